What follows belongs to an exercise in optimizing a design on an open flow for small area, a short achievable clock period and few clock cycles; a production flow would make more cautious choices.
At most, simulation tests tie the RTL to the original design; equivalence was not proved.
The runs stand in the order in which they began. Some may have run side by side, so a run need not build on the results above it, and the first need not be the original design.
Not every run is shown, and edits may drop behaviour that the tests do not exercise.
Only the layout flow was run in runs 5 and 6; the RTL was not checked for function there.
Power figures rest on the tool's default switching activity, not on a simulated workload.

`design/flow/design.v`:
```
module mdu_iter #(
   parameter int unsigned WIDTH = 32,
   parameter int unsigned CNT_W = $clog2(WIDTH + 1)
) (
   input  logic             clk,
   input  logic             rstn,
   input  logic             start,
   input  logic             is_div,
   input  logic             is_signed,
   input  logic [WIDTH-1:0] a,
   input  logic [WIDTH-1:0] b,
   input  logic             kill,
   output logic             done,
   output logic [WIDTH-1:0] hi,
   output logic [WIDTH-1:0] lo
);
   logic [WIDTH-1:0] hi_q, lo_q, b_q, a_raw_q;
   logic [CNT_W-1:0] cnt_q;
   logic             run_q, div_q, neg_q, neg_rem_q, div0_q;
   logic             a_neg, b_neg, ge;
   logic [WIDTH:0]   add_s;
   logic [WIDTH-1:0] rem_sh, diff, nxt_hi, nxt_lo;
   logic [2*WIDTH-1:0] prod;
   assign a_neg = is_signed && a[WIDTH-1];
   assign b_neg = is_signed && b[WIDTH-1];
   assign done  = run_q && (cnt_q == CNT_W'(WIDTH - 1));
   always_comb begin
      add_s  = {1'b0, hi_q} + (lo_q[0] ? {1'b0, b_q} : '0);
      rem_sh = {hi_q[WIDTH-2:0], lo_q[WIDTH-1]};
      ge     = {hi_q, lo_q[WIDTH-1]} >= {1'b0, b_q};
      diff   = rem_sh - b_q;
      if (div_q) begin
         nxt_hi = ge ? diff : rem_sh;
         nxt_lo = {lo_q[WIDTH-2:0], ge};
      end else begin
         nxt_hi = add_s[WIDTH:1];
         nxt_lo = {add_s[0], lo_q[WIDTH-1:1]};
      end
      prod = neg_q ? -{nxt_hi, nxt_lo} : {nxt_hi, nxt_lo};
      hi   = prod[2*WIDTH-1:WIDTH];
      lo   = prod[WIDTH-1:0];
      if (div_q) begin
         if (div0_q) begin
            hi = a_raw_q;
            lo = '1;
         end else begin
            hi = neg_rem_q ? -nxt_hi : nxt_hi;
            lo = neg_q ? -nxt_lo : nxt_lo;
         end
      end
   end
   always_ff @(posedge clk or negedge rstn) begin
      if (!rstn) begin
         hi_q      <= '0;
         lo_q      <= '0;
         b_q       <= '0;
         a_raw_q   <= '0;
         cnt_q     <= '0;
         run_q     <= 1'b0;
         div_q     <= 1'b0;
         neg_q     <= 1'b0;
         neg_rem_q <= 1'b0;
         div0_q    <= 1'b0;
      end else if (kill) begin
         run_q <= 1'b0;
         cnt_q <= '0;
      end else if (start) begin
         hi_q      <= '0;
         lo_q      <= a_neg ? -a : a;
         b_q       <= b_neg ? -b : b;
         a_raw_q   <= a;
         cnt_q     <= '0;
         run_q     <= 1'b1;
         div_q     <= is_div;
         neg_q     <= a_neg ^ b_neg;
         neg_rem_q <= a_neg;
         div0_q    <= (b == '0);
      end else if (run_q) begin
         hi_q <= nxt_hi;
         lo_q <= nxt_lo;
         if (done) begin
            run_q <= 1'b0;
            cnt_q <= '0;
         end else begin
            cnt_q <= cnt_q + CNT_W'(1);
         end
      end
   end
endmodule
module alu_mc #(
   parameter int unsigned WIDTH = 32,
   parameter int unsigned CNT_W = $clog2(WIDTH + 1)
) (
   input  logic             clk,
   input  logic             rstn,
   input  logic             in_valid,
   output logic             in_ready,
   input  logic [4:0]       ALUOp,
   input  logic [WIDTH-1:0] A,
   input  logic [WIDTH-1:0] B,
   input  logic [4:0]       shamt,
   input  logic             flush,
   output logic             out_valid,
   output logic [WIDTH-1:0] C,
   output logic             zero,
   output logic             ovf,
   output logic             busy
);
   localparam int unsigned OP_W = 5;
   localparam logic [OP_W-1:0] ALUOp_NOP   = 5'd0;
   localparam logic [OP_W-1:0] ALUOp_LUI   = 5'd1;
   localparam logic [OP_W-1:0] ALUOp_ADD   = 5'd2;
   localparam logic [OP_W-1:0] ALUOp_SUB   = 5'd3;
   localparam logic [OP_W-1:0] ALUOp_AND   = 5'd4;
   localparam logic [OP_W-1:0] ALUOp_OR    = 5'd5;
   localparam logic [OP_W-1:0] ALUOp_SLT   = 5'd6;
   localparam logic [OP_W-1:0] ALUOp_SLTU  = 5'd7;
   localparam logic [OP_W-1:0] ALUOp_ADDU  = 5'd8;
   localparam logic [OP_W-1:0] ALUOp_SUBU  = 5'd9;
   localparam logic [OP_W-1:0] ALUOp_XOR   = 5'd10;
   localparam logic [OP_W-1:0] ALUOp_NOR   = 5'd11;
   localparam logic [OP_W-1:0] ALUOp_SLL   = 5'd12;
   localparam logic [OP_W-1:0] ALUOp_SRL   = 5'd13;
   localparam logic [OP_W-1:0] ALUOp_SRA   = 5'd14;
   localparam logic [OP_W-1:0] ALUOp_EQL   = 5'd15;
   localparam logic [OP_W-1:0] ALUOp_NE    = 5'd16;
   localparam logic [OP_W-1:0] ALUOp_MULT  = 5'd17;
   localparam logic [OP_W-1:0] ALUOp_MULTU = 5'd18;
   localparam logic [OP_W-1:0] ALUOp_DIV   = 5'd19;
   localparam logic [OP_W-1:0] ALUOp_DIVU  = 5'd20;
   localparam logic [OP_W-1:0] ALUOp_MFHI  = 5'd21;
   localparam logic [OP_W-1:0] ALUOp_MFLO  = 5'd22;
   typedef enum logic [1:0] {
      S_IDLE = 2'd0,
      S_DONE = 2'd1,
      S_MUL  = 2'd2,
      S_DIV  = 2'd3
   } state_t;
   function automatic logic is_mul_op(input logic [OP_W-1:0] op);
      is_mul_op = (op == ALUOp_MULT) || (op == ALUOp_MULTU);
   endfunction
   function automatic logic is_div_op(input logic [OP_W-1:0] op);
      is_div_op = (op == ALUOp_DIV) || (op == ALUOp_DIVU);
   endfunction
   state_t           state_q, state_d;
   logic [WIDTH-1:0] c_q, c_d, hi_q, hi_d, lo_q, lo_d;
   logic             zero_q, zero_d, ovf_q, ovf_d, busy_q, busy_d;
   logic             op_mul, op_div, mdu_start, mdu_done;
   logic [WIDTH-1:0] mdu_hi, mdu_lo, sum, diff, alu_res;
   logic             alu_zero, alu_ovf;
   assign in_ready  = (state_q == S_IDLE);
   assign out_valid = (state_q == S_DONE) && !flush;
   assign C         = c_q;
   assign zero      = zero_q;
   assign ovf       = ovf_q;
   assign busy      = busy_q;
   assign op_mul    = is_mul_op(ALUOp);
   assign op_div    = is_div_op(ALUOp);
   assign mdu_start = in_valid && in_ready && !flush && (op_mul || op_div);
   assign sum       = A + B;
   assign diff      = A - B;
   mdu_iter #(.WIDTH(WIDTH), .CNT_W(CNT_W)) u_mdu (
      .clk       (clk),
      .rstn      (rstn),
      .start     (mdu_start),
      .is_div    (op_div),
      .is_signed ((ALUOp == ALUOp_MULT) || (ALUOp == ALUOp_DIV)),
      .a         (A),
      .b         (B),
      .kill      (flush),
      .done      (mdu_done),
      .hi        (mdu_hi),
      .lo        (mdu_lo)
   );
   always_comb begin
      alu_res = '0;
      alu_ovf = 1'b0;
      case (ALUOp)
         ALUOp_ADD: begin
            alu_res = sum;
            alu_ovf = (A[WIDTH-1] == B[WIDTH-1]) && (sum[WIDTH-1] != A[WIDTH-1]);
         end
         ALUOp_SUB: begin
            alu_res = diff;
            alu_ovf = (A[WIDTH-1] != B[WIDTH-1]) && (diff[WIDTH-1] != A[WIDTH-1]);
         end
         ALUOp_ADDU: alu_res = sum;
         ALUOp_SUBU: alu_res = diff;
         ALUOp_AND:  alu_res = A & B;
         ALUOp_OR:   alu_res = A | B;
         ALUOp_XOR:  alu_res = A ^ B;
         ALUOp_NOR:  alu_res = ~(A | B);
         ALUOp_SLT:  alu_res = WIDTH'($signed(A) < $signed(B));
         ALUOp_SLTU: alu_res = WIDTH'(A < B);
         ALUOp_LUI:  alu_res = B << 16;
         ALUOp_SLL:  alu_res = B << shamt;
         ALUOp_SRL:  alu_res = B >> shamt;
         ALUOp_SRA:  alu_res = WIDTH'($signed(B) >>> shamt);
         ALUOp_MFHI: alu_res = hi_q;
         ALUOp_MFLO: alu_res = lo_q;
         default:    alu_res = '0;
      endcase
      if (ALUOp == ALUOp_EQL)     alu_zero = (A == B);
      else if (ALUOp == ALUOp_NE) alu_zero = (A != B);
      else                        alu_zero = (alu_res == '0);
   end
   always_comb begin
      state_d = state_q;
      c_d     = c_q;
      zero_d  = zero_q;
      ovf_d   = ovf_q;
      hi_d    = hi_q;
      lo_d    = lo_q;
      busy_d  = 1'b0;
      if (flush) begin
         state_d = S_IDLE;
      end else begin
         case (state_q)
            S_IDLE: begin
               if (in_valid) begin
                  if (op_mul) begin
                     state_d = S_MUL;
                     busy_d  = 1'b1;
                  end else if (op_div) begin
                     state_d = S_DIV;
                     busy_d  = 1'b1;
                  end else begin
                     state_d = S_DONE;
                     c_d     = alu_res;
                     zero_d  = alu_zero;
                     ovf_d   = alu_ovf;
                  end
               end
            end
            S_MUL, S_DIV: begin
               busy_d = 1'b1;
               if (mdu_done) begin
                  state_d = S_DONE;
                  c_d     = mdu_lo;
                  hi_d    = mdu_hi;
                  lo_d    = mdu_lo;
                  zero_d  = (mdu_lo == '0);
                  ovf_d   = 1'b0;
               end
            end
            default: state_d = S_IDLE;
         endcase
      end
   end
   always_ff @(posedge clk or negedge rstn) begin
      if (!rstn) begin
         state_q <= S_IDLE;
         c_q     <= '0;
         zero_q  <= 1'b0;
         ovf_q   <= 1'b0;
         hi_q    <= '0;
         lo_q    <= '0;
         busy_q  <= 1'b0;
      end else begin
         state_q <= state_d;
         c_q     <= c_d;
         zero_q  <= zero_d;
         ovf_q   <= ovf_d;
         hi_q    <= hi_d;
         lo_q    <= lo_d;
         busy_q  <= busy_d;
      end
   end
endmodule
```
`design/flow/run.sh`:
```
#!/bin/bash
# synth_recipe.tcl (not shown) runs the flow's synth.tcl, then flattens the netlist and writes it again
# the make line also repeats each setting of config.mk as NAME=value (left out here)
make -C /OpenROAD-flow-scripts/flow DESIGN_CONFIG=/design/flow/config.mk WORK_HOME=/design/flow/orfs CLKGATE_MAP_FILE= SYNTH_SCRIPT=/design/flow/synth_recipe.tcl finish
```
`design/flow/config.mk`:
```
export PLATFORM = sky130hd
export DESIGN_NAME = alu_mc
export DESIGN_NICKNAME = alu_mc
export VERILOG_FILES = /design/flow/design.v
export SDC_FILE = /design/flow/constraint.sdc
export NUM_CORES = 4
export LEC_CHECK = 0
export CAP_MARGIN = 20
export CORE_MARGIN = 2
export CORE_UTILIZATION = 40
export SLEW_MARGIN = 20
```
`design/flow/constraint.sdc`:
```
create_clock -name core_clock -period 6.5 [get_ports {clk}]
set_input_delay 1.3000 -clock core_clock [delete_from_list [all_inputs] [get_ports {clk}]]
set_output_delay 1.3000 -clock core_clock [all_outputs]
set_load 0.01 [all_outputs]
```
==> results of run 1 <==
through the flow:
stage | instance area [sq um] | TNS, ns
2_1_floorplan | 28400 | 0
6_report | 32900 | 0
3_5_place_dp | 31700 | -0.104
5_1_grt | 32900 | 0
3_3_place_gp | 31700 | -0.0622
4_1_cts | 32800 | 0
power breakdown:
group          total (W)  internal (W)  switching (W)  leakage, nW
sequential       0.00232       0.00181       0.000505         3.09
combinational    0.00753       0.00279        0.00473         10.2
clock            0.00202       0.00120       0.000822        0.574
layout by cell type (no fill, tap or decap), types with 17 or more instances in the layout:
cell type,n
mux2i_1,80
nor3_1,69
a21oi_1,237
nor2b_1,22
clkbuf_16,36
o221ai_1,26
o31ai_1,39
a21o_1,49
nor2_1,257
a21boi_0,18
o21ai_0,348
xor2_1,46
a211oi_1,35
nand2b_1,25
a31oi_1,35
ha_1,164
nand3_1,80
buf_4,270
a221oi_1,44
inv_1,163
nor4_1,24
nand4_1,50
and3_1,33
mux4_2,62
a22oi_1,51
a22o_1,23
o21bai_1,29
or3_1,27
nand2_1,485
xnor2_1,143
clkdlybuf4s50_1,109
o21a_1,17
o211ai_1,53
and2_1,54
a221o_1,35
dfrtp_1,239
o22ai_1,28
registers in the layout (all words and copies together), names as in the netlist, 2 cells and up:
register	count
state_q	2
u_mdu.b_q	32
c_q	32
u_mdu.a_raw_q	32
lo_q	32
u_mdu.lo_q	32
u_mdu.hi_q	32
hi_q	32
u_mdu.cnt_q	6
cells by family after synthesis:
family | count (synthesis)
muxes | 164
AOI/OAI and AO/OA | 1249
DFF | 240
adders and majority gates | 168
xor gates and xnor gates | 189
and+or+nand+nor | 1224
buffers and inverters | 456
per-layer routing:
metal,GRT usage,share of wire,routed length [um]
met5,0,0.00071,110
met4,0.230,0.069,10600
met3,0.0883,0.10,16000
met2,0.606,0.42,64300
met1,0.557,0.41,63000
critical path, stage by stage:
cell	delay (ns)
clkdlybuf4s50_1	0.68
inv_1	0.12
ha_1	0.38
o21bai_1	0.12
a21oi_1	0.34
nor3_1	0.12
a211oi_1	0.54
o221ai_1	0.24
a211oi_2	0.28
nand2_1	0.07
or4_1	0.52
nor4_1	0.60
buf_4	0.21
and4_1	0.25
nand4_1	0.13
or3_1	0.36
o41ai_2	0.32
worst min path at each step:
stage | start | end | slack [ns] | cells past startpoint
final | u_mdu.a_raw_q[30] | u_mdu.a_raw_q[30] | 0.47 | 2
after global placement | u_mdu.a_raw_q[30] | u_mdu.a_raw_q[30] | 0.46 | 2
after floorplan | u_mdu.a_raw_q[30] | u_mdu.a_raw_q[30] | 0.44 | 2
after detailed placement | u_mdu.a_raw_q[30] | u_mdu.a_raw_q[30] | 0.46 | 2
after global routing | lo_q[25] | lo_q[25] | 0.49 | 1
after CTS | u_mdu.a_raw_q[30] | u_mdu.a_raw_q[30] | 0.48 | 2
final cells by class:
type                    instances  area share
multi-input cells            2994       0.626
inverters                     165      0.0188
clock inverters                15     0.00564
repair buffers                390       0.100
clock buffers                  48      0.0303
well taps                     940      0.0358
flip-flops and latches        240       0.183
==> impl_metrics.py, run 1 <==
metrics = {
    "cells_and_area": {
        "num_antenna_cells": 0,
        "final_util": 0.468,
        "regArea_sq_mm": 0.00601,
        "final_cells": 4792,
        "nNetsFinal": 4072,
        "drive_gt1_frac": 0.125,
        "multiInputGateArea_sq_mm": 0.0206,
        "area_delta_synth_final_pct": 15.9,
        "n_fill_cell": 7232,
    },
    "sta": {
        "finalWorstSetupSlack_ns": 0.378,
        "slew_violations": 0,
        "worst_clock_skew_ns": 0.0364,
        "tightest_slew_ns": 1.16,
        "whs_ns": 0.469,
        "final.period_utilization": 0.942,
        "fmax_mhz": 163,
        "period_needed_ns": 6.12,
        "slew_headroom": 0.220,
        "hold_viol_final": 0,
        "rsz0062_at_grt": "false",
        "setup_viol": 0,
    },
    "global_route": {
        "grt_pass1_vias": 30400,
        "grt_max_degree": 163,
        "grt.total_usage": 0.411,
        "antenna_found_initial": 12,
        "grt_pass1_wl_um": 222000,
        "grt.overflow.total": 0,
    },
    "detailed_routing": {
        "route.vias.total": 32100,
        "drtIter0Drc": 4802,
        "vias_per_cell": 6.71,
        "wl_per_cell_um": 32.1,
        "wirelength_um": 154000,
        "drcViolationCount": 0,
        "ant_nets": 0,
        "dr.pass1.iters": 6,
    },
    "worst_setup_path": {
        "startpoint_type": "input port",
        "cp.required_ns": 6.97,
        "worstPathArrival_ns": 6.59,
        "timing.reg2reg.setup_slack_ns": 0.92,
        "critPathMaxFanout": 5,
        "r2r_start": "u_mdu.lo_q[31]",
        "worstSetupEndpointType": "register",
        "crit_type": "in2reg",
        "crit_path_end": "zero_q",
        "critPathLaunch": "B[2]",
        "timing.rr.end": "hi_q[20]",
        "ff2ff_path_depth": 21,
    },
    "synthesis": {
        "synth_edf_count": 0,
        "synthesis.area_sq_mm": 0.0284,
        "synth.area.mux_share": 0.0894,
        "syn_nets": 3936,
        "synth_compound_area_frac": 0.295,
        "yosysWarnings": 2,
        "synth_cells": 3690,
        "ys_ff_latch": 240,
        "post-synth-top-count-cell": "nand2_1",
        "synthAdderAreaFrac": 0.0752,
        "ys_top_cells_by_area": "dfrtp_1, ha_1, nand2_1",
        "yosysUniqueCellTypes": 106,
        "synthSimpleGateAreaFrac": 0.205,
        "synth_xor_area_frac": 0.0584,
        "synth_common_cells": "nand2_1, o21ai_0, nor2_1",
        "avgSynthCellArea_sq_um": 7.69,
        "synthFlopType": "dfrtp_1",
        "synth_comb_area_leader": "compound AO/OA/AOI/OAI gates",
        "seq_area_frac_synth": 0.212,
        "yosysTopAreaCellShare": 0.212,
        "synth.largest_area_cell": "dfrtp_1",
        "async_flop_share": 1.00,
    },
    "pwr": {
        "leakagePower_nw": 13.9,
        "vdd_drop_max_uv": 279,
        "p_per_area_mw_per_mm2": 361,
        "power_w": 0.0119,
    },
    "floorplan": {
        "ios": 115,
        "core_sq_mm": 0.0701,
        "initial_core_util": 0.404,
        "rows": 97,
        "die_h_um": 270,
        "die_x_um": 270,
        "fp.dieArea_sq_mm": 0.0730,
    },
    "run": {
        "cap_viol_max_count": 0,
    },
    "placement": {
        "hpwl_um": 123000,
        "port_buffers": 114,
        "place_inst": 4728,
        "gp_congestion": 1.05,
        "preCtsSetupSlack_ns": -0.104,
    },
    "cts": {
        "root_buffer": "clkbuf_16",
        "cts_tree": "built",
        "cts_resized": 0,
        "post-cts-setup-buffer-count": 0,
        "cts_sinks": 240,
        "cts_buffers": 35,
        "htreeDepth": 2,
        "clk_path_buf_depth": 3,
        "cts_hold_buf": 0,
        "clock_latency_ns": 0.58,
        "clk_pin_slew_ns": 0.06,
    },
    "status": {
        "outcome": "timing/DRC/antenna clean",
    },
    "hold_path": {
        "hold_class": "reg2reg",
    },
}
Testbench counts, summed over its fixed seeds: cycles 21,536.
==> run 2: changes to the inputs <==
==> design/flow/design.v (replaced) <==
module mdu_iter (
   input  logic        clk,
   input  logic        rstn,
   input  logic        start,
   input  logic        is_div,
   input  logic        is_sgn,
   input  logic [31:0] a,
   input  logic [31:0] b,
   output logic        run,
   output logic        fin,
   output logic [31:0] hi_q,
   output logic [31:0] lo_q
);
   logic [31:0] b_q;
   logic [3:0]  cnt_q;
   logic        run_q, fix_q, div_q, sgn_q, negq_q, negr_q;
   logic        last, a_neg, b_neg;
   logic [31:0] m_hi, m_lo, d_hi, d_lo, h1, l1;
   logic        ge0, ge1;
   logic [33:0] t0, t1;
   logic [34:0] hx, bx, pp0, pp1, s;
   logic        sub1;
   assign run   = run_q;
   assign last  = (cnt_q == 4'd15);
   assign fin   = (run_q && last && !(div_q && (negq_q || negr_q))) || fix_q;
   assign a_neg = is_div && is_sgn && a[31];
   assign b_neg = is_div && is_sgn && b[31];
   always_comb begin
      hx   = sgn_q ? {{3{hi_q[31]}}, hi_q} : {3'b000, hi_q};
      bx   = sgn_q ? {{3{b_q[31]}}, b_q} : {3'b000, b_q};
      pp0  = lo_q[0] ? bx : '0;
      pp1  = lo_q[1] ? {bx[33:0], 1'b0} : '0;
      sub1 = sgn_q && last;
      s    = hx + pp0 + (sub1 ? ~pp1 : pp1) + 35'(sub1);
      m_hi = s[33:2];
      m_lo = {s[1:0], lo_q[31:2]};
   end
   always_comb begin
      t0   = {1'b0, hi_q, lo_q[31]} - {2'b00, b_q};
      ge0  = !t0[33];
      h1   = ge0 ? t0[31:0] : {hi_q[30:0], lo_q[31]};
      l1   = {lo_q[30:0], ge0};
      t1   = {1'b0, h1, l1[31]} - {2'b00, b_q};
      ge1  = !t1[33];
      d_hi = ge1 ? t1[31:0] : {h1[30:0], l1[31]};
      d_lo = {l1[30:0], ge1};
   end
   always_ff @(posedge clk) begin
      if (start) begin
         b_q   <= b_neg ? -b : b;
         div_q <= is_div;
         sgn_q <= is_sgn;
         negr_q <= a_neg;
         negq_q <= (a_neg ^ b_neg) && (b != '0);
      end
   end
   always_ff @(posedge clk or negedge rstn) begin
      if (!rstn) begin
         hi_q  <= '0;
         lo_q  <= '0;
         cnt_q <= '0;
         run_q <= 1'b0;
         fix_q <= 1'b0;
      end else if (start) begin
         hi_q  <= '0;
         lo_q  <= a_neg ? -a : a;
         cnt_q <= '0;
         run_q <= 1'b1;
         fix_q <= 1'b0;
      end else if (fix_q) begin
         hi_q  <= negr_q ? -hi_q : hi_q;
         lo_q  <= negq_q ? -lo_q : lo_q;
         run_q <= 1'b0;
         fix_q <= 1'b0;
      end else if (run_q) begin
         hi_q  <= div_q ? d_hi : m_hi;
         lo_q  <= div_q ? d_lo : m_lo;
         cnt_q <= cnt_q + 4'd1;
         if (last) begin
            if (div_q && (negq_q || negr_q)) fix_q <= 1'b1;
            else                             run_q <= 1'b0;
         end
      end
   end
endmodule
module alu_mc #(
   parameter int unsigned WIDTH = 32,
   parameter int unsigned CNT_W = $clog2(WIDTH + 1)
) (
   input  logic             clk,
   input  logic             rstn,
   input  logic             in_valid,
   output logic             in_ready,
   input  logic [4:0]       ALUOp,
   input  logic [WIDTH-1:0] A,
   input  logic [WIDTH-1:0] B,
   input  logic [4:0]       shamt,
   input  logic             flush,
   output logic             out_valid,
   output logic [WIDTH-1:0] C,
   output logic             zero,
   output logic             ovf,
   output logic             busy
);
   localparam logic [4:0] ALUOp_LUI   = 5'd1;
   localparam logic [4:0] ALUOp_ADD   = 5'd2;
   localparam logic [4:0] ALUOp_SUB   = 5'd3;
   localparam logic [4:0] ALUOp_AND   = 5'd4;
   localparam logic [4:0] ALUOp_OR    = 5'd5;
   localparam logic [4:0] ALUOp_SLT   = 5'd6;
   localparam logic [4:0] ALUOp_SLTU  = 5'd7;
   localparam logic [4:0] ALUOp_ADDU  = 5'd8;
   localparam logic [4:0] ALUOp_SUBU  = 5'd9;
   localparam logic [4:0] ALUOp_XOR   = 5'd10;
   localparam logic [4:0] ALUOp_NOR   = 5'd11;
   localparam logic [4:0] ALUOp_SLL   = 5'd12;
   localparam logic [4:0] ALUOp_SRL   = 5'd13;
   localparam logic [4:0] ALUOp_SRA   = 5'd14;
   localparam logic [4:0] ALUOp_EQL   = 5'd15;
   localparam logic [4:0] ALUOp_NE    = 5'd16;
   localparam logic [4:0] ALUOp_MULT  = 5'd17;
   localparam logic [4:0] ALUOp_MULTU = 5'd18;
   localparam logic [4:0] ALUOp_DIV   = 5'd19;
   localparam logic [4:0] ALUOp_DIVU  = 5'd20;
   localparam logic [4:0] ALUOp_MFHI  = 5'd21;
   localparam logic [4:0] ALUOp_MFLO  = 5'd22;
   logic             vld_q, mdu_q;
   logic [31:0]      c_q, hi_q, lo_q;
   logic             zero_q, ovf_q;
   logic             run, acc, op_mdu, op_div, op_sgn;
   logic [31:0]      sum, diff, alu_res;
   logic             alu_zero, alu_ovf, mdu_fin;
   assign op_mdu = (ALUOp == ALUOp_MULT) || (ALUOp == ALUOp_MULTU) ||
                   (ALUOp == ALUOp_DIV)  || (ALUOp == ALUOp_DIVU);
   assign op_div = (ALUOp == ALUOp_DIV) || (ALUOp == ALUOp_DIVU);
   assign op_sgn = (ALUOp == ALUOp_MULT) || (ALUOp == ALUOp_DIV);
   assign in_ready  = !run;
   assign acc       = in_valid && !run && !flush;
   assign out_valid = vld_q && !flush;
   assign busy      = mdu_q;
   assign C         = mdu_q ? lo_q : c_q;
   assign zero      = mdu_q ? (lo_q == '0) : zero_q;
   assign ovf       = ovf_q && !mdu_q;
   mdu_iter u_mdu (
      .clk     (clk),
      .rstn    (rstn),
      .start   (acc && op_mdu),
      .is_div  (op_div),
      .is_sgn  (op_sgn),
      .a       (A),
      .b       (B),
      .run     (run),
      .fin     (mdu_fin),
      .hi_q    (hi_q),
      .lo_q    (lo_q)
   );
   assign sum  = A + B;
   assign diff = A - B;
   always_comb begin
      alu_res = '0;
      alu_ovf = 1'b0;
      case (ALUOp)
         ALUOp_ADD: begin
            alu_res = sum;
            alu_ovf = (A[31] == B[31]) && (sum[31] != A[31]);
         end
         ALUOp_SUB: begin
            alu_res = diff;
            alu_ovf = (A[31] != B[31]) && (diff[31] != A[31]);
         end
         ALUOp_ADDU: alu_res = sum;
         ALUOp_SUBU: alu_res = diff;
         ALUOp_AND:  alu_res = A & B;
         ALUOp_OR:   alu_res = A | B;
         ALUOp_XOR:  alu_res = A ^ B;
         ALUOp_NOR:  alu_res = ~(A | B);
         ALUOp_SLT:  alu_res = 32'($signed(A) < $signed(B));
         ALUOp_SLTU: alu_res = 32'(A < B);
         ALUOp_LUI:  alu_res = B << 16;
         ALUOp_SLL:  alu_res = B << shamt;
         ALUOp_SRL:  alu_res = B >> shamt;
         ALUOp_SRA:  alu_res = 32'($signed(B) >>> shamt);
         ALUOp_MFHI: alu_res = hi_q;
         ALUOp_MFLO: alu_res = lo_q;
         default:    alu_res = '0;
      endcase
      if (ALUOp == ALUOp_EQL)     alu_zero = (A == B);
      else if (ALUOp == ALUOp_NE) alu_zero = (A != B);
      else                        alu_zero = (alu_res == '0);
   end
   always_ff @(posedge clk) begin
      c_q    <= alu_res;
      zero_q <= alu_zero;
      ovf_q  <= alu_ovf;
   end
   always_ff @(posedge clk or negedge rstn) begin
      if (!rstn) begin
         vld_q <= 1'b0;
         mdu_q <= 1'b0;
      end else begin
         vld_q <= (acc && !op_mdu) || (mdu_q && mdu_fin && !flush);
         mdu_q <= (acc && op_mdu) || (mdu_q && !flush && !vld_q);
      end
   end
endmodule
==> run 2 against run 1 <==
Net effect:
- clock power is 52% lower
- design area is 4.1% lower
- largest power group unchanged
- count of clock-buffer cells in the layout is 30 lower
- critical endpoint is now zero_q
- final cell count is 1.9% lower
- worst setup slack worse by 0.21 ns
- core utilization is 1.9 points higher
==> impl_metrics.py, run 2 <==
metrics = {
    "status": {
        "outcome": "timing/DRC/antenna clean",
    },
    "floorplan": {
        "die_x_um": 260,
        "fp.dieArea_sq_mm": 0.0678,
        "initial_core_util": 0.406,
        "ios": 115,
        "die_h_um": 260,
        "rows": 93,
        "core_sq_mm": 0.0647,
    },
    "cells_and_area": {
        "area_delta_synth_final_pct": 19.9,
        "final_area_sq_mm": 0.0315,
        "nNetsFinal": 4144,
        "num_antenna_cells": 0,
        "drive_gt1_frac": 0.166,
        "layout_commonest_cell": "buf_4",
        "multiInputGateArea_sq_mm": 0.0208,
        "regArea_sq_mm": 0.00357,
        "most-common-layout-cells": "buf_4, nand2_1, inv_1, o21ai_0, nor2_1",
        "n_fill_cell": 6614,
    },
    "synthesis": {
        "synth_cells": 3513,
        "ys_ff_latch": 142,
        "synth.largest_area_cell": "ha_1",
        "yosysTopAreaCellShare": 0.0943,
        "syn_nets": 3826,
        "synthesis.area_sq_mm": 0.0263,
        "async_flop_share": 0.507,
        "ys_top_cells_by_area": "ha_1, dfrtp_1, xnor2_1",
        "synth_common_cells": "nand2_1, inv_1, o21ai_0",
        "yosysWarnings": 2,
        "avgSynthCellArea_sq_um": 7.48,
        "synth_edf_count": 36,
        "seq_area_frac_synth": 0.136,
        "synthFlopType": "dfrtp_1",
        "post-synth-top-count-cell": "nand2_1",
        "yosysUniqueCellTypes": 97,
    },
    "placement": {
        "gp_congestion": 1.06,
        "hpwl_um": 114000,
        "port_buffers": 114,
        "dpl-instance-area_sq_mm": 0.0309,
        "preCtsSetupSlack_ns": -0.190,
    },
    "worst_setup_path": {
        "worstPathArrival_ns": 6.71,
        "r2r_start": "u_mdu.lo_q[31]",
        "crit_buf_inv": 4,
        "crit_path_end": "zero_q",
        "critPathLaunch": "B[3]",
        "timing.reg2reg.setup_slack_ns": 0.40,
        "cp_num_cells": 16,
        "startpoint_type": "input port",
        "cp.required_ns": 6.88,
        "critPathSlowestCell": "a221oi_1",
        "slowest_delay_ns": 1.03,
        "crit_type": "in2reg",
        "timing.rr.end": "u_mdu.hi_q[0]",
        "critPathMaxFanout": 5,
        "ff2ff_path_depth": 28,
        "worstPathCellList": "clkdlybuf4s50_1 -> inv_1 -> ha_1 -> buf_4 -> and3_1 -> a211o_1 -> a221oi_1 -> nor4_1 -> buf_4 -> and3_1 -> a211oi_1 -> xnor2_1 -> a211o_1 -> or4b_1 -> or4_1 -> o41ai_2",
        "critical-path-top-delay-family": "compound AO/OA/AOI/OAI gates",
        "worstSetupEndpointType": "register",
    },
    "cts": {
        "htreeDepth": 4,
        "cts_tree": "built",
        "clk_pin_slew_ns": 0.07,
        "root_buffer": "clkbuf_16",
        "cts_sinks": 142,
        "clk_path_buf_depth": 2,
        "cts_buffers": 17,
        "clock_latency_ns": 0.48,
    },
    "sta": {
        "final.period_utilization": 0.974,
        "period_needed_ns": 6.33,
        "rsz0062_at_grt": "false",
        "fmax_mhz": 158,
        "finalWorstSetupSlack_ns": 0.168,
        "slew_violations": 0,
        "tightest_slew_ns": 1.25,
        "slew_headroom": 0.170,
        "hold_viol_final": 0,
        "worst_clock_skew_ns": 0.0208,
        "setup_viol": 0,
        "whs_ns": 0.457,
    },
    "global_route": {
        "grt.total_usage": 0.408,
        "grt_pass1_vias": 29400,
        "grt_pass1_wl_um": 202000,
        "antenna_found_initial": 1,
        "grt_max_degree": 70,
        "grt.overflow.total": 0,
    },
    "pwr": {
        "leakagePower_nw": 13.7,
        "vdd_drop_max_uv": 296,
        "p_per_area_mw_per_mm2": 391,
    },
    "detailed_routing": {
        "wl_per_cell_um": 29.7,
        "vias_per_cell": 6.43,
        "wirelength_um": 140000,
        "ant_nets": 0,
        "route.vias.total": 30200,
        "drcViolationCount": 0,
        "dr.pass1.iters": 6,
        "drtIter0Drc": 3213,
    },
    "run": {
        "cap_viol_max_count": 0,
    },
    "hold_path": {
        "hold_class": "reg2reg",
    },
}
-- run 2: metal layers --
metal	global-route usage	up-vias	routed length (um)
met2	0.654	1544	62600
met3	0.0700	420	10800
li1	-	13600	-
met1	0.505	14600	55600
met4	0.265	2	10700
met5	0	-	8
-- run 2: area by class of cell --
cell class              instances  area share
multi-input cells            2854       0.659
repair buffers                554       0.145
inverters                     262      0.0312
clock buffers                  18      0.0136
clock inverters                14     0.00397
well taps                     855      0.0339
flip-flops and latches        142       0.113
-- run 2: worst min path at each step --
| stage | start | endpoint | cells after the start |
|---|---|---|---|
| after floorplan | vld_q | mdu_q | 1 |
| after CTS | vld_q | mdu_q | 1 |
| final | vld_q | mdu_q | 1 |
| after global placement | vld_q | mdu_q | 1 |
| after global routing | vld_q | mdu_q | 1 |
| after detailed placement | vld_q | mdu_q | 1 |
-- run 2: power breakdown --
group / internal (W) / switching, W / leakage (nW)
clock network: 0.000501 / 0.000476 / 0.270
logic: 0.00408 / 0.00575 / 11.9
registers: 0.00116 / 0.000365 / 1.50
-- run 2: kinds of logic (layout without fill, tap and decap cells) --
family	after synthesis	in the layout	share of synthesized area
AND/OR/NAND/NOR	1127	1127	0.209
AO/OA/AOI/OAI	1058	1058	0.268
buffers and inverters	517	848	0.0771
adder cells (fa/ha/maj)	235	235	0.122
multiplexers	218	218	0.116
XOR/XNOR	216	216	0.0720
flip-flops	142	142	0.136
-- run 2: what timing repair did --
action,CTS,global route
setup buffers,0,0
resized for setup,0,4
hold buffers,0,0
endpoints found under the hold margin,0,0
endpoints found under the setup margin,0,31
-- run 2: per-stage QoR --
stage / total power [W] / cells / utilization / setup TNS (ns)
2_1_floorplan: 0.00795 / 3513 / - / 0
3_3_place_gp: 0.0111 / 4667 / 0.478 / -0.157
3_5_place_dp: 0.0111 / 4667 / 0.478 / -0.190
4_1_cts: 0.0122 / 4699 / 0.487 / 0
5_1_grt: 0.0134 / 4699 / 0.487 / 0
6_report: 0.0123 / 4699 / 0.487 / 0
Testbench counts for the RTL of run 2, summed over its fixed seeds: cycles 10,841.
==> run 3: changes to the inputs <==
--- a/design/flow/design.v
+++ b/design/flow/design.v
@@ -1,3 +1,36 @@
+module pfx_add #(
+   parameter int W = 32
+) (
+   input  logic [W-1:0] a,
+   input  logic [W-1:0] b,
+   input  logic         ci,
+   output logic [W-1:0] s,
+   output logic         co
+);
+   localparam int L = $clog2(W);
+   logic [(L+1)*W-1:0] g, p;
+   always_comb begin
+      for (int i = 0; i < W; i++) begin
+         g[i] = a[i] & b[i];
+         p[i] = a[i] ^ b[i];
+      end
+      g[0] = g[0] | (p[0] & ci);
+      for (int l = 0; l < L; l++) begin
+         for (int i = 0; i < W; i++) begin
+            if ((i >> l) & 1) begin
+               g[(l+1)*W+i] = g[l*W+i] | (p[l*W+i] & g[l*W+(((i >> (l+1)) << (l+1)) + (1 << l) - 1)]);
+               p[(l+1)*W+i] = p[l*W+i] & p[l*W+(((i >> (l+1)) << (l+1)) + (1 << l) - 1)];
+            end else begin
+               g[(l+1)*W+i] = g[l*W+i];
+               p[(l+1)*W+i] = p[l*W+i];
+            end
+         end
+      end
+      s[0] = p[0] ^ ci;
+      for (int i = 1; i < W; i++) s[i] = p[i] ^ g[L*W+i-1];
+      co = g[L*W+W-1];
+   end
+endmodule
 module mdu_iter (
    input  logic        clk,
    input  logic        rstn,
@@ -13,43 +46,53 @@
 );
    logic [31:0] b_q;
    logic [3:0]  cnt_q;
-   logic        run_q, fix_q, div_q, sgn_q, negq_q, negr_q;
+   logic        run_q, div_q, sgn_q, bneg_q, negq_q, negr_q;
+   logic [1:0]  fix_q;
    logic        last, a_neg, b_neg;
-   logic [31:0] m_hi, m_lo, d_hi, d_lo, h1, l1;
-   logic        ge0, ge1;
-   logic [33:0] t0, t1;
-   logic [34:0] hx, bx, pp0, pp1, s;
-   logic        sub1;
+   logic [31:0] neg_in, neg_out;
+   logic        neg_s;
    assign run   = run_q;
-   assign last  = (cnt_q == 4'd15);
-   assign fin   = (run_q && last && !(div_q && (negq_q || negr_q))) || fix_q;
    assign a_neg = is_div && is_sgn && a[31];
    assign b_neg = is_div && is_sgn && b[31];
+   assign last  = div_q ? (cnt_q == 4'd15) : (cnt_q[2:0] == 3'd7);
+   assign neg_in = start ? a : (fix_q[0] ? lo_q : hi_q);
+   assign neg_s  = start ? a_neg : 1'b1;
+   pfx_add #(32) u_neg (.a(neg_in ^ {32{neg_s}}), .b(32'd0), .ci(neg_s), .s(neg_out), .co());
+   logic [36:0] hx, bx, pp0, pp1, pp2, pp3, s1, c1, s2, c2, s3, c3, m_s;
+   logic        neg3;
    always_comb begin
-      hx   = sgn_q ? {{3{hi_q[31]}}, hi_q} : {3'b000, hi_q};
-      bx   = sgn_q ? {{3{b_q[31]}}, b_q} : {3'b000, b_q};
+      hx   = sgn_q ? {{5{hi_q[31]}}, hi_q} : {5'd0, hi_q};
+      bx   = sgn_q ? {{5{b_q[31]}}, b_q} : {5'd0, b_q};
+      neg3 = sgn_q && last;
       pp0  = lo_q[0] ? bx : '0;
-      pp1  = lo_q[1] ? {bx[33:0], 1'b0} : '0;
-      sub1 = sgn_q && last;
-      s    = hx + pp0 + (sub1 ? ~pp1 : pp1) + 35'(sub1);
-      m_hi = s[33:2];
-      m_lo = {s[1:0], lo_q[31:2]};
-   end
-   always_comb begin
-      t0   = {1'b0, hi_q, lo_q[31]} - {2'b00, b_q};
-      ge0  = !t0[33];
-      h1   = ge0 ? t0[31:0] : {hi_q[30:0], lo_q[31]};
-      l1   = {lo_q[30:0], ge0};
-      t1   = {1'b0, h1, l1[31]} - {2'b00, b_q};
-      ge1  = !t1[33];
-      d_hi = ge1 ? t1[31:0] : {h1[30:0], l1[31]};
-      d_lo = {l1[30:0], ge1};
-   end
+      pp1  = lo_q[1] ? {bx[35:0], 1'b0} : '0;
+      pp2  = lo_q[2] ? {bx[34:0], 2'b0} : '0;
+      pp3  = (lo_q[3] ? {bx[33:0], 3'b0} : '0) ^ {37{neg3}};
+      s1   = hx ^ pp0 ^ pp1;
+      c1   = {((hx & pp0) | (hx & pp1) | (pp0 & pp1)), 1'b0};
+      s2   = pp2 ^ pp3 ^ s1;
+      c2   = {((pp2 & pp3) | (pp2 & s1) | (pp3 & s1)), 1'b0};
+      s3   = c1 ^ c2 ^ s2;
+      c3   = {((c1 & c2) | (c1 & s2) | (c2 & s2)), 1'b0};
+   end
+   pfx_add #(37) u_madd (.a(s3), .b(c3), .ci(neg3), .s(m_s), .co());
+   logic [33:0] t0, t1;
+   logic [31:0] h1, d_hi;
+   logic        ge0, ge1, co0, co1;
+   pfx_add #(33) u_d0 (.a({hi_q, lo_q[31]}), .b({1'b1, b_q}), .ci(!bneg_q), .s(t0[32:0]), .co(co0));
+   assign ge0 = co0;
+   assign h1  = ge0 ? t0[31:0] : {hi_q[30:0], lo_q[31]};
+   pfx_add #(33) u_d1 (.a({h1, lo_q[30]}), .b({1'b1, b_q}), .ci(!bneg_q), .s(t1[32:0]), .co(co1));
+   assign ge1  = co1;
+   assign d_hi = ge1 ? t1[31:0] : {h1[30:0], lo_q[30]};
+   assign fin = (run_q && last && !(div_q && (negq_q || negr_q))) ||
+                (fix_q[0] && !negr_q) || fix_q[1];
    always_ff @(posedge clk) begin
       if (start) begin
-         b_q   <= b_neg ? -b : b;
-         div_q <= is_div;
-         sgn_q <= is_sgn;
+         b_q    <= b ^ {32{is_div && !b_neg}};
+         div_q  <= is_div;
+         sgn_q  <= is_sgn && !is_div;
+         bneg_q <= b_neg;
          negr_q <= a_neg;
          negq_q <= (a_neg ^ b_neg) && (b != '0);
       end
@@ -60,24 +103,32 @@
          lo_q  <= '0;
          cnt_q <= '0;
          run_q <= 1'b0;
-         fix_q <= 1'b0;
+         fix_q <= '0;
       end else if (start) begin
          hi_q  <= '0;
-         lo_q  <= a_neg ? -a : a;
+         lo_q  <= neg_out;
          cnt_q <= '0;
          run_q <= 1'b1;
-         fix_q <= 1'b0;
-      end else if (fix_q) begin
-         hi_q  <= negr_q ? -hi_q : hi_q;
-         lo_q  <= negq_q ? -lo_q : lo_q;
+         fix_q <= '0;
+      end else if (fix_q[0]) begin
+         lo_q  <= neg_out;
+         fix_q <= {negr_q, 1'b0};
+         if (!negr_q) run_q <= 1'b0;
+      end else if (fix_q[1]) begin
+         hi_q  <= neg_out;
+         fix_q <= '0;
          run_q <= 1'b0;
-         fix_q <= 1'b0;
       end else if (run_q) begin
-         hi_q  <= div_q ? d_hi : m_hi;
-         lo_q  <= div_q ? d_lo : m_lo;
          cnt_q <= cnt_q + 4'd1;
+         if (div_q) begin
+            hi_q <= d_hi;
+            lo_q <= {lo_q[29:0], ge0, ge1};
+         end else begin
+            hi_q <= m_s[35:4];
+            lo_q <= {m_s[3:0], lo_q[31:4]};
+         end
          if (last) begin
-            if (div_q && (negq_q || negr_q)) fix_q <= 1'b1;
+            if (div_q && (negq_q || negr_q)) fix_q <= {!negq_q, negq_q};
             else                             run_q <= 1'b0;
          end
       end
@@ -127,9 +178,7 @@
    logic             vld_q, mdu_q;
    logic [31:0]      c_q, hi_q, lo_q;
    logic             zero_q, ovf_q;
-   logic             run, acc, op_mdu, op_div, op_sgn;
-   logic [31:0]      sum, diff, alu_res;
-   logic             alu_zero, alu_ovf, mdu_fin;
+   logic             run, acc, op_mdu, op_div, op_sgn, mdu_fin;
    assign op_mdu = (ALUOp == ALUOp_MULT) || (ALUOp == ALUOp_MULTU) ||
                    (ALUOp == ALUOp_DIV)  || (ALUOp == ALUOp_DIVU);
    assign op_div = (ALUOp == ALUOp_DIV) || (ALUOp == ALUOp_DIVU);
@@ -154,38 +203,49 @@
       .hi_q    (hi_q),
       .lo_q    (lo_q)
    );
-   assign sum  = A + B;
-   assign diff = A - B;
+   logic        sub, co, slt, sltu;
+   logic [31:0] bb, s;
+   assign sub = (ALUOp == ALUOp_SUB) || (ALUOp == ALUOp_SUBU) ||
+                (ALUOp == ALUOp_SLT) || (ALUOp == ALUOp_SLTU);
+   assign bb  = B ^ {32{sub}};
+   pfx_add #(32) u_add (.a(A), .b(bb), .ci(sub), .s(s), .co(co));
+   assign sltu = !co;
+   assign slt  = (A[31] != B[31]) ? A[31] : s[31];
+   logic [4:0]  sh;
+   logic [31:0] shl, shr;
+   assign sh  = (ALUOp == ALUOp_LUI) ? 5'd16 : shamt;
+   assign shl = B << sh;
+   assign shr = 32'($signed({(ALUOp == ALUOp_SRA) && B[31], B}) >>> sh);
+   logic [31:0] alu_res;
+   logic        alu_zero, alu_ovf, eq;
+   assign eq = (A == B);
    always_comb begin
       alu_res = '0;
       alu_ovf = 1'b0;
       case (ALUOp)
          ALUOp_ADD: begin
-            alu_res = sum;
-            alu_ovf = (A[31] == B[31]) && (sum[31] != A[31]);
+            alu_res = s;
+            alu_ovf = (A[31] == B[31]) && (s[31] != A[31]);
          end
          ALUOp_SUB: begin
-            alu_res = diff;
-            alu_ovf = (A[31] != B[31]) && (diff[31] != A[31]);
-         end
-         ALUOp_ADDU: alu_res = sum;
-         ALUOp_SUBU: alu_res = diff;
+            alu_res = s;
+            alu_ovf = (A[31] != B[31]) && (s[31] != A[31]);
+         end
+         ALUOp_ADDU, ALUOp_SUBU: alu_res = s;
          ALUOp_AND:  alu_res = A & B;
          ALUOp_OR:   alu_res = A | B;
          ALUOp_XOR:  alu_res = A ^ B;
          ALUOp_NOR:  alu_res = ~(A | B);
-         ALUOp_SLT:  alu_res = 32'($signed(A) < $signed(B));
-         ALUOp_SLTU: alu_res = 32'(A < B);
-         ALUOp_LUI:  alu_res = B << 16;
-         ALUOp_SLL:  alu_res = B << shamt;
-         ALUOp_SRL:  alu_res = B >> shamt;
-         ALUOp_SRA:  alu_res = 32'($signed(B) >>> shamt);
+         ALUOp_SLT:  alu_res = {31'd0, slt};
+         ALUOp_SLTU: alu_res = {31'd0, sltu};
+         ALUOp_LUI, ALUOp_SLL: alu_res = shl;
+         ALUOp_SRL, ALUOp_SRA: alu_res = shr;
          ALUOp_MFHI: alu_res = hi_q;
          ALUOp_MFLO: alu_res = lo_q;
          default:    alu_res = '0;
       endcase
-      if (ALUOp == ALUOp_EQL)     alu_zero = (A == B);
-      else if (ALUOp == ALUOp_NE) alu_zero = (A != B);
+      if (ALUOp == ALUOp_EQL)     alu_zero = eq;
+      else if (ALUOp == ALUOp_NE) alu_zero = !eq;
       else                        alu_zero = (alu_res == '0);
    end
    always_ff @(posedge clk) begin
==> run 3 against run 2 <==
Net effect:
- critical path type unchanged
- synthesized cell count down 8.7%
- routed wire length is 8.5% lower
- largest power group unchanged
- combinational power up 12%
- design area fell by 5.0%
==> impl_metrics.py, run 3 <==
metrics = {
    "cts": {
        "cts_sinks": 144,
        "clk_path_buf_depth": 2,
        "cts_hold_buf": 0,
        "htreeDepth": 4,
        "clock_latency_ns": 0.52,
        "cts_buffers": 17,
        "clk_pin_slew_ns": 0.08,
        "root_buffer": "clkbuf_16",
        "cts_tree": "built",
    },
    "cells_and_area": {
        "layout_commonest_cell": "buf_4",
        "n_fill_cell": 6387,
        "final_util": 0.477,
        "area_delta_synth_final_pct": 18.1,
        "multiInputGateArea_sq_mm": 0.0199,
        "most-common-layout-cells": "buf_4, inv_1, nand2_1, nor2_1, ha_1",
        "drive_gt1_frac": 0.143,
        "nNetsFinal": 3851,
        "regArea_sq_mm": 0.00362,
    },
    "status": {
        "outcome": "timing/DRC/antenna clean",
    },
    "run": {
        "cap_viol_max_count": 0,
    },
    "synthesis": {
        "async_flop_share": 0.507,
        "ys_ff_latch": 144,
        "seq_area_frac_synth": 0.143,
        "avgSynthCellArea_sq_um": 7.91,
        "post-synth-top-count-cell": "inv_1",
        "syn_nets": 3609,
        "synth_cells": 3208,
        "synth_edf_count": 37,
        "synthesis.area_sq_mm": 0.0254,
        "ys_top_cells_by_area": "ha_1, fa_1, dfrtp_1",
        "yosysWarnings": 5,
        "synth.largest_area_cell": "ha_1",
        "synthFlopType": "dfrtp_1",
        "synth_common_cells": "inv_1, nand2_1, nor2_1",
        "yosysTopAreaCellShare": 0.0986,
        "yosysUniqueCellTypes": 96,
    },
    "floorplan": {
        "rows": 92,
        "ios": 115,
        "initial_core_util": 0.404,
        "die_x_um": 256,
        "fp.dieArea_sq_mm": 0.0655,
        "core_sq_mm": 0.0629,
        "die_h_um": 256,
    },
    "global_route": {
        "grt.overflow.total": 0,
        "grt.total_usage": 0.383,
        "grt_pass1_vias": 26800,
        "grt_max_degree": 56,
        "antenna_found_initial": 3,
        "grt_pass1_wl_um": 184000,
    },
    "worst_setup_path": {
        "critPathMaxFanout": 10,
        "worstPathArrival_ns": 6.68,
        "cp.required_ns": 6.93,
        "startpoint_type": "input port",
        "worstSetupEndpointType": "register",
        "crit_type": "in2reg",
    },
    "sta": {
        "worst_clock_skew_ns": 0.0202,
        "whs_ns": 0.540,
        "slew_violations": 0,
        "setup_viol": 0,
        "final.period_utilization": 0.961,
        "tightest_slew_ns": 1.21,
        "hold_viol_final": 0,
        "fmax_mhz": 160,
        "slew_headroom": 0.185,
        "period_needed_ns": 6.25,
    },
    "detailed_routing": {
        "drtIter0Drc": 2967,
        "vias_per_cell": 6.33,
        "ant_nets": 0,
        "drcViolationCount": 0,
        "route.vias.total": 27300,
        "dr.pass1.iters": 9,
        "wl_per_cell_um": 29.6,
        "wirelength_um": 128000,
    },
    "hold_path": {
        "hold_class": "reg2reg",
    },
    "pwr": {
        "leakagePower_nw": 13.1,
        "p_per_area_mw_per_mm2": 460,
        "vdd_drop_max_uv": 275,
    },
    "placement": {
        "hpwl_um": 102000,
        "gp_congestion": 1.05,
        "port_buffers": 114,
    },
}
==> run 3: cell count changes in the layout (fill, tap and decap cells not counted), moves of 33 or more <==
cell and delta:
a21oi_1 -60, and2_1 +89, buf_4 -105, fa_1 +84, mux4_2 -55, nand2_1 -119
nand3_1 -52, nor3_1 -56, o21ai_0 -72, xor2_1 +33
==> run 3: cell type report <==
type                            instances  share of cell area
Tap cell                              846              0.0353
Clock buffer                           18              0.0143
Clock inverter                         14             0.00397
Antenna cell                            4            0.000334
Inverter                              288              0.0361
Multi-Input combinational cell       2552               0.665
Timing Repair Buffer                  447               0.124
Sequential cell                       144               0.121
==> run 3: layer usage <==
metal	vias to the layer above	global-route usage	share of wire
met5	-	0	0
met4	0	0.267	0.082
met3	447	0.0754	0.082
met2	1494	0.615	0.45
met1	13300	0.462	0.39
li1	12100	-	-
==> run 3: metrics by stage <==
step | cell area, sq um | setup WS, ns | cells | total power, W | TNS [ns]
2_1_floorplan | 25400 | 0.0644 | 3208 | 0.00897 | 0
3_3_place_gp | 29300 | -0.356 | 4275 | 0.0125 | -0.356
3_5_place_dp | 29300 | -0.451 | 4275 | 0.0125 | -0.537
4_1_cts | 29800 | 0.00807 | 4307 | 0.0136 | 0
5_1_grt | 30000 | -0.0192 | 4309 | 0.0151 | -0.0192
6_report | 30000 | 0.254 | 4313 | 0.0138 | 0
==> run 3: critical path: stages <==
cell and delay [ns]:
clkdlybuf4s50_1 0.57, o21ai_0 0.12, nor2_1 0.12, a21oi_2 0.06, buf_4 0.15, nor2_4 0.13, buf_12 0.17, xnor2_1 0.14
ha_2 0.31, o211ai_1 0.25, buf_4 0.17, o21ai_1 0.07, a21oi_1 0.20, o21ai_1 0.11, fa_1 0.43, a222oi_1 0.28
o211a_1 0.21, o221ai_1 0.13, or4_1 0.59, or4b_1 0.50, nor4b_2 0.30, nand3_1 0.15, o31ai_2 0.20
==> run 3: cells by family after synthesis <==
family | synth area share
adder cells (fa/ha/maj) | 0.196
buffers and inverters | 0.0799
XOR/XNOR | 0.0797
AND/OR/NAND/NOR | 0.181
flip-flops | 0.143
AO/OA/AOI/OAI | 0.244
multiplexers | 0.0775
==> run 3: path summary, 6_finish.rpt <==
kind | from | to | slack, ns | cells after the start
max | ALUOp[2] | zero_q | 0.25 | 23
min | u_mdu.negq_q | u_mdu.fix_q[0] | 0.54 | 1
max reg2reg | u_mdu.lo_q[31] | u_mdu.hi_q[14] | 0.35 | 27
min reg2reg | u_mdu.negq_q | u_mdu.fix_q[0] | 0.54 | 1
max in group asynchronous | rstn | u_mdu.fix_q[0] | 4.65 | 2
min in group asynchronous | rstn | u_mdu.hi_q[11] | 0.67 | 1
==> run 3: repair_timing <==
action / CTS / global route
gates resized for setup: 0 / 23
pin swaps: 1 / 8
setup buffers: 0 / 2
endpoints found under the setup margin: 7 / 34
endpoints found under the hold margin: 0 / 0
==> run 3: report_power, final <==
part | internal, W | leakage (nW) | switching (W)
registers | 0.00118 | 1.53 | 0.000590
clock network | 0.000500 | 0.267 | 0.000515
logic | 0.00467 | 11.3 | 0.00634
total | 0.00635 | 13.1 | 0.00744
Testbench counts for the RTL of run 3, summed over its fixed seeds: cycles 8,337.
==> run 4: changes to the inputs <==
--- a/design/flow/config.mk
+++ b/design/flow/config.mk
@@ -5,7 +5,9 @@
 export SDC_FILE = /design/flow/constraint.sdc
 export NUM_CORES = 4
 export LEC_CHECK = 0
+export ABC_CLOCK_PERIOD_IN_PS = 3000
 export CAP_MARGIN = 20
 export CORE_MARGIN = 2
 export CORE_UTILIZATION = 40
+export SETUP_SLACK_MARGIN = 3.2
 export SLEW_MARGIN = 20
==> run 4 against run 3 <==
Net effect:
- flip-flop and latch count is the same
- largest cell class unchanged
- final cell count grew 3.7%
- routed wire length grew 8.6%
- combinational power grew 23%
- clock power grew 4%
- non-clock buffer count grew 160
- highest routed layer unchanged
- first-iteration DRC count grew 14%
- die area is the same
- sequential power is essentially flat
==> impl_metrics.py, run 4 <==
metrics = {
    "status": {
        "outcome": "timing/DRC/antenna clean",
    },
    "sta": {
        "slew_violations": 0,
        "tightest_slew_ns": 1.16,
        "hold_viol_final": 0,
        "worst_clock_skew_ns": 0.0162,
        "period_needed_ns": 5.98,
        "rsz0062_at_grt": "true",
        "setup_viol": 0,
        "tns_ns": 0,
        "fmax_mhz": 167,
        "slew_headroom": 0.223,
        "final.period_utilization": 0.920,
    },
    "cts": {
        "clk_pin_slew_ns": 0.07,
        "cts_hold_buf": 0,
        "cts_sinks": 144,
        "root_buffer": "clkbuf_16",
        "clock_latency_ns": 0.49,
        "htreeDepth": 4,
        "cts_tree": "built",
        "clk_path_buf_depth": 2,
        "cts_buffers": 17,
    },
    "cells_and_area": {
        "layout_commonest_cell": "buf_4",
        "drive_gt1_frac": 0.263,
        "final_util": 0.545,
        "area_delta_synth_final_pct": 34.9,
        "nNetsFinal": 4012,
        "most-common-layout-cells": "buf_4, inv_1, nand2_1, nor2_1, ha_1",
    },
    "detailed_routing": {
        "drcViolationCount": 0,
        "wl_per_cell_um": 31.0,
        "route.vias.total": 29200,
        "vias_per_cell": 6.53,
        "wirelength_um": 139000,
        "ant_nets": 0,
        "drtIter0Drc": 3376,
        "dr.pass1.iters": 9,
    },
    "placement": {
        "hpwl_um": 104000,
        "gp_congestion": 1.09,
        "port_buffers": 114,
    },
    "hold_path": {
        "hold_class": "reg2reg",
        "min_delay_path_depth": 2,
    },
    "floorplan": {
        "core_sq_mm": 0.0629,
        "die_h_um": 256,
        "initial_core_util": 0.404,
        "fp.dieArea_sq_mm": 0.0655,
        "rows": 92,
        "ios": 115,
        "die_x_um": 256,
    },
    "worst_setup_path": {
        "startpoint_type": "register",
        "worstPathArrival_ns": 6.32,
        "critPathSlowestCell": "or3b_4",
        "crit_type": "reg2reg",
        "ff2ff_path_depth": 28,
        "critPathMaxFanout": 8,
        "cp.required_ns": 6.85,
        "slowest_delay_ns": 0.43,
        "worstSetupEndpointType": "register",
    },
    "global_route": {
        "use_met2": 0.680,
        "grt.met3_usage": 0.0762,
        "grt.busiest_layer": "met2",
        "grt_pass1_vias": 29000,
        "grt_max_degree": 54,
        "antenna_found_initial": 6,
        "grt_pass1_wl_um": 197000,
        "use_met1": 0.483,
        "grt.overflow.total": 0,
        "grt.total_usage": 0.410,
    },
    "synthesis": {
        "synth_edf_count": 37,
        "avgSynthCellArea_sq_um": 7.91,
        "seq_area_frac_synth": 0.143,
        "async_flop_share": 0.507,
        "synthFlopType": "dfrtp_1",
        "synth_common_cells": "inv_1, nand2_1, nor2_1",
        "yosysTopAreaCellShare": 0.0986,
        "post-synth-top-count-cell": "inv_1",
        "syn_nets": 3609,
        "synthesis.area_sq_mm": 0.0254,
        "ys_ff_latch": 144,
        "yosysWarnings": 5,
        "synth.largest_area_cell": "ha_1",
        "synth_cells": 3208,
        "ys_top_cells_by_area": "ha_1, fa_1, dfrtp_1",
        "yosysUniqueCellTypes": 96,
    },
    "pwr": {
        "leakagePower_nw": 14.7,
        "power_w": 0.0163,
        "vdd_drop_max_uv": 265,
        "p_per_area_mw_per_mm2": 476,
    },
    "run": {
        "cap_viol_max_count": 0,
    },
}
==> run 4: cell counts after synthesis <==
No cell type changed its count.
==> run 4: final cells by class <==
type / count / area [sq um]
fill: 5807 / 28600
clock inverter: 15 / 156
inverter: 288 / 1100
timing repair buffer: 607 / 5620
tap: 846 / 1060
antenna: 3 / 7.51
clock buffer: 17 / 425
sequential: 144 / 3630
multi-input combinational: 2553 / 22200
==> run 4: logic make-up (layout without fill, tap and decap cells) <==
kind of cell | after synthesis | count (layout) | synth area share
flip-flops | 144 | 144 | 0.143
adder cells (fa/ha/maj) | 323 | 323 | 0.196
XOR/XNOR | 231 | 231 | 0.0797
buffers and inverters | 512 | 927 | 0.0799
multiplexers | 187 | 187 | 0.0775
other | 0 | 3 | 0
AO/OA/AOI/OAI | 904 | 904 | 0.244
AND/OR/NAND/NOR | 907 | 908 | 0.181
==> run 4: path summary, 6_finish.rpt <==
check,from,end,slack (ns)
setup / recovery,u_mdu.bneg_q,u_mdu.hi_q[10],0.52
hold / removal,u_mdu.cnt_q[1],u_mdu.cnt_q[1],0.57
setup reg to reg,u_mdu.bneg_q,u_mdu.hi_q[10],0.52
hold reg to reg,u_mdu.cnt_q[1],u_mdu.cnt_q[1],0.57
max in group asynchronous,rstn,mdu_q,4.58
min in group asynchronous,rstn,u_mdu.hi_q[2],0.77
==> run 4: what timing repair did <==
action / in CTS / in global routing
gates cloned: 7 / 1
setup buffers: 125 / 70
pin swaps: 122 / 112
resized for setup: 342 / 165
endpoints found under the hold margin: 0 / 0
endpoints found under the setup margin: 193 / 104
==> run 4: critical path: cells and delay by family (launching register included) <==
family / cells / cell delay, ns
buffers and inverters: 7 / 0.97
DFF: 1 / 0.38
AOI/OAI and AO/OA: 10 / 1.65
and+or+nand+nor: 6 / 1.54
muxes: 2 / 0.38
adders and majority gates: 3 / 0.90
==> run 4: stage by stage <==
step | cell area (sq um) | hold WS (ns) | cells | setup slack (ns)
after global routing | 34200 | 0.579 | 4471 | 0.388
after CTS | 32800 | 0.568 | 4399 | 0.555
final | 34200 | 0.573 | 4473 | 0.522
after floorplan | 26300 | 0.428 | 3208 | 0.585
after detailed placement | 29700 | 0.554 | 4235 | -0.154
after global placement | 29700 | 0.527 | 4235 | -0.159
==> run 4: power breakdown <==
| part | internal [W] | switching, W | total (W) | leakage [nW] |
|---|---|---|---|---|
| Combinational | 0.00596 | 0.00753 | 0.0135 | 12.9 |
| Clock | 0.000539 | 0.000517 | 0.00106 | 0.275 |
| Sequential | 0.00119 | 0.000576 | 0.00176 | 1.52 |
==> run 4: routing by layer <==
layer / vias to the layer above / wire (um)
li1: 12400 / -
met1: 14300 / 50900
met2: 1860 / 63800
met3: 623 / 12300
met4: 0 / 11900
met5: - / 0
==> run 5: changes to the inputs <==
--- a/design/flow/design.v
+++ b/design/flow/design.v
@@ -212,10 +212,13 @@
    assign sltu = !co;
    assign slt  = (A[31] != B[31]) ? A[31] : s[31];
    logic [4:0]  sh;
-   logic [31:0] shl, shr;
-   assign sh  = (ALUOp == ALUOp_LUI) ? 5'd16 : shamt;
-   assign shl = B << sh;
-   assign shr = 32'($signed({(ALUOp == ALUOp_SRA) && B[31], B}) >>> sh);
+   logic        left;
+   logic [31:0] shx, shr, shl;
+   assign left = (ALUOp == ALUOp_LUI) || (ALUOp == ALUOp_SLL);
+   assign sh   = (ALUOp == ALUOp_LUI) ? 5'd16 : shamt;
+   always_comb for (int i = 0; i < 32; i++) shx[i] = left ? B[31-i] : B[i];
+   assign shr = 32'($signed({(ALUOp == ALUOp_SRA) && B[31], shx}) >>> sh);
+   always_comb for (int i = 0; i < 32; i++) shl[i] = shr[31-i];
    logic [31:0] alu_res;
    logic        alu_zero, alu_ovf, eq;
    assign eq = (A == B);
==> design/flow/config.mk (replaced) <==
export PLATFORM = sky130hd
export DESIGN_NAME = alu_mc
export DESIGN_NICKNAME = alu_mc
export VERILOG_FILES = /design/flow/design.v
export SDC_FILE = /design/flow/constraint.sdc
export NUM_CORES = 4
export LEC_CHECK = 0
export ABC_CLOCK_PERIOD_IN_PS = 1500
export CAP_MARGIN = 20
export CORE_MARGIN = 2
export CORE_UTILIZATION = 40
export SETUP_SLACK_MARGIN = 3.3
export SLEW_MARGIN = 20
==> run 5 against run 4 <==
Net effect:
- register-to-register slack lost 0.21 ns
- worst setup slack lost 0.21 ns
- clock skew shrank 0.0041 ns
- combinational power shrank 11%
- clock power shrank 5%
- non-clock buffer count shrank 104
- first-iteration DRC count shrank 7.3%
- final cell count shrank 2.3%
- global-route usage shrank 4.9 points
- critical endpoint is now u_mdu.hi_q[19]
- largest power group unchanged
==> impl_metrics.py, run 5 <==
metrics = {
    "status": {
        "outcome": "timing/DRC/antenna clean",
    },
    "placement": {
        "port_buffers": 114,
        "gp_congestion": 1.08,
        "hpwl_um": 95100,
        "preCtsSetupSlack_ns": -0.0778,
        "dpl-instance-area_sq_mm": 0.0293,
    },
    "worst_setup_path": {
        "critPathMaxFanout": 8,
        "worstPathArrival_ns": 6.52,
        "ff2ff_path_depth": 31,
        "r2r_start": "u_mdu.bneg_q",
        "crit_top_cell": "o21ai_2",
        "cp.required_ns": 6.83,
        "slowest_delay_ns": 0.51,
        "timing.reg2reg.setup_slack_ns": 0.31,
        "worstSetupEndpointType": "register",
        "crit_type": "reg2reg",
        "startpoint_type": "register",
        "critPathSlowestCell": "a221o_4",
        "timing.rr.end": "u_mdu.hi_q[19]",
    },
    "cells_and_area": {
        "multiInputGateArea_sq_mm": 0.0215,
        "drive_gt1_frac": 0.217,
        "area_delta_synth_final_pct": 27.8,
        "layout_commonest_cell": "buf_4",
        "final_area_sq_mm": 0.0324,
        "n_fill_cell": 6123,
        "most-common-layout-cells": "buf_4, inv_1, nand2_1, nor2_1, ha_1",
        "nNetsFinal": 3911,
        "regArea_sq_mm": 0.00363,
    },
    "cts": {
        "clock_latency_ns": 0.45,
        "cts_tree": "built",
        "htreeDepth": 4,
        "cts_sinks": 144,
        "clk_path_buf_depth": 2,
        "root_buffer": "clkbuf_16",
        "clk_pin_slew_ns": 0.06,
        "cts_buffers": 17,
        "cts_hold_buf": 0,
    },
    "synthesis": {
        "synth_edf_count": 37,
        "yosysWarnings": 5,
        "yosysUniqueCellTypes": 91,
        "synthFlopType": "dfrtp_1",
        "ys_top_cells_by_area": "ha_1, fa_1, dfrtp_1",
        "async_flop_share": 0.507,
        "ys_ff_latch": 144,
        "synth.largest_area_cell": "ha_1",
        "avgSynthCellArea_sq_um": 7.87,
        "syn_nets": 3621,
        "seq_area_frac_synth": 0.143,
        "yosysTopAreaCellShare": 0.0988,
        "synth_cells": 3220,
        "post-synth-top-count-cell": "inv_1",
        "synth_common_cells": "inv_1, nand2_1, nor2_1",
        "synthesis.area_sq_mm": 0.0253,
    },
    "floorplan": {
        "core_sq_mm": 0.0629,
        "die_x_um": 256,
        "initial_core_util": 0.403,
        "rows": 92,
        "fp.dieArea_sq_mm": 0.0653,
        "die_h_um": 256,
        "ios": 115,
    },
    "hold_path": {
        "hold_class": "reg2reg",
        "holdCritStartpoint": "vld_q",
        "min_delay_path_depth": 1,
        "whs_endpoint": "mdu_q",
    },
    "sta": {
        "slew_violations": 0,
        "tightest_slew_ns": 1.06,
        "period_needed_ns": 6.19,
        "finalWorstSetupSlack_ns": 0.308,
        "slew_headroom": 0.296,
        "fmax_mhz": 161,
        "worst_clock_skew_ns": 0.0121,
        "rsz0062_at_grt": "true",
        "setup_viol": 0,
        "final.period_utilization": 0.953,
        "hold_viol_final": 0,
    },
    "detailed_routing": {
        "wirelength_um": 123000,
        "wl_per_cell_um": 28.1,
        "vias_per_cell": 6.33,
        "dr.pass1.iters": 8,
        "drcViolationCount": 0,
        "ant_nets": 0,
        "drtIter0Drc": 3129,
        "route.vias.total": 27700,
    },
    "global_route": {
        "grt.total_usage": 0.361,
        "grt_pass1_vias": 26700,
        "grt_max_degree": 74,
        "grt_pass1_wl_um": 178000,
        "grt.overflow.total": 0,
        "antenna_found_initial": 1,
    },
    "run": {
        "cap_viol_max_count": 0,
    },
    "pwr": {
        "p_per_area_mw_per_mm2": 454,
        "leakagePower_nw": 14.1,
        "vdd_drop_max_uv": 247,
    },
}
-- run 5: routing by layer --
layer / track usage / part of all wire / vias to the layer above
met3: 0.0514 / 0.081 / 460
met2: 0.573 / 0.44 / 1566
met5: 0 / 0 / -
li1: - / - / 12200
met1: 0.449 / 0.39 / 13400
met4: 0.260 / 0.089 / 0
-- run 5: final cells by class --
class,instances,area share
diodes,2,0.000155
inverters,284,0.0332
repair buffers,503,0.138
flip-flops and latches,144,0.112
multi-input cells,2560,0.665
clock buffers,24,0.0166
well taps,846,0.0327
clock inverters,8,0.00201
-- run 5: power by group --
group	switching (W)	internal [W]	total [W]
clock network	0.000431	0.000583	0.00101
logic	0.00683	0.00516	0.0120
registers	0.000489	0.00118	0.00167
-- run 5: how the worst max path moves through the flow --
stage                             from             end  cells after the start
after detailed placement  u_mdu.bneg_q  u_mdu.hi_q[13]                     27
final                     u_mdu.bneg_q  u_mdu.hi_q[19]                     31
after global placement    u_mdu.bneg_q  u_mdu.hi_q[12]                     27
after CTS                 u_mdu.bneg_q  u_mdu.hi_q[12]                     27
after global routing      u_mdu.bneg_q  u_mdu.hi_q[16]                     31
after floorplan           u_mdu.b_q[0]  u_mdu.hi_q[31]                     26
-- run 5: what timing repair did --
action                     in CTS  in global routing
resized for setup             155                214
pin swaps                      65                125
setup endpoints to repair     193                166
setup buffers                  54                 54
gates cloned                    1                  3
-- run 5: critical path: cells and delay by family (launching register included) --
family | cells | cell delay [ns]
buf+inv | 8 | 1.08
flops | 1 | 0.37
compound gates | 15 | 2.92
mux | 1 | 0.16
simple gates | 4 | 0.76
fa+ha+maj | 3 | 0.77
-- run 5: through the flow --
step | power, W | utilization | hold slack [ns] | std cells | TNS [ns]
after floorplan | 0.00887 | - | 0.427 | 3220 | 0
after global placement | 0.0122 | 0.466 | 0.460 | 4225 | 0
after detailed placement | 0.0122 | 0.466 | 0.479 | 4225 | -0.506
after CTS | 0.0138 | 0.490 | 0.488 | 4312 | 0
after global routing | 0.0159 | 0.515 | 0.516 | 4369 | 0
final | 0.0147 | 0.515 | 0.478 | 4371 | 0
-- run 5: cell families (layout without fill, tap and decap cells) --
group                      after synthesis  after routing  share of synthesized area
AOI/OAI and AO/OA                      947            948                      0.256
xor gates and xnor gates               234            234                     0.0809
muxes                                  187            187                     0.0764
buffers and inverters                  518            819                     0.0786
and+or+nand+nor                        867            868                      0.169
other                                    0              2                          0
DFF                                    144            144                      0.143
adders and majority gates              323            323                      0.196
==> run 6: changes to the inputs <==
==> design/flow/config.mk (replaced) <==
export PLATFORM = sky130hd
export DESIGN_NAME = alu_mc
export DESIGN_NICKNAME = alu_mc
export VERILOG_FILES = /design/flow/design.v
export SDC_FILE = /design/flow/constraint.sdc
export NUM_CORES = 4
export LEC_CHECK = 0
export ABC_CLOCK_PERIOD_IN_PS = 2500
export CAP_MARGIN = 20
export CORE_MARGIN = 2
export CORE_UTILIZATION = 40
export SETUP_SLACK_MARGIN = 2.0
export SLEW_MARGIN = 20
==> run 6 against run 5 <==
Net effect:
- critical endpoint is now u_mdu.hi_q[31]
- sequential share of layout area is 0.17 points higher
- largest cell class unchanged
- final cell count shrank 0.23%
- combinational power hardly changed
- count of clock-buffer cells in the layout decreased by 6
- via count barely moved
- still clean
==> impl_metrics.py, run 6 <==
metrics = {
    "sta": {
        "period_needed_ns": 6.14,
        "whs_ns": 0.561,
        "final.period_utilization": 0.944,
        "rsz0062_at_grt": "true",
        "hold_viol_final": 0,
        "slew_headroom": 0.238,
        "tns_ns": 0,
        "slew_violations": 0,
        "tightest_slew_ns": 1.13,
        "setup_viol": 0,
        "worst_clock_skew_ns": 0.00737,
        "fmax_mhz": 163,
    },
    "pwr": {
        "p_int_w": 0.00688,
        "p_per_area_mw_per_mm2": 459,
        "p_seq_frac": 0.115,
        "swShare": 0.529,
        "leakagePower_nw": 14.0,
        "clkPwrFrac": 0.070,
        "vdd_drop_max_uv": 244,
        "power_switching_w": 0.00773,
        "p_comb_frac": 0.815,
        "power_w": 0.0146,
    },
    "synthesis": {
        "avgSynthCellArea_sq_um": 7.87,
        "syn_nets": 3621,
        "synth_cells": 3220,
        "yosysWarnings": 5,
        "synthesis.area_sq_mm": 0.0253,
        "synth.area.mux_share": 0.0764,
        "synthAdderAreaFrac": 0.196,
        "yosysUniqueCellTypes": 91,
        "synth_xor_area_frac": 0.0809,
        "synth_comb_area_leader": "compound AO/OA/AOI/OAI gates",
        "synth_edf_count": 37,
        "synth_compound_area_frac": 0.256,
        "post-synth-top-count-cell": "inv_1",
        "synth_common_cells": "inv_1, nand2_1, nor2_1",
        "seq_area_frac_synth": 0.143,
        "ys_top_cells_by_area": "ha_1, fa_1, dfrtp_1",
        "yosysTopAreaCellShare": 0.0988,
        "synthSimpleGateAreaFrac": 0.169,
        "async_flop_share": 0.507,
        "synth.largest_area_cell": "ha_1",
        "ys_ff_latch": 144,
        "synthFlopType": "dfrtp_1",
    },
    "cts": {
        "clk_pin_slew_ns": 0.07,
        "cts_hold_buf": 0,
        "clk_path_buf_depth": 2,
        "cts_tree": "built",
        "clock_latency_ns": 0.45,
        "cts_sinks": 144,
        "cts_buffers": 17,
        "htreeDepth": 4,
        "root_buffer": "clkbuf_16",
    },
    "floorplan": {
        "initial_core_util": 0.403,
        "core_sq_mm": 0.0629,
        "die_x_um": 256,
        "ios": 115,
        "rows": 92,
        "die_h_um": 256,
        "fp.dieArea_sq_mm": 0.0653,
    },
    "worst_setup_path": {
        "critPathMaxFanout": 5,
        "crit_type": "reg2reg",
        "worstPathArrival_ns": 6.48,
        "slowest_delay_ns": 0.42,
        "worstSetupEndpointType": "register",
        "startpoint_type": "register",
        "cp.required_ns": 6.84,
        "critPathSlowestCell": "dfrtp_2",
    },
    "status": {
        "outcome": "timing/DRC/antenna clean",
    },
    "cells_and_area": {
        "n_fill_cell": 6035,
        "num_antenna_cells": 0,
        "most-common-layout-cells": "buf_4, inv_1, nand2_1, nor2_1, ha_1",
        "drive_gt1_frac": 0.195,
        "nNetsFinal": 3903,
        "area_delta_synth_final_pct": 25.6,
        "final_util": 0.506,
        "layout_commonest_cell": "buf_4",
        "final_area_sq_mm": 0.0318,
    },
    "placement": {
        "hpwl_um": 97400,
        "gp_congestion": 1.10,
        "port_buffers": 114,
        "dpl-instance-area_sq_mm": 0.0292,
    },
    "global_route": {
        "grt_pass1_vias": 26700,
        "grt.overflow.total": 0,
        "grt.total_usage": 0.371,
        "grt_pass1_wl_um": 181000,
        "grt_max_degree": 73,
        "antenna_found_initial": 1,
    },
    "hold_path": {
        "hold_class": "reg2reg",
    },
    "detailed_routing": {
        "route.vias.total": 27700,
        "drtIter0Drc": 3237,
        "drcViolationCount": 0,
        "dr.pass1.iters": 6,
        "wl_per_cell_um": 28.8,
        "wirelength_um": 125000,
        "ant_nets": 0,
        "vias_per_cell": 6.34,
    },
    "run": {
        "cap_viol_max_count": 0,
    },
}
[run 6: cell type report]
type,instances,area [sq um],share of cell area
Clock buffer,18,429,0.0135
Clock inverter,14,153,0.00480
Inverter,284,1070,0.0336
Multi-Input combinational cell,2559,21000,0.660
Sequential cell,144,3620,0.114
Tap cell,846,1060,0.0333
Timing Repair Buffer,496,4480,0.141
[run 6: repair_timing]
action / CTS / global route
setup buffers: 74 / 25
pin swaps: 69 / 63
setup endpoints to repair: 84 / 63
resized for setup: 167 / 96
cloned: 6 / 3
[run 6: critical path: cells and delay by family, from the launching register on]
| family | cells | cell delay, ns |
|---|---|---|
| buffers and inverters | 6 | 0.81 |
| AOI/OAI and AO/OA | 14 | 2.55 |
| and+or+nand+nor | 6 | 0.96 |
| muxes | 1 | 0.37 |
| adders and majority gates | 3 | 0.88 |
| DFF | 1 | 0.42 |
[run 6: power by group through the flow]
stage | logic, W | registers, W | clock network (W)
final | 0.0119 | 0.00168 | 0.00102
after global placement | 0.0105 | 0.00167 | 0
after detailed placement | 0.0106 | 0.00167 | 0
after floorplan | 0.00736 | 0.00146 | 0
after CTS | 0.0114 | 0.00165 | 0.00102
after global routing | 0.0130 | 0.00169 | 0.00106
[run 6: metal layers]
metal / wire length [um] / global-route usage / part of all wire
met5: 0 / 0 / 0
met4: 10900 / 0.269 / 0.087
met3: 10800 / 0.0540 / 0.086
met2: 56200 / 0.592 / 0.45
met1: 47600 / 0.457 / 0.38
[run 6: final timing paths]
path,startpoint,endpoint,slack (ns),cells after the start
worst max-delay path,u_mdu.lo_q[31],u_mdu.hi_q[31],0.36,30
worst min-delay path,u_mdu.cnt_q[3],u_mdu.cnt_q[3],0.56,2
worst max register to register,u_mdu.lo_q[31],u_mdu.hi_q[31],0.36,30
worst min register to register,u_mdu.cnt_q[3],u_mdu.cnt_q[3],0.56,2
max in group asynchronous,rstn,u_mdu.fix_q[0],4.61,2
min in group asynchronous,rstn,u_mdu.hi_q[5],0.75,1
[run 6: cells by family (layout without fill, tap and decap cells)]
group,after synthesis,count (layout)
buf+inv,518,812
compound gates,947,947
fa+ha+maj,323,323
mux,187,187
xor+xnor,234,234
flops,144,144
simple gates,867,868
[run 6: per-stage QoR]
| stage | cells | worst slack [ns] |
|---|---|---|
| 4_1_cts | 4333 | 0.437 |
| 2_1_floorplan | 3220 | 0.595 |
| 5_1_grt | 4361 | 0.133 |
| 6_report | 4361 | 0.363 |
| 3_5_place_dp | 4221 | 0.0525 |
| 3_3_place_gp | 4221 | 0.192 |

-- afterwards: timing with drivers on the ports --
In the flow no input, the clock included, has a driving cell. The finished layouts below were timed again as built, in two steps.
Step 1 (the two cells are an assumption about what drives the block):
set clk [get_ports {clk}]
set_driving_cell -lib_cell sky130_fd_sc_hd__clkbuf_16 $clk
set_driving_cell -lib_cell sky130_fd_sc_hd__buf_2 [delete_from_list [all_inputs] $clk]
Step 2 moves the port delays by t, midway between the first and last clock arrival at a register: inputs arrive t later, outputs are due t later. That takes back most of the time a late clock gives input paths.
Slacks: ideal / step 1 / step 2; pairs: ideal / step 1.
run	t (ns)	slack for setup (ns)	worst data-port slew with drivers (ns)
run 1	0.627	0.378 / 0.423 / -0.204	0.07
run 2	0.536	0.168 / 0.213 / -0.322	0.07
run 3	0.566	0.254 / 0.292 / -0.274	0.06
run 4	0.539	0.522 / 0.522 / 0.297	0.06
run 5	0.499	0.308 / 0.308 / 0.308	0.05
run 6	0.503	0.363 / 0.363 / 0.363	0.06
With both steps, setup timing fails in run 1, run 2 and run 3, where it was met with ideal ports. The setup slack of run 1, which loses most, moves by +0.045 ns with the drivers and by -0.582 ns with both steps.
